Background: an optimization exercise with open tools, aiming at small area. Do not read the settings as production practice.
In this exercise RTL edits were held to simulation tests only and were not proved equivalent to the original.
Order is by start time. A run may have started before the one above it ended, and the first run may already hold edits.
Some runs may be left out. An edit can pass the tests and still lose a function that they never use.
The flow treats the clock pin as an ideal source, which a real chip does not have.
Power is estimated from default activity; no workload was simulated.

==> flow/design.v <==
package rv_isa_pkg;
    localparam logic [6:0] OPC_OPIMM  = 7'b0010011;
    localparam logic [6:0] OPC_AUIPC  = 7'b0010111;
    localparam logic [6:0] OPC_LUI    = 7'b0110111;
    localparam logic [6:0] OPC_SYSTEM = 7'b1110011;
    localparam logic [2:0] F3_ADDI = 3'b000;
    localparam logic [2:0] F3_PRIV = 3'b000;
    localparam logic [11:0] IMM_EBREAK = 12'h001;
    typedef enum logic [1:0] {
        CMD_NOP  = 2'd0,   
        CMD_ADD  = 2'd1,   
        CMD_PASS = 2'd2,   
        CMD_HALT = 2'd3    
    } cmd_e;
    typedef struct packed {
        logic [11:0]             imm12;
        logic [5-1:0] rs1;
        logic [2:0]              funct3;
        logic [5-1:0] rd;
        logic [6:0]              opcode;
    } i_fmt_t;
    typedef struct packed {
        logic [19:0]             imm20;
        logic [5-1:0] rd;
        logic [6:0]              opcode;
    } u_fmt_t;
    typedef union packed {
        i_fmt_t i_fmt;
        u_fmt_t u_fmt;
    } inst_u;
endpackage
package core_apb_pkg;
    localparam logic [8-1:0] ADDR_INST     = 8'h00;   
    localparam logic [8-1:0] ADDR_PC       = 8'h04;   
    localparam logic [8-1:0] ADDR_STATUS   = 8'h08;   
    localparam logic [8-1:0] ADDR_REG_BASE = 8'h80;
    localparam int unsigned STAT_HALTED  = 0;   
    localparam int unsigned STAT_ILLEGAL = 1;   
endpackage
import rv_isa_pkg::*;
module core_idu (
    input  rv_isa_pkg::inst_u                   inst,
    output logic [5-1:0] rs1_addr,
    output logic [5-1:0] rd,
    output logic [32-1:0]   imm,
    output logic                    use_pc,
    output rv_isa_pkg::cmd_e                    cmd
);
    localparam logic [1:0] IMM_N = 2'd0;
    localparam logic [1:0] IMM_I = 2'd1;
    localparam logic [1:0] IMM_U = 2'd2;
    logic [6:0] opcode;
    logic [2:0] funct3;
    logic       reg1_ren;
    logic       wreg_ren;
    logic [1:0] imm_sel;
    assign opcode = inst.i_fmt.opcode;
    assign funct3 = inst.i_fmt.funct3;
    assign rs1_addr = reg1_ren ? inst.i_fmt.rs1 : '0;
    assign rd       = wreg_ren ? inst.u_fmt.rd  : '0;
    always_comb begin
        case (imm_sel)
            IMM_I:   imm = {{(32-12){inst.i_fmt.imm12[11]}}, inst.i_fmt.imm12};
            IMM_U:   imm = {inst.u_fmt.imm20, {(32-20){1'b0}}};
            default: imm = '0;
        endcase
    end
    always_comb begin
        imm_sel  = IMM_N;
        cmd      = CMD_NOP;
        use_pc   = 1'b0;
        reg1_ren = 1'b0;
        wreg_ren = 1'b0;
        casez ({funct3, opcode})
            {F3_ADDI, OPC_OPIMM}: begin
                imm_sel  = IMM_I;
                cmd      = CMD_ADD;
                reg1_ren = 1'b1;
                wreg_ren = 1'b1;
            end
            {3'b???, OPC_AUIPC}: begin
                imm_sel  = IMM_U;
                cmd      = CMD_ADD;
                use_pc   = 1'b1;   
                wreg_ren = 1'b1;
            end
            {3'b???, OPC_LUI}: begin
                imm_sel  = IMM_U;
                cmd      = CMD_PASS;
                wreg_ren = 1'b1;
            end
            {F3_PRIV, OPC_SYSTEM}: begin
                if (inst.i_fmt.imm12 == IMM_EBREAK) begin
                    cmd = CMD_HALT;
                end
            end
            default: begin
                cmd = CMD_NOP;   
            end
        endcase
    end
endmodule
module core_regfile (
    input  logic                    clk,
    input  logic                    arst_n,
    input  logic [5-1:0] rs1_addr,
    input  logic [5-1:0] host_raddr,
    input  logic                    wen,
    input  logic [5-1:0] waddr,
    input  logic [32-1:0]   wdata,
    output logic [32-1:0]   rs1_data,
    output logic [32-1:0]   host_rdata
);
    localparam int unsigned NREGS = 1 << 5;
    logic [32-1:0] regs [1:NREGS-1];
    always_ff @(posedge clk or negedge arst_n) begin
        if (!arst_n) begin
            for (int i = 1; i < NREGS; i++) begin
                regs[i] <= '0;
            end
        end else if (wen && (waddr != '0)) begin
            regs[waddr] <= wdata;
        end
    end
    always_comb begin
        if (rs1_addr == '0) begin
            rs1_data = '0;
        end else begin
            rs1_data = regs[rs1_addr];
        end
    end
    always_comb begin
        if (host_raddr == '0) begin
            host_rdata = '0;
        end else begin
            host_rdata = regs[host_raddr];
        end
    end
endmodule
import rv_isa_pkg::*;
module core_exu (
    input  logic                    clk,
    input  logic                    arst_n,
    input  logic                    exec_valid,
    input  logic [32-1:0]   rs1_data,
    input  logic [5-1:0] rd,
    input  logic [32-1:0]   imm,
    input  logic                    use_pc,
    input  rv_isa_pkg::cmd_e                    cmd,
    output logic                    wen,
    output logic [5-1:0] waddr,
    output logic [32-1:0]   wdata,
    output logic [32-1:0]   pc,
    output logic                    halted,
    output logic                    illegal
);
    localparam logic [32-1:0] PC_STEP = 4;
    logic [32-1:0] src1;
    logic [32-1:0] result;
    assign src1 = use_pc ? pc : rs1_data;   
    always_comb begin
        case (cmd)
            CMD_ADD:  result = src1 + imm;
            CMD_PASS: result = imm;
            default:  result = '0;
        endcase
    end
    assign wen   = exec_valid && ((cmd == CMD_ADD) || (cmd == CMD_PASS));
    assign waddr = rd;
    assign wdata = result;
    always_ff @(posedge clk or negedge arst_n) begin
        if (!arst_n) begin
            pc      <= 32'h8000_0000;
            halted  <= 1'b0;
            illegal <= 1'b0;
        end else if (exec_valid && !halted) begin
            if (cmd == CMD_HALT) begin
                halted <= 1'b1;
            end else begin
                pc <= pc + PC_STEP;
            end
            if (cmd == CMD_NOP) begin
                illegal <= 1'b1;   
            end
        end
    end
endmodule
import rv_isa_pkg::*;
import core_apb_pkg::*;
module core_host_port (
    input  logic                    clk,
    input  logic                    arst_n,
    input  logic                    psel,
    input  logic                    penable,
    input  logic                    pwrite,
    input  logic [8-1:0] paddr,
    input  logic [32-1:0]   pwdata,
    output logic [32-1:0]   prdata,
    output logic                    pready,
    output logic                    pslverr,
    output rv_isa_pkg::inst_u                   inst,
    output logic                    exec_valid,
    output logic [5-1:0] host_raddr,
    input  logic [32-1:0]   host_rdata,
    input  logic [32-1:0]   pc,
    input  logic                    halted,
    input  logic                    illegal
);
    logic                  access;
    logic                  is_reg;
    logic                  rd_mapped;
    logic                  wr_ok;
    logic                  inst_we;
    logic [32-1:0] status;
    assign access = psel && penable;
    assign is_reg     = (paddr >= ADDR_REG_BASE) && (paddr[1:0] == 2'b00);
    assign host_raddr = paddr[5+1:2];
    assign rd_mapped = (paddr == ADDR_INST) || (paddr == ADDR_PC) ||
                       (paddr == ADDR_STATUS) || is_reg;
    assign wr_ok   = (paddr == ADDR_INST) && !halted;
    assign inst_we = access && pwrite && wr_ok;
    assign pready  = 1'b1;   
    assign pslverr = access && (pwrite ? !wr_ok : !rd_mapped);
    always_comb begin
        status               = '0;
        status[STAT_HALTED]  = halted;
        status[STAT_ILLEGAL] = illegal;
    end
    always_comb begin
        prdata = '0;
        if (is_reg) begin
            prdata = host_rdata;
        end else begin
            case (paddr)
                ADDR_INST:   prdata = inst;
                ADDR_PC:     prdata = pc;
                ADDR_STATUS: prdata = status;
                default:     prdata = '0;
            endcase
        end
    end
    always_ff @(posedge clk or negedge arst_n) begin
        if (!arst_n) begin
            inst       <= '0;   
            exec_valid <= 1'b0;
        end else begin
            exec_valid <= inst_we;   
            if (inst_we) begin
                inst <= pwdata;
            end
        end
    end
endmodule
import rv_isa_pkg::*;
module core_top (
    input  logic                    clk,
    input  logic                    arst_n,
    input  logic                    psel,
    input  logic                    penable,
    input  logic                    pwrite,
    input  logic [8-1:0] paddr,
    input  logic [32-1:0]   pwdata,
    output logic [32-1:0]   prdata,
    output logic                    pready,
    output logic                    pslverr
);
    rv_isa_pkg::inst_u                   inst;
    logic                    exec_valid;
    logic [5-1:0] host_raddr;
    logic [32-1:0]   host_rdata;
    logic [32-1:0]   pc;
    logic                    halted;
    logic                    illegal;
    logic [5-1:0] rs1_addr;
    logic [32-1:0]   rs1_data;
    logic [5-1:0] rd;
    logic [32-1:0]   imm;
    logic                    use_pc;
    rv_isa_pkg::cmd_e                    cmd;
    logic                    wen;
    logic [5-1:0] waddr;
    logic [32-1:0]   wdata;
    core_host_port u_host_port (
        .clk        (clk),
        .arst_n     (arst_n),
        .psel       (psel),
        .penable    (penable),
        .pwrite     (pwrite),
        .paddr      (paddr),
        .pwdata     (pwdata),
        .prdata     (prdata),
        .pready     (pready),
        .pslverr    (pslverr),
        .inst       (inst),
        .exec_valid (exec_valid),
        .host_raddr (host_raddr),
        .host_rdata (host_rdata),
        .pc         (pc),
        .halted     (halted),
        .illegal    (illegal)
    );
    core_idu u_idu (
        .inst     (inst),
        .rs1_addr (rs1_addr),
        .rd       (rd),
        .imm      (imm),
        .use_pc   (use_pc),
        .cmd      (cmd)
    );
    core_regfile u_regfile (
        .clk        (clk),
        .arst_n     (arst_n),
        .rs1_addr   (rs1_addr),
        .host_raddr (host_raddr),
        .wen        (wen),
        .waddr      (waddr),
        .wdata      (wdata),
        .rs1_data   (rs1_data),
        .host_rdata (host_rdata)
    );
    core_exu u_exu (
        .clk        (clk),
        .arst_n     (arst_n),
        .exec_valid (exec_valid),
        .rs1_data   (rs1_data),
        .rd         (rd),
        .imm        (imm),
        .use_pc     (use_pc),
        .cmd        (cmd),
        .wen        (wen),
        .waddr      (waddr),
        .wdata      (wdata),
        .pc         (pc),
        .halted     (halted),
        .illegal    (illegal)
    );
endmodule
==> flow/run.sh <==
#!/bin/bash
# synth_recipe.tcl (not shown) runs the flow's synth.tcl, then flattens the netlist and writes it again
# the make line also repeats each setting of config.mk as NAME=value (left out here)
make -C /OpenROAD-flow-scripts/flow DESIGN_CONFIG=/design/flow/config.mk WORK_HOME=/design/flow/orfs CLKGATE_MAP_FILE= SYNTH_SCRIPT=/design/flow/synth_recipe.tcl finish
==> flow/config.mk <==
export PLATFORM = sky130hd
export DESIGN_NAME = core_top
export DESIGN_NICKNAME = core_top
export VERILOG_FILES = /design/flow/design.v
export SDC_FILE = /design/flow/constraint.sdc
export NUM_CORES = 4
export LEC_CHECK = 0
export CAP_MARGIN = 20
export CORE_MARGIN = 2
export CORE_UTILIZATION = 30
export PLACE_DENSITY = 0.5
export SLEW_MARGIN = 20
==> flow/constraint.sdc <==
create_clock -name core_clock -period 8.0 [get_ports {clk}]
set_input_delay 1.6000 -clock core_clock [delete_from_list [all_inputs] [get_ports {clk}]]
set_output_delay 1.6000 -clock core_clock [all_outputs]
set_load 0.01 [all_outputs]
==> impl_metrics.ini, run 1 <==
[drt]
vias_per_cell = 6.46
routedWlPerCell_um = 38.9
dr.pass1.iters = 10
wl_um = 320000
drt_iter0_drc = 9735
vias = 53100
drc_errors = 0
drt.antenna.violating_nets = 0

[global_route]
grt_use_total_pct = 35.1
grt_pass1_vias = 49900
antenna_found_initial = 13
grt_pass1_wl_um = 435000
grt_max_degree = 167
grt_overflow = 0

[clock_tree]
cts_buffer_depth = 3
clk_pin_slew_ns = 0.06
clk_latency_ns = 0.81
cts_sinks = 1057
cts_buffers = 119
postCtsSetupBuffers = 0
postCtsHoldBufs = 0
cts_tree = done
cts-root-buf = clkbuf_16
ctsResizeCount = 0
ctsHtreeMaxLevel = 3

[sta]
slew_violations = 0
min_period_ns = 7.84
finalHoldViolations = 0
worstMarginPinSlew_ns = 1.29
post-route-period-util_pct = 98.0
setup-violations-final = 0
tns_ns = 0
timing.hold.ws_ns = 0.500
rsz0062_at_grt = false
slew_headroom_pct = 13.9
fin_skew_ns = 0.0380
fmax_ghz = 0.128

[logic_synthesis]
synth_fp_nets = 5741
synth.yosys.seq_area_share_pct = 50.6
synth_area_leader_cell = dfrtp_1
synth_cell_types = 79
synth-async-reset-ratio_pct = 100
synth_edf_count = 0
synth_area_leaders = dfrtp_1 (51%), o21ai_0 (7.9%), nand2_1 (6.6%), a22o_1 (4.6%), a221oi_1 (4.6%)
yosysWarnings = 5
postSynthAreaPerCell_um2 = 9.24
syn_inst = 5654
mappedNetlistArea_um2 = 52200
netlist.area_leader.share_pct = 50.6
synthFlopType = dfrtp_1
synth-seq-cells = 1057

[critical_path]
crit_type = in2out
reg2reg_to = u_regfile.regs[4][27]
startpoint = paddr[2]
cp_max_fo = 14
reg2reg_depth = 24
worstSetupEndpointType = primary output
critPathArrivalTime_ns = 6.24
r2r_slack_ns = 0.45
critPathLaunchType = input port
critPathRequiredTime_ns = 6.40
reg2reg_from = u_host_port.inst[3]

[layout]
seq_area_um2 = 26500
n_fill_cell = 17600
mostFrequentLayoutCells = dfrtp_1 (1056), nand2_1 (900), o21ai_0 (828)
synthToLayoutAreaGrowth_pct = 20.3
final_nets = 5887
final_common_cell = dfrtp_1
multi_input_area_um2 = 24600
drive_above_1_share_pct = 14.5

[placed_design]
dp.final_hpwl_um = 209000
place.gp.congestion = 0.980
io_buffers = 77

[floorplan]
fp.coreArea_um2 = 173000
die_h_um = 421
dieWidth_um = 421
die-area_um2 = 178000
initial_core_util_pct = 30.1
rows = 153
ios = 79

[power_and_ir_drop]
p_leak_nw = 26.4
p_sw_mw = 2.78
ir_drop_uv = 157
clock_power_share_pct = 50.3
intPower_mw = 8.64
power.share.switching_pct = 24.4
power.share.combinational_pct = 2.8
powerDensity_nw_per_um2 = 182
seq_power_share_pct = 46.8

[min_path]
hold_path_depth = 2
hold-path-endpoint = u_regfile.regs[1][18]
hold_class = reg2reg
hp-start = u_regfile.regs[1][18]

[job]
maxCapViolations = 0

[outcome]
status = no timing/DRC/antenna violations
## critical path: stages
cell	delay, ns
clkdlybuf4s50_1	0.76
nand2b_1	0.68
nor2_4	0.31
buf_12	0.27
a22o_1	0.24
a221oi_1	0.26
nand3_1	0.12
nor4_1	0.97
buf_4	0.26
o21ai_0	0.18
clkdlybuf4s50_1	0.54
## how the worst max path moves through the flow
stage                       endpoint  slack (ns)
after floorplan            prdata[6]        2.77
after global placement    prdata[19]        0.03
after detailed placement  prdata[15]        0.42
after CTS                 prdata[15]        0.41
after global routing      prdata[15]        0.20
final                     prdata[15]        0.16
## state kept, by name (all words and copies together) (netlist names)
signal,cells
u_exu.halted,1
u_exu.illegal,1
u_exu.pc,30
u_host_port.exec_valid,1
u_host_port.inst,32
u_regfile.regs,992
## power groups by stage
stage | Sequential [mW] | Clock, mW | Combinational [mW]
after floorplan | 5.45 | 0 | 0.0516
after global routing | 5.35 | 6.02 | 0.338
after CTS | 5.35 | 5.81 | 0.317
after global placement | 5.45 | 0 | 0.317
after detailed placement | 5.45 | 0 | 0.316
final | 5.35 | 5.75 | 0.324
## stage by stage
stage / cell area [um^2] / total power [mW] / setup WS [ns] / utilization (%) / std cells
6_report: 62900 / 11.4 / 0.163 / 36.2 / 8226
5_1_grt: 62800 / 11.7 / 0.195 / 36.2 / 8223
4_1_cts: 62800 / 11.5 / 0.413 / 36.2 / 8221
3_5_place_dp: 58800 / 5.77 / 0.417 / 33.9 / 8003
3_3_place_gp: 58700 / 5.77 / 0.0278 / 33.9 / 8002
2_1_floorplan: 52200 / 5.50 / 2.77 / - / 5654
## cells by family after synthesis
family,count (synthesis),synth area share (%)
buffers and inverters,505,3.68
XOR/XNOR,52,0.872
multiplexers,70,1.52
AO/OA/AOI/OAI,2208,28.2
other,1,0.00718
AND/OR/NAND/NOR,1719,14.1
adder cells (fa/ha/maj),42,1.02
flip-flops,1057,50.6
## cells in the mapped netlist (12+ instances only)
cell	count
mux2_2	60
a221oi_1	272
a21oi_1	279
a22oi_1	293
nor2_1	390
nand2b_1	12
ha_1	41
and2_1	27
buf_2	19
nor2b_1	17
o21ai_0	828
a21o_1	29
nand2_1	925
o31ai_1	22
a22o_1	277
and3_1	17
nand3_1	97
o21ai_1	32
xnor2_1	33
a222oi_1	62
inv_1	16
dfrtp_1	1056
nor4_1	14
xor2_1	19
clkbuf_1	460
nor3_1	49
nand4_1	122
a2111oi_0	19
a221o_1	23
## per-layer routing
metal,vias to the layer above,GRT usage [%],routed length [um],share of wire [%]
met1,26600,45.4,126000,39
met3,1149,10.7,37500,12
li1,21300,-,-,-
met5,-,0,68,0.021
met2,4028,51.3,134000,42
met4,10,20.8,23100,7.2
## final cells by class
cell class | instances | area share (%)
diodes | 4 | 0.0159
clock buffers | 168 | 5.41
clock inverters | 50 | 0.963
inverters | 17 | 0.102
multi-input cells | 4092 | 39.2
flip-flops and latches | 1057 | 42.1
well taps | 2325 | 4.63
repair buffers | 513 | 7.61
==> run 2, diff against run 1 <==
==> flow/design.v (replaced) <==
package rv_isa_pkg;
    localparam logic [6:0] OPC_OPIMM  = 7'b0010011;
    localparam logic [6:0] OPC_AUIPC  = 7'b0010111;
    localparam logic [6:0] OPC_LUI    = 7'b0110111;
    localparam logic [6:0] OPC_SYSTEM = 7'b1110011;
    localparam logic [2:0] F3_ADDI = 3'b000;
    localparam logic [2:0] F3_PRIV = 3'b000;
    localparam logic [11:0] IMM_EBREAK = 12'h001;
    typedef enum logic [1:0] {
        CMD_NOP  = 2'd0,   
        CMD_ADD  = 2'd1,   
        CMD_PASS = 2'd2,   
        CMD_HALT = 2'd3    
    } cmd_e;
    typedef struct packed {
        logic [11:0]             imm12;
        logic [5-1:0] rs1;
        logic [2:0]              funct3;
        logic [5-1:0] rd;
        logic [6:0]              opcode;
    } i_fmt_t;
    typedef struct packed {
        logic [19:0]             imm20;
        logic [5-1:0] rd;
        logic [6:0]              opcode;
    } u_fmt_t;
    typedef union packed {
        i_fmt_t i_fmt;
        u_fmt_t u_fmt;
    } inst_u;
endpackage
package core_apb_pkg;
    localparam logic [8-1:0] ADDR_INST     = 8'h00;   
    localparam logic [8-1:0] ADDR_PC       = 8'h04;   
    localparam logic [8-1:0] ADDR_STATUS   = 8'h08;   
    localparam logic [8-1:0] ADDR_REG_BASE = 8'h80;
    localparam int unsigned STAT_HALTED  = 0;   
    localparam int unsigned STAT_ILLEGAL = 1;   
endpackage
module core_top (
    input  logic                    clk,
    input  logic                    arst_n,
    input  logic                    psel,
    input  logic                    penable,
    input  logic                    pwrite,
    input  logic [8-1:0] paddr,
    input  logic [32-1:0]   pwdata,
    output logic [32-1:0]   prdata,
    output logic                    pready,
    output logic                    pslverr
);
    localparam int unsigned NREGS = 1 << 5;
    logic [31:0] inst;
    logic [31:2] pc;
    logic        exec;       
    logic        halted;
    logic        illegal;
    logic        clr;        
    logic [31:0] regs [1:NREGS-1];
    logic [6:0] opcode;
    logic [2:0] funct3;
    logic       is_addi, is_lui, is_auipc, is_ebreak, is_legal;
    assign opcode    = inst[6:0];
    assign funct3    = inst[14:12];
    assign is_addi   = (opcode == 7'b0010011) && (funct3 == 3'b000);
    assign is_lui    = (opcode == 7'b0110111);
    assign is_auipc  = (opcode == 7'b0010111);
    assign is_ebreak = (opcode == 7'b1110011) && (funct3 == 3'b000) && (inst[31:20] == 12'h001);
    assign is_legal  = is_addi || is_lui || is_auipc || is_ebreak;
    logic                access;
    logic                hi;           
    logic                lo_ok;        
    logic [4:0]          ra;           
    logic                ra_en;        
    logic                sel_pc, sel_inst, sel_stat;
    logic [NREGS-1:1]    sel_r;
    logic [31:0]         rdata;
    assign access = psel && penable;
    assign hi     = paddr[7] && (paddr[1:0] == 2'b00);
    assign lo_ok  = (paddr[7:4] == 4'h0) && (paddr[1:0] == 2'b00);
    assign ra       = exec ? inst[19:15] : paddr[6:2];
    assign ra_en    = exec ? is_addi : hi;
    assign sel_pc   = exec ? is_auipc : (lo_ok && (paddr[3:2] == 2'b01));
    assign sel_stat = !exec && lo_ok && (paddr[3:2] == 2'b10);
    assign sel_inst = !exec && lo_ok && (paddr[3:2] == 2'b00);
    always_comb begin
        for (int i = 1; i < NREGS; i++) begin
            sel_r[i] = ra_en && (ra == i[4:0]);
        end
    end
    always_comb begin
        rdata = ({pc, 2'b00} & {32{sel_pc}}) |
                (inst & {32{sel_inst}}) |
                ({30'd0, illegal, halted} & {32{sel_stat}});
        for (int i = 1; i < NREGS; i++) begin
            rdata = rdata | (regs[i] & {32{sel_r[i]}});
        end
    end
    logic wr_ok, rd_ok, inst_we;
    assign wr_ok   = (paddr == 8'h00) && !halted;
    assign rd_ok   = hi || (lo_ok && (paddr[3:2] != 2'b11));
    assign inst_we = access && pwrite && wr_ok;
    assign prdata  = rdata;
    assign pready  = 1'b1;
    assign pslverr = access && (pwrite ? !wr_ok : !rd_ok);
    logic [31:0] imm;
    logic [31:0] result;
    logic [31:0] wdata;
    logic        wen;
    assign imm    = (is_lui || is_auipc) ? {inst[31:12], 12'h000}
                                         : {{20{inst[31]}}, inst[31:20]};
    assign result = rdata + imm;   
    assign wen   = exec && (is_addi || is_lui || is_auipc) && (inst[11:7] != 5'd0);
    assign wdata = clr ? 32'd0 : result;
    always_ff @(posedge clk) begin
        for (int i = 1; i < NREGS; i++) begin
            if (clr || (wen && (inst[11:7] == i[4:0]))) begin
                regs[i] <= wdata;
            end
        end
    end
    always_ff @(posedge clk or negedge arst_n) begin
        if (!arst_n) begin
            clr <= 1'b1;
        end else begin
            clr <= 1'b0;
        end
    end
    always_ff @(posedge clk or negedge arst_n) begin
        if (!arst_n) begin
            inst    <= '0;
            exec    <= 1'b0;
            pc      <= 30'h2000_0000;   
            halted  <= 1'b0;
            illegal <= 1'b0;
        end else begin
            exec <= inst_we;   
            if (inst_we) begin
                inst <= pwdata;
            end
            if (exec) begin
                if (is_ebreak) begin
                    halted <= 1'b1;
                end else begin
                    pc <= pc + 30'd1;
                end
                if (!is_legal) begin
                    illegal <= 1'b1;
                end
            end
        end
    end
endmodule
==> run 2 against run 1 <==
  * Combinational power grew 92%
  * Register-to-register slack better by 0.33 ns
  * Wire length fell by 44%
  * Non-clock buffer count is 91 lower
  * Sequential power up about 20%
  * Count of clock-buffer cells in the layout decreased by 35
  * Area after synthesis is 19% lower
  * Hold slack lost 0.0050 ns
  * Largest cell class unchanged
  * Clock power fell by about 10%
  * Global-route usage fell by 11 points
==> impl_metrics.ini, run 2 <==
[critical_path]
slowest_stage = or3_1
cp_max_fo = 31
cp_common_cell = a21o_1
crit_type = in2reg
path_buf_inv = 4
slowest_delay_ns = 0.48
critPathArrivalTime_ns = 8.09
critPathRequiredTime_ns = 8.44
critPathLaunchType = input port
critical-path-top-delay-family = compound AO/OA/AOI/OAI gates
worstSetupEndpointType = flop

[power_and_ir_drop]
powerDensity_nw_per_um2 = 234
intPower_mw = 9.40
power.share.switching_pct = 22.9
clock_power_share_pct = 42.4
power.share.combinational_pct = 5.1
p_sw_mw = 2.80
ir_drop_uv = 211
p_leak_nw = 18.9
seq_power_share_pct = 52.5

[logic_synthesis]
postSynthAreaPerCell_um2 = 15.7
synth_area_leader_cell = edfxtp_1
netlist.area_leader.share_pct = 70.2
synthFlopType = edfxtp_1
yosys.cell_count.top_type = edfxtp_1
synth_cell_types = 108
synth_area_leaders = edfxtp_1 (70%), a22oi_1 (4.4%), dfrtp_1 (3.8%), nand2_1 (2.0%), a221oi_1 (1.3%)
synth-seq-cells = 1058
synth_fp_nets = 2785
synth-simple-area-share_pct = 7.67
yosysWarnings = 2
synth_comb_area_leader = compound AO/OA/AOI/OAI gates
synth_edf_count = 992
synth_fa_ha_area_share_pct = 0.961
mappedNetlistArea_um2 = 42400
synth_compound_area_share_pct = 13.7
synth-async-reset-ratio_pct = 6.24
synth_mux_area_share_pct = 0.667
synth-xor-area-share_pct = 1.18
synth.yosys.seq_area_share_pct = 74.1
synth_commonest_cells = edfxtp_1 (992), a22oi_1 (249), nand2_1 (224)
syn_inst = 2708

[job]
maxCapViolations = 0

[sta]
setup-violations-final = 0
post-route-period-util_pct = 95.6
fin_skew_ns = 0.0592
slew_headroom_pct = 24.5
min_period_ns = 7.65
layout_setup_ws_ns = 0.350
slew_violations = 0
tns_ns = 0
fmax_ghz = 0.131
finalHoldViolations = 0
worstMarginPinSlew_ns = 1.13
rsz0062_at_grt = false

[placed_design]
pre_cts_ws_ns = -0.295
dp.final_hpwl_um = 108000
io_buffers = 77
place.gp.congestion = 0.928

[floorplan]
initial_core_util_pct = 30.3
ios = 79
die_h_um = 380
fp.coreArea_um2 = 140000
rows = 137
die-area_um2 = 144000
dieWidth_um = 380

[clock_tree]
clk_pin_slew_ns = 0.06
ctsHtreeMaxLevel = 3
cts_tree = done
cts_sinks = 1058
cts_buffer_depth = 3
cts-root-buf = clkbuf_16
clk_latency_ns = 0.73
cts_buffers = 111

[layout]
reg_top3 = regs x992, inst x32, pc x30
largest_register = regs
drive_above_1_share_pct = 20.1
final_common_cell = edfxtp_1
synthToLayoutAreaGrowth_pct = 22.8
largest_reg_flops = 992
final_nets = 3177
mostFrequentLayoutCells = edfxtp_1 (992), buf_4 (321), a22oi_1 (249)

[global_route]
antenna_found_initial = 9
grt_pass1_vias = 27700
grt_max_degree = 67
grt_use_total_pct = 24.0
grt_pass1_wl_um = 241000
grt_overflow = 0

[drt]
drt_iter0_drc = 4605
drt.antenna.violating_nets = 0
drc_errors = 0
vias_per_cell = 5.84
dr.pass1.iters = 6
wl_um = 178000
routedWlPerCell_um = 35.2
vias = 29600

[min_path]
hold_class = reg2reg

[outcome]
status = no timing/DRC/antenna violations
-- run 2: cell types whose count changed after synthesis, moves of 215 or more --
cell | previous run | this run
a21oi_1 | 279 | 64
nor2_1 | 390 | 94
dfrtp_1 | 1056 | 64
o21ai_0 | 828 | 34
a22o_1 | 277 | 59
edfxtp_1 | 0 | 992
clkbuf_1 | 460 | 91
nand2_1 | 925 | 224
-- run 2: area by class of cell --
type | instances | area (um^2)
fill | 13200 | 87800
antenna | 2 | 5.00
inverter | 17 | 63.8
timing repair buffer | 422 | 3690
sequential | 1058 | 31400
clock inverter | 75 | 729
tap | 1876 | 2350
clock buffer | 133 | 2860
multi-input combinational | 1490 | 11000
-- run 2: what timing repair did --
action / 4_1_cts / 5_1_grt
hold buffers: 0 / 0
endpoints found under the hold margin: 0 / 0
endpoints found under the setup margin: 0 / 31
gates resized for setup: 0 / 1
setup buffers: 0 / 0
-- run 2: metrics by stage --
stage	std cells	hold slack, ns	utilization, %	power (mW)	area (um^2)
6_report	5073	0.495	37.3	12.2	52100
5_1_grt	5071	0.497	37.3	12.5	52100
4_1_cts	5071	0.493	37.2	12.2	52100
3_5_place_dp	4863	0.479	34.7	7.13	48500
3_3_place_gp	4861	0.475	34.6	7.12	48400
2_1_floorplan	2708	0.443	-	6.72	42400
-- run 2: worst register-to-register path, stage by stage (launching register included) --
cell      delay (ns)
dfrtp_1         0.49
and4b_4         0.26
and4_1          0.34
buf_4           0.29
o21ai_2         0.29
buf_4           0.18
nor2_2          0.04
a22oi_1         0.17
and3_1          0.20
nand4_1         0.18
or3_1           0.48
ha_1            0.26
fa_1            0.44
a21o_1          0.18
a21o_1          0.19
a21o_1          0.17
a21oi_1         0.20
o21bai_1        0.11
a211o_1         0.29
a21o_1          0.23
a21oi_1         0.22
o31ai_1         0.13
a211o_1         0.32
a221oi_2        0.34
nand2_1         0.11
a221oi_2        0.26
mux2_2          0.39
buf_12          0.17
-- run 2: routing by layer --
layer  global-route usage, %  wire (um)  vias to the layer above
met5                       0         27                        -
met1                    33.9      73600                    15600
met2                    37.2      80100                     1838
met3                    4.32      17600                      352
li1                        -          -                    11800
met4                    8.32       7110                        4
-- run 2: final timing paths --
check	cells past startpoint	from	slack, ns	end
setup reg to reg	27	inst[4]	0.78	regs[5][30]
hold / removal	1	pc[31]	0.50	pc[31]
min in group asynchronous	1	arst_n	1.07	pc[27]
hold reg to reg	1	pc[31]	0.50	pc[31]
max in group asynchronous	1	arst_n	6.30	inst[11]
setup / recovery	28	paddr[7]	0.35	regs[5][30]
-- run 2: cell families (layout without fill, tap and decap cells) --
group / count (synthesis) / after routing
other cells: 2 / 4
buf+inv: 160 / 647
compound gates: 740 / 740
xor+xnor: 57 / 57
mux: 26 / 26
simple gates: 633 / 633
flops: 1058 / 1058
fa+ha+maj: 32 / 32
-- run 2: power groups by stage --
stage | Combinational [mW] | Clock, mW | Sequential (mW)
3_5_place_dp | 0.610 | 0 | 6.52
6_report | 0.623 | 5.17 | 6.41
5_1_grt | 0.633 | 5.42 | 6.43
4_1_cts | 0.612 | 5.20 | 6.41
3_3_place_gp | 0.606 | 0 | 6.52
2_1_floorplan | 0.220 | 0 | 6.50
==> run 3, diff against run 2 <==
==> flow/config.mk (replaced) <==
export PLATFORM = sky130hd
export DESIGN_NAME = core_top
export DESIGN_NICKNAME = core_top
export VERILOG_FILES = /design/flow/design.v
export SDC_FILE = /design/flow/constraint.sdc
export NUM_CORES = 4
export LEC_CHECK = 0
export CAP_MARGIN = 0
export CORE_MARGIN = 2
export CORE_UTILIZATION = 50
export CTS_BUF_LIST = sky130_fd_sc_hd__clkbuf_2 sky130_fd_sc_hd__clkbuf_4
export GPL_TIMING_DRIVEN = 0
export PLACE_DENSITY = 0.65
export SLEW_MARGIN = 0
==> run 3 against run 2 <==
  * The layout now fails its checks (capacitance limit, slew limit, setup timing)
  * First-iteration DRC count grew 35%
  * Non-clock buffer count decreased by 74
  * Cell area decreased by 1.5%
  * Wire length fell by 4.5%
  * Critical path type is now in2out
==> impl_metrics.ini, run 3 <==
[outcome]
status = complete, but fails checks
so.violations = capacitance limit, slew limit, setup timing

[logic_synthesis]
synth.yosys.seq_area_share_pct = 74.1
yosys.cell_count.top_type = edfxtp_1
synth_cell_types = 108
yosysWarnings = 2
mappedNetlistArea_um2 = 42400
synth-async-reset-ratio_pct = 6.24
synth-seq-cells = 1058
synth_commonest_cells = edfxtp_1 (992), a22oi_1 (249), nand2_1 (224)
postSynthAreaPerCell_um2 = 15.7
netlist.area_leader.share_pct = 70.2
syn_inst = 2708
synth_area_leaders = edfxtp_1 (70%), a22oi_1 (4.4%), dfrtp_1 (3.8%), nand2_1 (2.0%), a221oi_1 (1.3%)
synth_edf_count = 992
synth_area_leader_cell = edfxtp_1
synth_fp_nets = 2785
synthFlopType = edfxtp_1

[floorplan]
initial_core_util_pct = 50.6
dieWidth_um = 295
die-area_um2 = 87200
ios = 79
fp.coreArea_um2 = 83800
die_h_um = 295
rows = 106

[layout]
largest_reg_flops = 992
mostFrequentLayoutCells = edfxtp_1 (992), clkbuf_4 (408), a22oi_1 (249)
drive_above_1_share_pct = 24.0
largest_register = regs
final_common_cell = edfxtp_1
final_nets = 3282
reg_top3 = regs x992, inst x32, pc x30
final_core_util_pct = 61.2
synthToLayoutAreaGrowth_pct = 20.9

[power_and_ir_drop]
intPower_mw = 8.82
clock_power_share_pct = 38.8
ir_drop_uv = 141
seq_power_share_pct = 55.4
power.share.combinational_pct = 5.8
power.share.switching_pct = 23.7
p_sw_mw = 2.74
p_leak_nw = 19.0
powerDensity_nw_per_um2 = 225

[sta]
layout_setup_ws_ns = -0.0751
worstMarginPinSlew_ns = 1.57
finalHoldViolations = 0
fmax_ghz = 0.124
slew_headroom_pct = -4.64
setup-violations-final = 4
slew_violations = 1
min_period_ns = 8.08
post-route-period-util_pct = 101
fin_skew_ns = 0.140

[clock_tree]
cts-root-buf = clkbuf_4
ctsHtreeMaxLevel = 5
cts_sinks = 1058
cts_tree = done
cts_buffers = 285
postCtsHoldBufs = 0
clk_pin_slew_ns = 0.07
clk_latency_ns = 1.18
cts_buffer_depth = 4

[drt]
vias_per_cell = 6.96
drt_iter0_drc = 6207
dr.pass1.iters = 10
vias = 31400
drt.antenna.violating_nets = 0
routedWlPerCell_um = 37.8
drc_errors = 0
wl_um = 170000

[critical_path]
worstSetupEndpointType = primary output
critPathLaunchType = input port
critPathRequiredTime_ns = 6.40
reg2reg_from = inst[2]
crit_type = in2out
startpoint = paddr[5]
cp_max_fo = 10
critPathArrivalTime_ns = 6.48

[placed_design]
io_buffers = 75
pre_cts_ws_ns = -3.63
place.gp.congestion = 0.984
dp.final_hpwl_um = 112000

[global_route]
grt_pass1_wl_um = 230000
grt_pass1_vias = 30100
antenna_found_initial = 9
grt_max_degree = 44
grt_overflow = 0
grt_use_total_pct = 39.0

[job]
maxCapViolations = 1

[min_path]
hold_class = in2async
run 3: kinds of logic (layout without fill, tap and decap cells):
group | after synthesis | in the layout | share of synthesized area (%)
AOI/OAI and AO/OA | 740 | 741 | 13.7
buffers and inverters | 160 | 814 | 1.68
muxes | 26 | 28 | 0.667
other | 2 | 6 | 0.0177
xor gates and xnor gates | 57 | 57 | 1.18
adders and majority gates | 32 | 32 | 0.961
DFF | 1058 | 1058 | 74.1
and+or+nand+nor | 633 | 635 | 7.67
run 3: layout make-up:
cell class / count / area (um^2)
well taps: 1134 / 1420
inverters: 17 / 63.8
plain buffers: 135 / 851
clock buffers: 385 / 2890
fillers: 6301 / 32500
repair buffers: 213 / 3040
clock inverters: 64 / 327
multi-input cells: 1495 / 11300
diodes: 4 / 10.0
flip-flops and latches: 1058 / 31400
run 3: stage by stage:
| stage | cells | area [um^2] | setup TNS [ns] | power (mW) | hold slack, ns |
|---|---|---|---|---|---|
| after floorplan | 2708 | 42400 | 0 | 6.72 | 0.443 |
| after global placement | 3917 | 44600 | -2864.89 | 7.03 | 0.485 |
| after detailed placement | 4008 | 46900 | -1810.24 | 7.12 | 0.488 |
| after CTS | 4478 | 50900 | 0 | 11.5 | 0.446 |
| after global routing | 4502 | 51300 | -0.249 | 11.9 | 0.484 |
| final | 4505 | 51300 | -0.177 | 11.6 | 0.501 |
run 3: worst max-delay path, stage by stage:
cell and delay (ns):
dlygate4sd2_1 0.33, and3b_2 0.31, or2_1 0.27, buf_6 0.18, o21ai_2 0.19, nor2_1 0.31
clkbuf_2 0.42, a222oi_1 1.25, nand4_1 0.32, or4_4 0.72, clkdlybuf4s50_1 0.54
run 3: layer usage:
layer / vias to the layer above / GRT usage, % / share of wire [%]
li1: 12200 / - / -
met1: 15300 / 49.0 / 33
met2: 3149 / 55.7 / 42
met3: 645 / 16.7 / 18
met4: 10 / 24.6 / 7.2
met5: - / 0 / 0.038
run 3: path summary, 6_finish.rpt:
kind                                endpoint  slack [ns]  cells past startpoint
worst max-delay path              prdata[23]       -0.08                     11
worst min-delay path                  pc[21]        0.50                      1
worst max register to register  regs[26][30]        0.13                     23
worst min register to register       illegal        0.50                      1
max in group asynchronous           inst[26]        6.83                      2
min in group core_clock              illegal        0.50                      1
run 3: what timing repair did:
action,4_1_cts,5_1_grt
pin swaps,18,24
resized for setup,177,85
hold endpoints to repair,0,0
endpoints found under the setup margin,690,308
setup buffers,23,22
cloned,4,1
run 3: power by group through the flow:
stage / logic (mW) / clock network [mW] / registers [mW]
2_1_floorplan: 0.220 / 0 / 6.50
3_3_place_gp: 0.489 / 0 / 6.54
3_5_place_dp: 0.609 / 0 / 6.51
4_1_cts: 0.631 / 4.46 / 6.40
5_1_grt: 0.664 / 4.77 / 6.41
6_report: 0.667 / 4.49 / 6.40
==> run 4, diff against run 3 <==
--- a/flow/config.mk
+++ b/flow/config.mk
@@ -8,7 +8,6 @@
 export CAP_MARGIN = 0
 export CORE_MARGIN = 2
 export CORE_UTILIZATION = 50
-export CTS_BUF_LIST = sky130_fd_sc_hd__clkbuf_2 sky130_fd_sc_hd__clkbuf_4
-export GPL_TIMING_DRIVEN = 0
+export CTS_BUF_LIST = sky130_fd_sc_hd__clkbuf_4
 export PLACE_DENSITY = 0.65
 export SLEW_MARGIN = 0
==> run 4 against run 3 <==
  * Global-route usage fell by 0.70 points
  * Highest routed layer unchanged
  * Now clean on timing, DRC and antenna
  * Clock skew fell by 0.012 ns
  * Core utilization fell by 0.45 points
  * Power fell by 0.50%
  * Via count barely moved
  * Maximum frequency rose by 5.5%
  * First-iteration DRC count fell by 17%
  * Hold slack got worse by 0.0016 ns
  * Worst setup slack improved by 0.42 ns
  * Sequential power barely moved
  * Critical path type unchanged
  * Area after synthesis did not move
  * Non-clock buffer count rose by 98
==> impl_metrics.ini, run 4 <==
[placed_design]
place.gp.congestion = 1.00
placed_cells = 4145
dp.final_hpwl_um = 102000
io_buffers = 77

[sta]
setup-violations-final = 0
slew_violations = 0
fin_skew_ns = 0.128
fmax_ghz = 0.131
rsz0062_at_grt = false
finalHoldViolations = 0
worstMarginPinSlew_ns = 1.34
timing.hold.ws_ns = 0.499
tns_ns = 0
slew_headroom_pct = 10.0
post-route-period-util_pct = 95.6
min_period_ns = 7.65

[power_and_ir_drop]
power.total_mw = 11.5
powerDensity_nw_per_um2 = 226
ir_drop_uv = 206
p_leak_nw = 19.3

[logic_synthesis]
synth-seq-cells = 1058
mappedNetlistArea_um2 = 42400
yosys.cell_count.top_type = edfxtp_1
postSynthAreaPerCell_um2 = 15.7
synth_comb_area_leader = compound AO/OA/AOI/OAI gates
synth_fp_nets = 2785
synth.yosys.seq_area_share_pct = 74.1
synthFlopType = edfxtp_1
synth_fa_ha_area_share_pct = 0.961
syn_inst = 2708
synth_mux_area_share_pct = 0.667
synth_compound_area_share_pct = 13.7
synth-xor-area-share_pct = 1.18
synth_commonest_cells = edfxtp_1 (992), a22oi_1 (249), nand2_1 (224)
synth-simple-area-share_pct = 7.67
yosysWarnings = 2
synth_area_leaders = edfxtp_1 (70%), a22oi_1 (4.4%), dfrtp_1 (3.8%), nand2_1 (2.0%), a221oi_1 (1.3%)
synth-async-reset-ratio_pct = 6.24
synth_edf_count = 992
synth_area_leader_cell = edfxtp_1
synth_cell_types = 108
netlist.area_leader.share_pct = 70.2

[drt]
drc_errors = 0
drt_iter0_drc = 5149
vias = 31400
drt.antenna.violating_nets = 0
wl_um = 167000
dr.pass1.iters = 6
vias_per_cell = 6.79
routedWlPerCell_um = 36.2

[min_path]
hold_class = in2async

[clock_tree]
ctsResizeCount = 0
ctsHtreeMaxLevel = 5
postCtsHoldBufs = 0
clk_latency_ns = 1.23
cts_buffers = 289
postCtsSetupBuffers = 0
clk_pin_slew_ns = 0.07
cts_tree = done
cts_buffer_depth = 4
cts_sinks = 1058
cts-root-buf = clkbuf_4

[outcome]
status = no timing/DRC/antenna violations

[floorplan]
die_h_um = 295
die-area_um2 = 87200
initial_core_util_pct = 50.6
ios = 79
fp.coreArea_um2 = 83800
dieWidth_um = 295
rows = 106

[layout]
reg_top3 = regs x992, inst x32, pc x30
largest_register = regs
final_common_cell = edfxtp_1
stdcell_count = 4618
final_nets = 3379
n_fill_cell = 6447
largest_reg_flops = 992
final_core_util_pct = 60.8
mostFrequentLayoutCells = edfxtp_1 (992), clkbuf_4 (402), buf_4 (350)
multi_input_area_um2 = 10900
synthToLayoutAreaGrowth_pct = 20.0
drive_above_1_share_pct = 26.4
seq_area_um2 = 31400

[global_route]
grt_pass1_vias = 30000
grt_max_degree = 70
antenna_found_initial = 8
grt_pass1_wl_um = 227000
grt_overflow = 0
grt_use_total_pct = 38.3

[critical_path]
worstSetupEndpointType = primary output
cp_max_fo = 8
critPathArrivalTime_ns = 6.05
critPathLaunchType = input port
reg2reg_depth = 25
crit_type = in2out
critPathRequiredTime_ns = 6.40

[job]
maxCapViolations = 0
## run 4: cell counts after synthesis
Identical to the previous run, type by type.
## run 4: area by class of cell
cell class	instances	area share, %
Antenna cell	13	0.0639
Sequential cell	1058	61.7
Inverter	17	0.125
Clock inverter	58	0.509
Multi-Input combinational cell	1490	21.4
Timing Repair Buffer	446	7.44
Tap cell	1134	2.79
Clock buffer	402	5.93
## run 4: per-layer routing
| layer | up-vias | part of all wire, % | routed length (um) | GRT usage (%) |
|---|---|---|---|---|
| met2 | 2801 | 44 | 73700 | 56.9 |
| li1 | 12400 | - | - | - |
| met4 | 2 | 6.2 | 10400 | 21.9 |
| met5 | - | 0.0078 | 13 | 0 |
| met3 | 490 | 14 | 22800 | 9.71 |
| met1 | 15700 | 36 | 60400 | 51.7 |
## run 4: report_power, final
| part | switching, mW | total [mW] | internal (mW) |
|---|---|---|---|
| logic | 0.444 | 0.602 | 0.158 |
| clock network | 2.16 | 4.49 | 2.33 |
| registers | 0.0811 | 6.41 | 6.33 |
| total | 2.69 | 11.5 | 8.81 |
## run 4: cells by family after synthesis
group                    after synthesis
AO/OA/AOI/OAI                        740
multiplexers                          26
AND/OR/NAND/NOR                      633
XOR/XNOR                              57
other                                  2
buffers and inverters                160
flip-flops                          1058
adder cells (fa/ha/maj)               32
## run 4: path summary, 6_finish.rpt
kind	startpoint	endpoint	slack, ns
min in group core_clock	pc[8]	pc[8]	0.50
max in group asynchronous	arst_n	pc[28]	6.85
worst min register to register	pc[8]	pc[8]	0.50
worst max-delay path	paddr[2]	prdata[24]	0.35
worst max register to register	inst[4]	regs[22][30]	0.66
worst min-delay path	arst_n	inst[15]	0.50
## run 4: worst max-delay path, stage by stage
cell and delay, ns:
clkdlybuf4s50_1 0.56, buf_4 0.23, nor4b_1 0.16, nor2_1 0.37, buf_4 0.22, nor2_4 0.04
buf_4 0.22, buf_4 0.21, buf_4 0.22, a222oi_1 0.43, nand3_1 0.19, a2111oi_0 0.59
nand4_1 0.39, clkdlybuf4s50_1 0.59
## run 4: through the flow
step	instance area (um^2)	setup slack, ns
after floorplan	42400	0.0229
after CTS	50900	0.430
after global routing	50900	0.158
after global placement	47600	-0.381
final	50900	0.349
after detailed placement	47600	-0.397
==> run 5, diff against run 4 <==
--- a/flow/design.v
+++ b/flow/design.v
@@ -51,6 +51,7 @@
 );
     localparam int unsigned NREGS = 1 << 5;
     logic [31:0] inst;
+    logic        inst_vld;   
     logic [31:2] pc;
     logic        exec;       
     logic        halted;
@@ -70,19 +71,48 @@
     logic                access;
     logic                hi;           
     logic                lo_ok;        
-    logic [4:0]          ra;           
-    logic                ra_en;        
-    logic                sel_pc, sel_inst, sel_stat;
+    logic                inst_we;
+    logic [4:0]          ra_d, ra;           
+    logic                ra_en_d, ra_en;     
+    logic                sel_pc_d, sel_pc;
+    logic                sel_inst_d, sel_inst;
+    logic                sel_stat_d, sel_stat;
     logic [NREGS-1:1]    sel_r;
     logic [31:0]         rdata;
     assign access = psel && penable;
     assign hi     = paddr[7] && (paddr[1:0] == 2'b00);
     assign lo_ok  = (paddr[7:4] == 4'h0) && (paddr[1:0] == 2'b00);
-    assign ra       = exec ? inst[19:15] : paddr[6:2];
-    assign ra_en    = exec ? is_addi : hi;
-    assign sel_pc   = exec ? is_auipc : (lo_ok && (paddr[3:2] == 2'b01));
-    assign sel_stat = !exec && lo_ok && (paddr[3:2] == 2'b10);
-    assign sel_inst = !exec && lo_ok && (paddr[3:2] == 2'b00);
+    always_comb begin
+        if (inst_we) begin
+            ra_d       = pwdata[19:15];
+            ra_en_d    = (pwdata[6:0] == 7'b0010011) && (pwdata[14:12] == 3'b000);
+            sel_pc_d   = (pwdata[6:0] == 7'b0010111);
+            sel_inst_d = 1'b0;
+            sel_stat_d = 1'b0;
+        end else begin
+            ra_d       = paddr[6:2];
+            ra_en_d    = hi;
+            sel_pc_d   = lo_ok && (paddr[3:2] == 2'b01);
+            sel_inst_d = lo_ok && (paddr[3:2] == 2'b00) && inst_vld;
+            sel_stat_d = lo_ok && (paddr[3:2] == 2'b10);
+        end
+    end
+    always_ff @(posedge clk) begin
+        ra <= ra_d;
+    end
+    always_ff @(posedge clk or negedge arst_n) begin
+        if (!arst_n) begin
+            ra_en    <= 1'b0;
+            sel_pc   <= 1'b0;
+            sel_inst <= 1'b0;
+            sel_stat <= 1'b0;
+        end else begin
+            ra_en    <= ra_en_d;
+            sel_pc   <= sel_pc_d;
+            sel_inst <= sel_inst_d;
+            sel_stat <= sel_stat_d;
+        end
+    end
     always_comb begin
         for (int i = 1; i < NREGS; i++) begin
             sel_r[i] = ra_en && (ra == i[4:0]);
@@ -96,26 +126,46 @@
             rdata = rdata | (regs[i] & {32{sel_r[i]}});
         end
     end
-    logic wr_ok, rd_ok, inst_we;
+    logic wr_ok, rd_ok;
     assign wr_ok   = (paddr == 8'h00) && !halted;
     assign rd_ok   = hi || (lo_ok && (paddr[3:2] != 2'b11));
     assign inst_we = access && pwrite && wr_ok;
     assign prdata  = rdata;
     assign pready  = 1'b1;
     assign pslverr = access && (pwrite ? !wr_ok : !rd_ok);
+    logic        imm_u, imm_i;
     logic [31:0] imm;
     logic [31:0] result;
-    logic [31:0] wdata;
     logic        wen;
-    assign imm    = (is_lui || is_auipc) ? {inst[31:12], 12'h000}
-                                         : {{20{inst[31]}}, inst[31:20]};
-    assign result = rdata + imm;   
-    assign wen   = exec && (is_addi || is_lui || is_auipc) && (inst[11:7] != 5'd0);
-    assign wdata = clr ? 32'd0 : result;
+    assign imm_u = exec && (is_lui || is_auipc);
+    assign imm_i = exec && !(is_lui || is_auipc);
+    assign imm   = ({inst[31:12], 12'h000} & {32{imm_u}}) |
+                   ({{20{inst[31]}}, inst[31:20]} & {32{imm_i}});
+    logic [31:0] ap, ag, bp, bg;
+    always_comb begin
+        ap = rdata ^ imm;
+        ag = rdata & imm;
+        bp = ap;
+        bg = ag;
+        for (int i = 1; i <= 5; i++) begin
+            for (int j = 2**i - 1; j < 32; j = j + 2**i) begin
+                bg[j] = bg[j] | (bp[j] & bg[j - 2**(i-1)]);
+                bp[j] = bp[j] & bp[j - 2**(i-1)];
+            end
+        end
+        for (int i = 5; i > 0; i--) begin
+            for (int j = 2**i + 2**(i-1) - 1; j < 32; j = j + 2**i) begin
+                bg[j] = bg[j] | (bp[j] & bg[j - 2**(i-1)]);
+                bp[j] = bp[j] & bp[j - 2**(i-1)];
+            end
+        end
+        result = ap ^ {bg[30:0], 1'b0};
+    end
+    assign wen = exec && (is_addi || is_lui || is_auipc) && (inst[11:7] != 5'd0);
     always_ff @(posedge clk) begin
         for (int i = 1; i < NREGS; i++) begin
             if (clr || (wen && (inst[11:7] == i[4:0]))) begin
-                regs[i] <= wdata;
+                regs[i] <= result;
             end
         end
     end
@@ -126,17 +176,22 @@
             clr <= 1'b0;
         end
     end
+    always_ff @(posedge clk) begin
+        if (inst_we) begin
+            inst <= pwdata;
+        end
+    end
     always_ff @(posedge clk or negedge arst_n) begin
         if (!arst_n) begin
-            inst    <= '0;
-            exec    <= 1'b0;
-            pc      <= 30'h2000_0000;   
-            halted  <= 1'b0;
-            illegal <= 1'b0;
+            inst_vld <= 1'b0;
+            exec     <= 1'b0;
+            pc       <= 30'h2000_0000;   
+            halted   <= 1'b0;
+            illegal  <= 1'b0;
         end else begin
             exec <= inst_we;   
             if (inst_we) begin
-                inst <= pwdata;
+                inst_vld <= 1'b1;
             end
             if (exec) begin
                 if (is_ebreak) begin
==> flow/config.mk (replaced) <==
export PLATFORM = sky130hd
export DESIGN_NAME = core_top
export DESIGN_NICKNAME = core_top
export VERILOG_FILES = /design/flow/design.v
export SDC_FILE = /design/flow/constraint.sdc
export NUM_CORES = 4
export LEC_CHECK = 0
export CAP_MARGIN = 15
export CORE_MARGIN = 2
export CORE_UTILIZATION = 45
export CTS_BUF_LIST = sky130_fd_sc_hd__clkbuf_4 sky130_fd_sc_hd__clkbuf_8
export CTS_CLUSTER_DIAMETER = 50
export CTS_CLUSTER_SIZE = 12
export GPL_TIMING_DRIVEN = 0
export PLACE_DENSITY = 0.6
export SLEW_MARGIN = 15
==> run 5 against run 4 <==
  * Now fails the layout checks on setup timing
  * Largest cell class unchanged
  * Critical endpoint is now regs[30][31]
  * Critical path depth increased by 5
  * Global-route usage down 3.0 points
  * Cell area down 8.0%
  * Combinational power decreased by 12%
==> impl_metrics.ini, run 5 <==
[outcome]
status = complete, but fails checks
so.violations = setup timing

[global_route]
antenna_found_initial = 6
grt_pass1_wl_um = 213000
grt_use_total_pct = 35.3
grt_overflow = 0
grt_pass1_vias = 24300
grt_max_degree = 32

[critical_path]
reg2reg_to = regs[30][31]
cp_max_fo = 23
reg2reg_from = ra_en
slowest_delay_ns = 0.91
crit_type = reg2reg
critPathArrivalTime_ns = 8.62
r2r_slack_ns = -0.04
path_cells = or4bb_1 > nor2_1 > clkbuf_2 > a222oi_1 > nand4_1 > or4_1 > ha_1 > fa_1 > a211oi_1 > o21ai_0 > and4_1 > o211ai_1 > nand3_1 > a31oi_1 > a21oi_1 > fa_1 > xor2_1 > xnor2_2 > buf_6
slowest_stage = a222oi_1
worstSetupEndpointType = flop
critPathRequiredTime_ns = 8.59
critPathLaunchType = flop
cp_common_cell = fa_1
reg2reg_depth = 19

[sta]
fin_skew_ns = 0.0493
layout_setup_ws_ns = -0.0355
rsz0062_at_grt = false
setup-violations-final = 47
tns_ns = -0.934
timing.hold.ws_ns = 0.471
post-route-period-util_pct = 100
finalHoldViolations = 0
fmax_ghz = 0.124
worstMarginPinSlew_ns = 1.43
slew_headroom_pct = 4.81
min_period_ns = 8.04
slew_violations = 0

[job]
maxCapViolations = 0

[drt]
drc_errors = 0
routedWlPerCell_um = 43.1
vias_per_cell = 7.03
drt.antenna.violating_nets = 0
dr.pass1.iters = 8
vias = 26500
wl_um = 162000
drt_iter0_drc = 5733

[clock_tree]
cts_buffers = 107
cts_buffer_depth = 3
clk_pin_slew_ns = 0.08
ctsResizeCount = 0
postCtsHoldBufs = 0
cts-root-buf = clkbuf_8
cts_sinks = 1068
postCtsSetupBuffers = 0
clk_latency_ns = 0.78
cts_tree = done
ctsHtreeMaxLevel = 3

[logic_synthesis]
synth_commonest_cells = edfxtp_1 (1024), a22oi_1 (480), nand4_1 (134)
yosysWarnings = 2
synth_edf_count = 1024
syn_inst = 2272
synthFlopType = edfxtp_1
synth_fp_nets = 2363
postSynthAreaPerCell_um2 = 17.7
synth.yosys.seq_area_share_pct = 79.3
yosys.cell_count.top_type = edfxtp_1
synth_area_leaders = edfxtp_1 (77%), a22oi_1 (9.0%), dfrtp_1 (2.3%), nand4_1 (2.1%), clkbuf_1 (1.0%)
synth_area_leader_cell = edfxtp_1
mappedNetlistArea_um2 = 40100
netlist.area_leader.share_pct = 76.6
synth_cell_types = 50
synth-async-reset-ratio_pct = 3.65
synth-seq-cells = 1068

[min_path]
hold_path_depth = 1
hold-path-endpoint = inst_vld
hp-start = inst_vld
hold_class = reg2reg

[placed_design]
place_area_um2 = 44900
place.gp.congestion = 0.969
pre_cts_ws_ns = 0.511
io_buffers = 77
dp.final_hpwl_um = 106000
placed_cells = 3604

[layout]
reg_top3 = regs x992, inst x32, pc x30
stdcell_count = 3770
largest_reg_flops = 992
fin_area_um2 = 46900
largest_register = regs
final_common_cell = edfxtp_1
synthToLayoutAreaGrowth_pct = 16.8
final_nets = 2641
drive_above_1_share_pct = 14.3
mostFrequentLayoutCells = edfxtp_1 (1024), a22oi_1 (480), nand4_1 (134)

[floorplan]
die-area_um2 = 91600
initial_core_util_pct = 45.4
ios = 79
die_h_um = 303
rows = 109
fp.coreArea_um2 = 88400
dieWidth_um = 303

[power_and_ir_drop]
p_leak_nw = 16.7
ir_drop_uv = 144
powerDensity_nw_per_um2 = 222
[run 5: cell types whose count changed after synthesis, sizes merged, moves of 45 or more]
cell    delta
a221oi    -65
nand3     -55
a22o      -58
nand4     +67
nand2    -185
buf       -45
a21oi     -51
a22oi    +230
[run 5: worst max-delay path by stage]
| stage | from | to | slack [ns] | depth (start not counted) |
|---|---|---|---|---|
| finish | ra_en | regs[30][31] | -0.04 | 19 |
| global route | ra_en | regs[3][31] | 0.07 | 19 |
| CTS | ra_en | regs[12][31] | 0.48 | 19 |
| detailed placement | ra_en | regs[30][30] | 0.51 | 16 |
| global placement | ra_en | regs[14][31] | -0.87 | 18 |
| floorplan | ra_en | regs[10][31] | 2.30 | 18 |
[run 5: final cells by class]
| type | instances | area, um^2 |
|---|---|---|
| timing repair buffer | 169 | 2780 |
| buffer | 114 | 518 |
| sequential | 1068 | 31800 |
| multi-input combinational | 1058 | 8250 |
| fill | 6985 | 41500 |
| clock inverter | 32 | 288 |
| antenna | 7 | 17.5 |
| inverter | 32 | 120 |
| tap | 1165 | 1460 |
| clock buffer | 125 | 1620 |
[run 5: routing by layer]
layer / global-route usage, % / share of wire, %
met1: 47.8 / 35
met2: 51.3 / 43
met3: 11.2 / 16
met4: 18.3 / 6.2
met5: 0 / 0.015
[run 5: critical path, delay by kind of cell, from the launching register on]
kind / cells / cell delay (ns)
xor gates and xnor gates: 2 / 0.65
DFF: 1 / 0.47
and+or+nand+nor: 6 / 2.14
AOI/OAI and AO/OA: 6 / 2.35
buffers and inverters: 2 / 0.74
adders and majority gates: 3 / 1.49
[run 5: metrics by stage]
stage | power, mW | util [%]
finish | 10.4 | 53.0
global route | 10.6 | 53.0
CTS | 10.3 | 53.0
detailed placement | 7.15 | 50.8
global placement | 7.04 | 47.9
floorplan | 6.77 | -
[run 5: logic make-up (layout without fill, tap and decap cells)]
kind of cell,count (synthesis),in the layout,share of synthesized area [%]
buffers and inverters,146,472,1.38
AOI/OAI and AO/OA,613,613,11.5
muxes,1,1,0.0281
xor gates and xnor gates,45,45,0.982
adders and majority gates,46,46,1.73
and+or+nand+nor,351,351,5.01
other,2,9,0.0187
DFF,1068,1068,79.3
[run 5: power by group]
group | switching [mW] | leakage, nW | internal [mW]
clock network | 1.91 | 0.976 | 1.44
registers | 0.0826 | 11.1 | 6.44
logic | 0.366 | 4.60 | 0.163
==> run 6, diff against run 5 <==
--- a/flow/config.mk
+++ b/flow/config.mk
@@ -13,4 +13,5 @@
 export CTS_CLUSTER_SIZE = 12
 export GPL_TIMING_DRIVEN = 0
 export PLACE_DENSITY = 0.6
+export SETUP_SLACK_MARGIN = 0.6
 export SLEW_MARGIN = 15
==> run 6 against run 5 <==
  * Register-to-register slack better by 0.54 ns
  * Non-clock buffer count grew 4
  * Count of clock-buffer cells in the layout did not move
  * Clock power is essentially flat
  * Largest cell class unchanged
  * The layout fails its checks (capacitance limit, slew limit)
  * Cell area about the same
  * Worst setup slack improved by 0.54 ns
  * Clock skew up 0.0022 ns
==> impl_metrics.ini, run 6 <==
[outcome]
status = complete, but fails checks
so.violations = capacitance limit, slew limit

[logic_synthesis]
netlist.area_leader.share_pct = 76.6
yosys.cell_count.top_type = edfxtp_1
synth_commonest_cells = edfxtp_1 (1024), a22oi_1 (480), nand4_1 (134)
synth-seq-cells = 1068
synth.yosys.seq_area_share_pct = 79.3
synth_area_leader_cell = edfxtp_1
mappedNetlistArea_um2 = 40100
synth_area_leaders = edfxtp_1 (77%), a22oi_1 (9.0%), dfrtp_1 (2.3%), nand4_1 (2.1%), clkbuf_1 (1.0%)
syn_inst = 2272
synth_cell_types = 50
synth-async-reset-ratio_pct = 3.65
synth_fp_nets = 2363
yosysWarnings = 2
synthFlopType = edfxtp_1
postSynthAreaPerCell_um2 = 17.7
synth_edf_count = 1024

[layout]
largest_reg_flops = 992
final_common_cell = edfxtp_1
drive_above_1_share_pct = 14.6
synthToLayoutAreaGrowth_pct = 16.9
final_core_util_pct = 53.1
largest_register = regs
reg_top3 = regs x992, inst x32, pc x30
stdcell_count = 3771
mostFrequentLayoutCells = edfxtp_1 (1024), a22oi_1 (480), nand4_1 (134)
final_nets = 2645
fin_area_um2 = 46900

[clock_tree]
clk_pin_slew_ns = 0.08
cts-root-buf = clkbuf_8
ctsHtreeMaxLevel = 3
cts_buffer_depth = 3
cts_sinks = 1068
postCtsHoldBufs = 0
cts_buffers = 107
clk_latency_ns = 0.78
cts_tree = done

[critical_path]
slowest_delay_ns = 1.23
path_cells = or4bb_1 > nor2_1 > clkbuf_4 > a222oi_1 > nand4_1 > or4_1 > ha_1 > fa_1 > a211oi_1 > o21ai_0 > and4_1 > o211ai_1 > buf_4 > nand2_1 > a21o_1 > a21o_1 > fa_1
worstSetupEndpointType = flop
crit_type = reg2reg
critPathLaunchType = flop
critPathRequiredTime_ns = 8.40
cp_max_fo = 31
slowest_stage = fa_1
r2r_slack_ns = 0.50
critPathArrivalTime_ns = 7.89

[sta]
slew_headroom_pct = -0.312
fin_skew_ns = 0.0515
finalHoldViolations = 0
setup-violations-final = 0
min_period_ns = 7.50
fmax_ghz = 0.133
slew_violations = 10
worstMarginPinSlew_ns = 1.50
layout_setup_ws_ns = 0.504
timing.hold.ws_ns = 0.469
post-route-period-util_pct = 93.7
rsz0062_at_grt = false

[power_and_ir_drop]
powerDensity_nw_per_um2 = 221
p_leak_nw = 16.7
ir_drop_uv = 144

[floorplan]
dieWidth_um = 303
fp.coreArea_um2 = 88400
die-area_um2 = 91600
die_h_um = 303
ios = 79
rows = 109
initial_core_util_pct = 45.4

[placed_design]
placed_cells = 3604
place.gp.congestion = 0.969
place_area_um2 = 44900
io_buffers = 77
pre_cts_ws_ns = 0.511
dp.final_hpwl_um = 106000

[drt]
dr.pass1.iters = 7
drc_errors = 0
drt_iter0_drc = 5699
vias = 26400
routedWlPerCell_um = 43.1
vias_per_cell = 7.01
drt.antenna.violating_nets = 0
wl_um = 162000

[job]
maxCapViolations = 1

[global_route]
grt_pass1_wl_um = 213000
antenna_found_initial = 6
grt_use_total_pct = 35.3
grt_pass1_vias = 24300
grt_max_degree = 32
grt_overflow = 0

[min_path]
hold_class = reg2reg
[run 6: final timing paths]
path	cells after the start	end	from
min in group asynchronous	1	pc[7]	arst_n
worst max-delay path	17	regs[17][24]	ra_en
worst max register to register	17	regs[17][24]	ra_en
worst min register to register	1	inst_vld	inst_vld
max in group asynchronous	2	pc[31]	arst_n
worst min-delay path	1	inst_vld	inst_vld
[run 6: layout make-up]
cell class              count  area (um^2)
plain buffers             114          522
diodes                      4         10.0
fillers                  6980        41500
flip-flops and latches   1068        31800
clock buffers             125         1620
well taps                1165         1460
inverters                  32          128
clock inverters            32          288
multi-input cells        1058         8250
repair buffers            173         2810
[run 6: layer usage]
layer / share of wire [%] / vias to the layer above / GRT usage, %
met2: 43 / 2568 / 51.3
met1: 35 / 13400 / 47.8
met5: 0.015 / - / 0
li1: - / 10000 / -
met4: 6.3 / 4 / 18.3
met3: 16 / 469 / 11.2
[run 6: cell families after synthesis]
kind of cell               after synthesis  synth area share [%]
DFF                                   1068                  79.3
AOI/OAI and AO/OA                      613                  11.5
and+or+nand+nor                        351                  5.01
buffers and inverters                  146                  1.38
adders and majority gates               46                  1.73
xor gates and xnor gates                45                 0.982
other                                    2                0.0187
muxes                                    1                0.0281
[run 6: report_power, final]
part           leakage (nW)  switching (mW)  internal, mW
Clock                 0.976            1.90          1.44
Combinational          4.59           0.365         0.164
Sequential             11.1          0.0826          6.44
[run 6: critical path: cells and delay by family (launching register included)]
family,cells,cell delay (ns)
AO/OA/AOI/OAI,6,2.03
buffers and inverters,2,0.54
adder cells (fa/ha/maj),3,2.09
flip-flops,1,0.47
AND/OR/NAND/NOR,6,1.98
[run 6: what timing repair did]
action                     4_1_cts  5_1_grt
pin swaps                        1        3
setup buffers                    0        4
setup endpoints to repair      147      217
gates cloned                     0        0
resized for setup                1        7
[run 6: per-stage QoR]
step	total power, mW	TNS [ns]
floorplan	6.77	0
global placement	7.04	-123.89
detailed placement	7.15	0
CTS	10.3	0
global route	10.6	0
finish	10.4	0
==> run 7, diff against run 6 <==
==> flow/flow/run.sh (new file) <==
#!/bin/bash
# Standard synthesis, unchanged; then the standard layout with three changes to
# how it is made:
#  - clock tree: sink clusters of up to 10 on clkbuf_4, and no dummy loads
#  - port buffers: sky130_fd_sc_hd__buf_1 on every input and output port
#  - repair after synthesis may not use buffers larger than buf_4
#    (flow/dont_use.tcl, run before each repairing step)
set -euo pipefail
bash standard.sh synth > synth.log 2>&1
export CTS_ARGS='-sink_clustering_enable -repair_clock_nets -sink_clustering_size 10 -sink_clustering_max_diameter 40 -buf_list {sky130_fd_sc_hd__clkbuf_4} -dont_use_dummy_load'
export BUFFER_PORTS_ARGS="-inputs -outputs -buffer_cell sky130_fd_sc_hd__buf_1"
DU="$PWD/flow/dont_use.tcl"
export PRE_FLOORPLAN_TCL="$DU" PRE_GLOBAL_PLACE_TCL="$DU" PRE_RESIZE_TCL="$DU" PRE_DETAIL_PLACE_TCL="$DU" PRE_CTS_TCL="$DU" PRE_REPAIR_TIMING_POST_PLACE_TCL="$DU" PRE_DETAIL_ROUTE_TCL="$DU"
bash standard.sh > layout.log 2>&1
==> flow/flow/dont_use.tcl (new file) <==
# Keep repair from using the largest buffers, so it fixes slew with smaller ones.
set_dont_use {sky130_fd_sc_hd__buf_6 sky130_fd_sc_hd__buf_8 sky130_fd_sc_hd__buf_12 sky130_fd_sc_hd__buf_16 sky130_fd_sc_hd__bufbuf_8 sky130_fd_sc_hd__bufbuf_16 sky130_fd_sc_hd__clkbuf_16}
==> flow/standard.sh (new file) <==
#!/bin/bash
# synth_recipe.tcl (not shown) runs the flow's synth.tcl, then flattens the netlist and writes it again
# the make line also repeats each setting of config.mk as NAME=value (left out here)
make -C /OpenROAD-flow-scripts/flow DESIGN_CONFIG=/design/flow/config.mk WORK_HOME=/design/flow/orfs CLKGATE_MAP_FILE= SYNTH_SCRIPT=/design/flow/synth_recipe.tcl "${@:-finish}"
==> flow/config.mk (replaced) <==
export PLATFORM = sky130hd
export DESIGN_NAME = core_top
export DESIGN_NICKNAME = core_top
export VERILOG_FILES = /design/flow/design.v
export SDC_FILE = /design/flow/constraint.sdc
export NUM_CORES = 4
export LEC_CHECK = 0
export CAP_MARGIN = 25
export CORE_MARGIN = 2
export CORE_UTILIZATION = 35
export CTS_BUF_LIST = sky130_fd_sc_hd__clkbuf_4
export CTS_CLUSTER_DIAMETER = 40
export CTS_CLUSTER_SIZE = 10
export GPL_TIMING_DRIVEN = 0
export PLACE_DENSITY = 0.55
export SETUP_SLACK_MARGIN = 0.6
export SLEW_MARGIN = 25
removed: flow/run.sh
==> run 7 against run 6 <==
  * Now clean on timing, DRC and antenna
  * Non-clock buffer count rose by 12
  * Count of clock-buffer cells in the layout rose by 18
  * Maximum frequency rose by 3.6%
  * Synthesized cell count did not move
  * Register-to-register slack improved by 0.26 ns
  * Largest cell class unchanged
  * Largest power group unchanged
==> impl_metrics.ini, run 7 <==
[sta]
slew_headroom_pct = 24.4
post-route-period-util_pct = 90.4
slew_violations = 0
min_period_ns = 7.23
worstMarginPinSlew_ns = 1.13
timing.hold.ws_ns = 0.358
fmax_ghz = 0.138
finalHoldViolations = 0
rsz0062_at_grt = false
fin_skew_ns = 0.116
setup-violations-final = 0
layout_setup_ws_ns = 0.768

[placed_design]
place_area_um2 = 43700
io_buffers = 77
dp.final_hpwl_um = 110000
placed_cells = 3965
pre_cts_ws_ns = -0.112
place.gp.congestion = 0.928

[logic_synthesis]
synthFlopType = edfxtp_1
synth-seq-cells = 1068
yosysWarnings = 2
synth.yosys.seq_area_share_pct = 79.3
synth_edf_count = 1024
syn_inst = 2272
netlist.area_leader.share_pct = 76.6
yosys.cell_count.top_type = edfxtp_1
synth_area_leaders = edfxtp_1 (77%), a22oi_1 (9.0%), dfrtp_1 (2.3%), nand4_1 (2.1%), clkbuf_1 (1.0%)
synth_commonest_cells = edfxtp_1 (1024), a22oi_1 (480), nand4_1 (134)
mappedNetlistArea_um2 = 40100
synth_cell_types = 50
postSynthAreaPerCell_um2 = 17.7
synth-async-reset-ratio_pct = 3.65
synth_fp_nets = 2363
synth_area_leader_cell = edfxtp_1

[critical_path]
critical-path-top-delay-family = simple AND/OR/NAND/NOR gates
slowest_stage = or4_4
path_cells = nand4b_1 > nor2_1 > clkbuf_2 > clkbuf_2 > a22oi_1 > nand4_1 > or4_4 > ha_2 > fa_2 > a211oi_1 > o21ai_0 > and4_1 > o211ai_1 > nand3_1 > a31oi_1 > a21oi_1 > fa_2 > xor2_2 > xnor2_4 > buf_4
path_buf_inv = 3
slowest_delay_ns = 0.59
critPathLaunchType = flop
critPathRequiredTime_ns = 8.74
cp_max_fo = 14
worstSetupEndpointType = flop
crit_type = reg2reg
critPathArrivalTime_ns = 7.97

[drt]
vias = 26800
routedWlPerCell_um = 39.7
dr.pass1.iters = 8
drt_iter0_drc = 5400
drc_errors = 0
wl_um = 164000
vias_per_cell = 6.51
drt.antenna.violating_nets = 0

[global_route]
antenna_found_initial = 14
grt_use_total_pct = 27.4
grt_max_degree = 32
grt_pass1_vias = 24800
grt_pass1_wl_um = 215000
grt_overflow = 0

[floorplan]
dieWidth_um = 343
die-area_um2 = 117000
rows = 124
die_h_um = 343
initial_core_util_pct = 35.2
ios = 79
fp.coreArea_um2 = 114000

[layout]
stdcell_count = 4119
mostFrequentLayoutCells = edfxtp_1 (1024), a22oi_1 (480), clkbuf_4 (144)
final_common_cell = edfxtp_1
fin_area_um2 = 44900
synthToLayoutAreaGrowth_pct = 11.9
final_core_util_pct = 39.4
final_nets = 2694
drive_above_1_share_pct = 15.8
reg_top3 = regs x992, inst x32, pc x30
largest_register = regs
largest_reg_flops = 992

[outcome]
status = no timing/DRC/antenna violations

[job]
maxCapViolations = 0

[power_and_ir_drop]
ir_drop_uv = 143
p_leak_nw = 15.8
powerDensity_nw_per_um2 = 212

[clock_tree]
clk_latency_ns = 1.10
postCtsHoldBufs = 0
cts_sinks = 1068
cts_tree = done
clk_pin_slew_ns = 0.09
cts_buffers = 143

[min_path]
hold_class = in2async
-- run 7: cell counts after synthesis --
Identical to the previous run, type by type.
-- run 7: what timing repair did --
action	in CTS	in global routing
setup endpoints to repair	427	191
cloned	0	1
setup buffers	2	0
pin swaps	2	1
hold endpoints to repair	0	0
resized for setup	9	4
-- run 7: path summary, 6_finish.rpt --
check,from,endpoint,slack [ns],depth (start not counted)
setup reg to reg,ra_en,regs[19][31],0.77,20
min in group core_clock,inst_vld,inst_vld,0.47,1
hold / removal,arst_n,pc[4],0.36,1
hold reg to reg,inst_vld,inst_vld,0.47,1
max in group asynchronous,arst_n,pc[31],6.91,2
setup / recovery,ra_en,regs[19][31],0.77,20
-- run 7: worst register-to-register path, delay by kind of cell, from the launching register on --
kind	cells	cell delay, ns
AOI/OAI and AO/OA	6	1.76
xor gates and xnor gates	2	0.41
adders and majority gates	3	1.18
buffers and inverters	3	1.22
DFF	1	0.47
and+or+nand+nor	6	1.84
-- run 7: report_power, final --
| part | internal, mW | switching (mW) | leakage (nW) |
|---|---|---|---|
| logic | 0.0773 | 0.350 | 4.03 |
| registers | 6.44 | 0.0845 | 11.1 |
| clock network | 0.822 | 1.75 | 0.658 |
| total | 7.34 | 2.18 | 15.8 |
-- run 7: cells by family after synthesis --
| group | share of synthesized area, % |
|---|---|
| compound gates | 11.5 |
| flops | 79.3 |
| xor+xnor | 0.982 |
| other cells | 0.0187 |
| buf+inv | 1.38 |
| fa+ha+maj | 1.73 |
| simple gates | 5.01 |
| mux | 0.0281 |
-- run 7: final cells by class --
class / count / area (um^2)
Fill cell: 10400 / 69100
Sequential cell: 1068 / 31800
Multi-Input combinational cell: 1059 / 8340
Tap cell: 1512 / 1890
Timing Repair Buffer: 185 / 1070
Clock buffer: 143 / 1070
Buffer: 114 / 547
Inverter: 32 / 128
Antenna cell: 6 / 15.0
-- run 7: metrics by stage --
stage / setup TNS, ns / power, mW
2_1_floorplan: 0 / 6.77
3_3_place_gp: -240.45 / 7.02
3_5_place_dp: -1.78 / 7.06
4_1_cts: 0 / 9.50
5_1_grt: 0 / 9.73
6_report: 0 / 9.52
-- run 7: per-layer routing --
metal	routed length (um)	track usage, %	vias up	part of all wire [%]
met1	59900	36.5	13800	37
met4	10200	14.8	8	6.2
li1	-	-	10100	-
met2	69900	40.2	2417	43
met5	55	0	-	0.034
met3	23500	8.27	507	14
==> run 8, diff against run 7 <==
==> flow/flow/run.sh (replaced) <==
#!/bin/bash
# Standard synthesis, unchanged; then the standard layout with these changes to
# how it is made:
#  - clock tree: sink clusters of up to 10 on clkbuf_4, and no dummy loads
#  - port buffers: sky130_fd_sc_hd__buf_1 on every input and output port
#  - buffers from synthesis are removed before global placement
#    (flow/place_prep.tcl), and repair may not use buffers larger than buf_4
#    (flow/dont_use.tcl, run before each repairing step)
set -euo pipefail
bash standard.sh synth > synth.log 2>&1
export CTS_ARGS='-sink_clustering_enable -repair_clock_nets -sink_clustering_size 10 -sink_clustering_max_diameter 35 -buf_list {sky130_fd_sc_hd__clkbuf_4} -dont_use_dummy_load'
export BUFFER_PORTS_ARGS="-inputs -outputs -buffer_cell sky130_fd_sc_hd__buf_1"
DU="$PWD/flow/dont_use.tcl"
export PRE_FLOORPLAN_TCL="$DU" PRE_GLOBAL_PLACE_TCL="$PWD/flow/place_prep.tcl" PRE_RESIZE_TCL="$DU" PRE_DETAIL_PLACE_TCL="$DU" PRE_CTS_TCL="$DU" PRE_REPAIR_TIMING_POST_PLACE_TCL="$DU" PRE_DETAIL_ROUTE_TCL="$DU"
bash standard.sh > layout.log 2>&1
==> flow/flow/place_prep.tcl (new file) <==
# Before global placement: drop the buffers that synthesis inserted, so that
# repair (limited to small buffers by dont_use.tcl) buffers the nets itself.
source [file join [file dirname [info script]] dont_use.tcl]
remove_buffers
--- a/flow/config.mk
+++ b/flow/config.mk
@@ -7,11 +7,11 @@
 export LEC_CHECK = 0
 export CAP_MARGIN = 25
 export CORE_MARGIN = 2
-export CORE_UTILIZATION = 35
+export CORE_UTILIZATION = 40
 export CTS_BUF_LIST = sky130_fd_sc_hd__clkbuf_4
-export CTS_CLUSTER_DIAMETER = 40
+export CTS_CLUSTER_DIAMETER = 35
 export CTS_CLUSTER_SIZE = 10
 export GPL_TIMING_DRIVEN = 0
-export PLACE_DENSITY = 0.55
+export PLACE_DENSITY = 0.6
 export SETUP_SLACK_MARGIN = 0.6
 export SLEW_MARGIN = 25
==> run 8 against run 7 <==
  * Highest routed layer is now met4
  * First-iteration DRC count down 0.69%
  * Wire length fell by 13%
  * Critical path type unchanged
  * Sequential power about the same
  * Core utilization grew 5.5 points
  * Combinational power is 3% lower
  * Die area down 12%
  * Register-to-register slack gained 0.03 ns
  * Non-clock buffer count decreased by 56
==> impl_metrics.ini, run 8 <==
[critical_path]
critPathRequiredTime_ns = 8.78
slowest_stage = or4_1
critPathLaunchType = flop
cp_common_cell = buf_4
slowest_delay_ns = 0.79
cp_max_fo = 18
crit_type = reg2reg
critPathArrivalTime_ns = 7.99
worstSetupEndpointType = flop
path_cells = nand4b_1 > nor2_4 > buf_4 > buf_4 > a22oi_1 > nand4_1 > or4_1 > ha_1 > fa_1 > a211oi_1 > o21ai_0 > and4_1 > o211ai_1 > buf_4 > nand3_1 > a31oi_1 > a21oi_1 > fa_1 > xor2_1 > xnor2_4 > buf_2

[clock_tree]
clk_latency_ns = 1.07
postCtsHoldBufs = 0
cts_sinks = 1068
cts_buffers = 156
clk_pin_slew_ns = 0.10
cts_tree = done

[placed_design]
place.gp.congestion = 0.805
place_area_um2 = 43600
pre_cts_ws_ns = 0.495
dp.final_hpwl_um = 97700
io_buffers = 77

[layout]
final_nets = 2650
final_core_util_pct = 44.9
n_fill_cell = 8410
drive_above_1_share_pct = 16.5
largest_reg_flops = 992
mostFrequentLayoutCells = edfxtp_1 (1024), a22oi_1 (480), buf_4 (162)
reg_top3 = regs x992, inst x32, pc x30
fin_area_um2 = 44800
synthToLayoutAreaGrowth_pct = 11.6
largest_register = regs
final_common_cell = edfxtp_1

[floorplan]
ios = 79
fp.coreArea_um2 = 99700
die-area_um2 = 103000
dieWidth_um = 321
die_h_um = 321
initial_core_util_pct = 40.3
rows = 116

[job]
maxCapViolations = 0

[drt]
wl_um = 143000
dr.pass1.iters = 9
vias = 25600
routedWlPerCell_um = 37.1
drt.antenna.violating_nets = 0
drt_iter0_drc = 5363
drc_errors = 0
vias_per_cell = 6.63

[logic_synthesis]
synth-seq-cells = 1068
synth_area_leader_cell = edfxtp_1
syn_inst = 2272
mappedNetlistArea_um2 = 40100
postSynthAreaPerCell_um2 = 17.7
synth-xor-area-share_pct = 0.982
yosys.cell_count.top_type = edfxtp_1
synth_edf_count = 1024
synth_commonest_cells = edfxtp_1 (1024), a22oi_1 (480), nand4_1 (134)
synth_comb_area_leader = compound AO/OA/AOI/OAI gates
synth_fa_ha_area_share_pct = 1.73
synth-async-reset-ratio_pct = 3.65
synth_mux_area_share_pct = 0.0281
netlist.area_leader.share_pct = 76.6
synth-simple-area-share_pct = 5.01
synthFlopType = edfxtp_1
synth_area_leaders = edfxtp_1 (77%), a22oi_1 (9.0%), dfrtp_1 (2.3%), nand4_1 (2.1%), clkbuf_1 (1.0%)
synth.yosys.seq_area_share_pct = 79.3
synth_fp_nets = 2363
yosysWarnings = 2
synth_cell_types = 50
synth_compound_area_share_pct = 11.5

[min_path]
hold_class = reg2reg

[sta]
slew_headroom_pct = 25.9
layout_setup_ws_ns = 0.796
post-route-period-util_pct = 90.1
rsz0062_at_grt = false
min_period_ns = 7.20
fin_skew_ns = 0.136
tns_ns = 0
setup-violations-final = 0
fmax_ghz = 0.139
slew_violations = 0
worstMarginPinSlew_ns = 1.11
finalHoldViolations = 0

[power_and_ir_drop]
seq_power_share_pct = 68.4
p_sw_mw = 2.14
clock_power_share_pct = 27.3
intPower_mw = 7.41
powerDensity_nw_per_um2 = 213
ir_drop_uv = 114
power.share.switching_pct = 22.4
p_leak_nw = 15.7
power.share.combinational_pct = 4.3

[global_route]
grt_use_total_pct = 27.5
antenna_found_initial = 4
grt_pass1_wl_um = 194000
grt_pass1_vias = 24200
grt_overflow = 0
grt_max_degree = 32

[outcome]
status = no timing/DRC/antenna violations
## run 8: area by class of cell
| type | instances | area, um^2 | share of cell area [%] |
|---|---|---|---|
| flip-flops and latches | 1068 | 31800 | 71.1 |
| multi-input cells | 1058 | 8490 | 19.0 |
| well taps | 1298 | 1620 | 3.63 |
| repair buffers | 243 | 1530 | 3.41 |
| clock buffers | 156 | 1170 | 2.62 |
| inverters | 32 | 128 | 0.285 |
| diodes | 2 | 5.00 | 0.0112 |
## run 8: logic make-up after synthesis
group           after synthesis
fa+ha+maj                    46
simple gates                351
xor+xnor                     45
other cells                   2
mux                           1
compound gates              613
flops                      1068
buf+inv                     146
## run 8: power groups by stage
stage          combinational, mW  sequential (mW)  clock (mW)
2_1_floorplan              0.146             6.63           0
6_report                   0.414             6.52        2.61
4_1_cts                    0.404             6.52        2.62
3_3_place_gp               0.340             6.67           0
5_1_grt                    0.420             6.55        2.83
3_5_place_dp               0.403             6.65           0
## run 8: path summary, 6_finish.rpt
check	startpoint	end	slack, ns	cells past startpoint
max in group asynchronous	arst_n	pc[31]	6.60	2
worst max-delay path	ra_en	regs[29][31]	0.80	21
worst min-delay path	inst_vld	inst_vld	0.48	1
worst min register to register	inst_vld	inst_vld	0.48	1
worst max register to register	ra_en	regs[29][31]	0.80	21
min in group asynchronous	arst_n	inst_vld	0.53	1
## run 8: through the flow
stage / power, mW / hold slack (ns) / instances
3_5_place_dp: 7.05 / 0.453 / 3697
4_1_cts: 9.54 / 0.469 / 3853
5_1_grt: 9.80 / 0.506 / 3856
6_report: 9.54 / 0.475 / 3857
2_1_floorplan: 6.77 / 0.431 / 2272
3_3_place_gp: 7.01 / 0.444 / 3533
## run 8: per-layer routing
layer	share of wire [%]	track usage [%]
met1	36	37.2
met2	46	43.3
met3	13	5.78
met4	4.4	11.3
met5	0	0
## run 8: repair_timing
| item | in CTS | in global routing |
|---|---|---|
| resized for setup | 2 | 5 |
| pin swaps | 0 | 1 |
| setup buffers | 0 | 2 |
| gates cloned | 0 | 0 |
| setup endpoints to repair | 18 | 217 |
| hold endpoints to repair | 0 | 0 |
## run 8: worst max-delay path: cells and delay by family (launching register included)
kind | cells | cell delay, ns
and+or+nand+nor | 6 | 2.06
xor gates and xnor gates | 2 | 0.61
AOI/OAI and AO/OA | 6 | 1.30
buffers and inverters | 4 | 1.10
DFF | 1 | 0.49
adders and majority gates | 3 | 1.35
==> run 9, diff against run 8 <==
--- a/flow/flow/run.sh
+++ b/flow/flow/run.sh
@@ -8,7 +8,7 @@
 #    (flow/dont_use.tcl, run before each repairing step)
 set -euo pipefail
 bash standard.sh synth > synth.log 2>&1
-export CTS_ARGS='-sink_clustering_enable -repair_clock_nets -sink_clustering_size 10 -sink_clustering_max_diameter 35 -buf_list {sky130_fd_sc_hd__clkbuf_4} -dont_use_dummy_load'
+export CTS_ARGS='-sink_clustering_enable -repair_clock_nets -sink_clustering_size 10 -sink_clustering_max_diameter 40 -buf_list {sky130_fd_sc_hd__clkbuf_4} -dont_use_dummy_load'
 export BUFFER_PORTS_ARGS="-inputs -outputs -buffer_cell sky130_fd_sc_hd__buf_1"
 DU="$PWD/flow/dont_use.tcl"
 export PRE_FLOORPLAN_TCL="$DU" PRE_GLOBAL_PLACE_TCL="$PWD/flow/place_prep.tcl" PRE_RESIZE_TCL="$DU" PRE_DETAIL_PLACE_TCL="$DU" PRE_CTS_TCL="$DU" PRE_REPAIR_TIMING_POST_PLACE_TCL="$DU" PRE_DETAIL_ROUTE_TCL="$DU"
--- a/flow/config.mk
+++ b/flow/config.mk
@@ -7,11 +7,11 @@
 export LEC_CHECK = 0
 export CAP_MARGIN = 25
 export CORE_MARGIN = 2
-export CORE_UTILIZATION = 40
+export CORE_UTILIZATION = 35
 export CTS_BUF_LIST = sky130_fd_sc_hd__clkbuf_4
-export CTS_CLUSTER_DIAMETER = 35
+export CTS_CLUSTER_DIAMETER = 40
 export CTS_CLUSTER_SIZE = 10
 export GPL_TIMING_DRIVEN = 0
-export PLACE_DENSITY = 0.6
+export PLACE_DENSITY = 0.55
 export SETUP_SLACK_MARGIN = 0.6
 export SLEW_MARGIN = 25
==> run 9 against run 8 <==
  * Still clean
  * Area after synthesis unchanged
  * Worst setup slack improved by 0.12 ns
  * Cell area rose by 0.42%
  * Power down 0.43%
  * Maximum frequency grew 1.7%
  * Critical path depth shrank 3
  * Clock power is 2% lower
  * Flip-flop and latch count did not move
==> impl_metrics.ini, run 9 <==
[outcome]
status = no timing/DRC/antenna violations

[floorplan]
initial_core_util_pct = 35.2
die-area_um2 = 117000
dieWidth_um = 343
die_h_um = 343
fp.coreArea_um2 = 114000
ios = 79
rows = 124

[layout]
seq_area_um2 = 31800
largest_reg_flops = 992
final_common_cell = edfxtp_1
n_fill_cell = 10300
reg_top3 = regs x992, inst x32, pc x30
largest_register = regs
mostFrequentLayoutCells = edfxtp_1 (1024), a22oi_1 (480), buf_4 (160)
multi_input_area_um2 = 8480
synthToLayoutAreaGrowth_pct = 12.0
drive_above_1_share_pct = 16.4
fin_area_um2 = 45000
final_nets = 2642

[power_and_ir_drop]
power.total_mw = 9.50
p_sw_mw = 2.15
powerDensity_nw_per_um2 = 211
clock_power_share_pct = 27.0
power.share.switching_pct = 22.6
seq_power_share_pct = 68.6
power.share.combinational_pct = 4.4
intPower_mw = 7.36
p_leak_nw = 15.7
ir_drop_uv = 121

[sta]
timing.hold.ws_ns = 0.453
post-route-period-util_pct = 88.5
finalHoldViolations = 0
rsz0062_at_grt = false
layout_setup_ws_ns = 0.916
min_period_ns = 7.08
worstMarginPinSlew_ns = 1.04
slew_violations = 0
slew_headroom_pct = 30.5
fmax_ghz = 0.141
fin_skew_ns = 0.147
setup-violations-final = 0
tns_ns = 0

[clock_tree]
postCtsHoldBufs = 0
cts_buffers = 147
cts_sinks = 1068
clk_pin_slew_ns = 0.10
clk_latency_ns = 1.10
cts_tree = done

[logic_synthesis]
synth_edf_count = 1024
synth.yosys.seq_area_share_pct = 79.3
netlist.area_leader.share_pct = 76.6
synthFlopType = edfxtp_1
synth_commonest_cells = edfxtp_1 (1024), a22oi_1 (480), nand4_1 (134)
yosysWarnings = 2
mappedNetlistArea_um2 = 40100
synth_cell_types = 50
synth_area_leader_cell = edfxtp_1
syn_inst = 2272
synth-seq-cells = 1068
synth_area_leaders = edfxtp_1 (77%), a22oi_1 (9.0%), dfrtp_1 (2.3%), nand4_1 (2.1%), clkbuf_1 (1.0%)
synth-async-reset-ratio_pct = 3.65
synth_fp_nets = 2363
postSynthAreaPerCell_um2 = 17.7
yosys.cell_count.top_type = edfxtp_1

[critical_path]
crit_type = reg2reg
reg2reg_from = ra[3]
critPathRequiredTime_ns = 8.69
worstSetupEndpointType = flop
reg2reg_to = regs[7][28]
critPathLaunchType = flop
r2r_slack_ns = 0.92
critPathArrivalTime_ns = 7.77
reg2reg_depth = 18
cp_max_fo = 31

[drt]
vias = 25500
drt.antenna.violating_nets = 0
drt_iter0_drc = 4447
routedWlPerCell_um = 36.2
dr.pass1.iters = 8
wl_um = 147000
drc_errors = 0
vias_per_cell = 6.28

[global_route]
grt_use_total_pct = 24.6
grt_pass1_vias = 24300
grt_max_degree = 32
antenna_found_initial = 2
grt_pass1_wl_um = 199000
grt_overflow = 0

[min_path]
hold_class = in2async

[job]
maxCapViolations = 0

[placed_design]
place.gp.congestion = 0.809
pre_cts_ws_ns = 0.485
io_buffers = 77
dp.final_hpwl_um = 101000
place_area_um2 = 43800
[run 9: cell counts after synthesis]
No cell type changed its count.
[run 9: final cells by class]
class	count	area share, %
multi-input combinational	1058	18.9
inverter	32	0.284
antenna	2	0.0111
tap	1512	4.21
clock buffer	147	2.45
timing repair buffer	244	3.39
sequential	1068	70.8
[run 9: worst max path at each step]
stage / from / endpoint / slack, ns / cells past startpoint
CTS: ra[3] / regs[7][24] / 0.77 / 17
global route: ra[3] / regs[7][28] / 0.65 / 18
global placement: ra_en / regs[11][31] / -2.86 / 16
floorplan: ra_en / regs[10][31] / 2.30 / 18
finish: ra[3] / regs[7][28] / 0.92 / 18
detailed placement: ra[1] / regs[6][31] / 0.49 / 20
[run 9: cells by family after synthesis]
logic type	after synthesis	share of synthesized area, %
buf+inv	146	1.38
fa+ha+maj	46	1.73
simple gates	351	5.01
compound gates	613	11.5
flops	1068	79.3
other cells	2	0.0187
xor+xnor	45	0.982
mux	1	0.0281
[run 9: layer usage]
metal	share of wire [%]	vias to the layer above	global-route usage, %
met2	46	1991	38.9
met3	12	376	5.61
met1	38	13100	33.3
met5	0.0048	-	0
li1	-	10000	-
met4	3.9	2	9.23
[run 9: through the flow]
| stage | instances | util (%) |
|---|---|---|
| global route | 4062 | 39.4 |
| global placement | 3747 | 36.7 |
| finish | 4063 | 39.4 |
| detailed placement | 3913 | 38.4 |
| floorplan | 2272 | - |
| CTS | 4061 | 39.4 |
[run 9: critical path: stages, from the launching register on]
cell      delay (ns)
dfxtp_1         0.48
nor2_1          0.12
nand3_1         0.36
nor2_4          0.22
buf_4           0.31
buf_4           0.28
a22oi_1         0.22
nand4_1         0.11
or4_4           0.66
ha_1            0.27
fa_1            0.53
a211oi_1        0.34
o21ai_0         0.17
and4_1          0.32
o211ai_1        0.48
nand3_1         0.19
a31oi_1         0.25
nand2b_1        0.12
fa_1            1.19
[run 9: power by group through the flow]
stage	clock network, mW	logic, mW	registers, mW
floorplan	0	0.146	6.63
global route	2.79	0.426	6.54
detailed placement	0	0.409	6.64
global placement	0	0.346	6.67
finish	2.56	0.419	6.52
CTS	2.59	0.411	6.52
[run 9: what timing repair did]
action,CTS,global route
hold endpoints to repair,0,0
resized for setup,3,6
endpoints found under the setup margin,32,218
pin swaps,1,0
setup buffers,1,0
==> run 10, diff against run 9 <==
--- a/flow/config.mk
+++ b/flow/config.mk
@@ -5,7 +5,7 @@
 export SDC_FILE = /design/flow/constraint.sdc
 export NUM_CORES = 4
 export LEC_CHECK = 0
-export CAP_MARGIN = 25
+export CAP_MARGIN = 20
 export CORE_MARGIN = 2
 export CORE_UTILIZATION = 35
 export CTS_BUF_LIST = sky130_fd_sc_hd__clkbuf_4
@@ -14,4 +14,4 @@
 export GPL_TIMING_DRIVEN = 0
 export PLACE_DENSITY = 0.55
 export SETUP_SLACK_MARGIN = 0.6
-export SLEW_MARGIN = 25
+export SLEW_MARGIN = 20
==> run 10 against run 9 <==
  * Die area stayed put
  * Global-route usage hardly changed
  * Sequential share of layout area is 0.11 points higher
  * Worst setup slack worse by 0.0069 ns
  * Via count is 0.57% lower
  * Non-clock buffer count is 10 lower
  * Synthesized cell count stayed put
  * Sequential power hardly changed
==> impl_metrics.ini, run 10 <==
[layout]
final_common_cell = edfxtp_1
final_nets = 2631
final_core_util_pct = 39.4
drive_above_1_share_pct = 16.0
synthToLayoutAreaGrowth_pct = 11.8
fin_area_um2 = 44900
largest_reg_flops = 992
mostFrequentLayoutCells = edfxtp_1 (1024), a22oi_1 (480), buf_4 (154)
largest_register = regs
reg_top3 = regs x992, inst x32, pc x30
stdcell_count = 4053

[floorplan]
ios = 79
initial_core_util_pct = 35.2
fp.coreArea_um2 = 114000
dieWidth_um = 343
die-area_um2 = 117000
die_h_um = 343
rows = 124

[logic_synthesis]
yosys.cell_count.top_type = edfxtp_1
netlist.area_leader.share_pct = 76.6
synth_fp_nets = 2363
synth-async-reset-ratio_pct = 3.65
synth_area_leader_cell = edfxtp_1
synth-seq-cells = 1068
synth_commonest_cells = edfxtp_1 (1024), a22oi_1 (480), nand4_1 (134)
syn_inst = 2272
synth.yosys.seq_area_share_pct = 79.3
mappedNetlistArea_um2 = 40100
synth_cell_types = 50
yosysWarnings = 2
postSynthAreaPerCell_um2 = 17.7
synth_area_leaders = edfxtp_1 (77%), a22oi_1 (9.0%), dfrtp_1 (2.3%), nand4_1 (2.1%), clkbuf_1 (1.0%)
synth_edf_count = 1024
synthFlopType = edfxtp_1

[critical_path]
critPathLaunchType = flop
critical-path-top-delay-family = simple AND/OR/NAND/NOR gates
startpoint = ra_en
path_buf_inv = 3
critPathArrivalTime_ns = 7.92
cp_common_cell = buf_4
worstSetupEndpointType = flop
slowest_delay_ns = 0.76
path_cells = nand4b_1 > nor2_4 > buf_4 > buf_4 > a22oi_1 > nand4_1 > or4_1 > ha_1 > fa_1 > a211oi_1 > o21ai_0 > and4_1 > o211ai_1 > nand3_1 > a31oi_1 > a21oi_1 > fa_2 > xor2_1 > xnor2_2 > buf_2
cp_max_fo = 18
critPathRequiredTime_ns = 8.83
slowest_stage = or4_1
reg2reg_from = ra_en
crit_type = reg2reg

[sta]
rsz0062_at_grt = false
min_period_ns = 7.09
post-route-period-util_pct = 88.6
fin_skew_ns = 0.124
slew_violations = 0
worstMarginPinSlew_ns = 1.14
timing.hold.ws_ns = 0.460
slew_headroom_pct = 24.0
setup-violations-final = 0
fmax_ghz = 0.141
finalHoldViolations = 0

[global_route]
antenna_found_initial = 2
grt_overflow = 0
grt_max_degree = 32
grt_pass1_wl_um = 198000
grt_pass1_vias = 24300
grt_use_total_pct = 24.6

[drt]
vias = 25400
routedWlPerCell_um = 36.3
wl_um = 147000
dr.pass1.iters = 8
vias_per_cell = 6.26
drt_iter0_drc = 4433
drt.antenna.violating_nets = 0
drc_errors = 0

[clock_tree]
clk_pin_slew_ns = 0.08
cts_sinks = 1068
clk_latency_ns = 1.05
cts_tree = done
cts_buffers = 146

[placed_design]
io_buffers = 77
placed_cells = 3903
dp.final_hpwl_um = 99900
place_area_um2 = 43800
place.gp.congestion = 0.809

[min_path]
hold_class = reg2reg
hp-start = inst_vld

[outcome]
status = no timing/DRC/antenna violations

[job]
maxCapViolations = 0

[power_and_ir_drop]
powerDensity_nw_per_um2 = 211
ir_drop_uv = 104
p_leak_nw = 15.6
power.total_mw = 9.49
-- run 10: kinds of logic (layout without fill, tap and decap cells) --
| kind of cell | after synthesis | count (layout) | synth area share, % |
|---|---|---|---|
| other | 2 | 5 | 0.0187 |
| AO/OA/AOI/OAI | 613 | 613 | 11.5 |
| flip-flops | 1068 | 1068 | 79.3 |
| XOR/XNOR | 45 | 45 | 0.982 |
| multiplexers | 1 | 1 | 0.0281 |
| buffers and inverters | 146 | 412 | 1.38 |
| AND/OR/NAND/NOR | 351 | 351 | 5.01 |
| adder cells (fa/ha/maj) | 46 | 46 | 1.73 |
-- run 10: final timing paths --
check | endpoint | slack (ns) | cells after the start
worst max register to register | regs[30][31] | 0.91 | 20
min in group asynchronous | sel_stat | 0.50 | 1
worst min register to register | inst_vld | 0.46 | 1
worst max-delay path | regs[30][31] | 0.91 | 20
max in group asynchronous | pc[18] | 6.59 | 2
worst min-delay path | inst_vld | 0.46 | 1
-- run 10: final cells by class --
type                            count  area, um^2
Timing Repair Buffer              234        1460
Clock buffer                      146        1100
Tap cell                         1512        1890
Inverter                           32         128
Antenna cell                        3        7.51
Sequential cell                  1068       31800
Fill cell                       10300       69100
Multi-Input combinational cell   1058        8480
-- run 10: report_power, final --
group | internal (mW) | switching, mW
registers | 6.44 | 0.0842
clock network | 0.839 | 1.71
logic | 0.0750 | 0.342
total | 7.35 | 2.14
-- run 10: stage by stage --
step	TNS, ns	worst slack [ns]
finish	0	0.909
global route	0	0.610
CTS	0	0.783
detailed placement	0	0.477
global placement	-1549.48	-2.86
floorplan	0	2.30
-- run 10: worst register-to-register path, cell delays in order (launching register included) --
cell and delay (ns):
dfrtp_1 0.49, nand4b_1 0.44, nor2_4 0.23, buf_4 0.30, buf_4 0.31, a22oi_1 0.25, nand4_1 0.13, or4_1 0.76
ha_1 0.33, fa_1 0.53, a211oi_1 0.35, o21ai_0 0.18, and4_1 0.32, o211ai_1 0.45, nand3_1 0.20, a31oi_1 0.24
a21oi_1 0.17, fa_2 0.44, xor2_1 0.32, xnor2_2 0.17, buf_2 0.30
-- run 10: per-layer routing --
layer / share of wire (%) / track usage, % / wire, um
met1: 38 / 33.1 / 56300
met2: 46 / 38.8 / 67400
met3: 12 / 5.88 / 17900
met4: 3.9 / 9.08 / 5690
met5: 0 / 0 / 0
-- run 10: repair_timing --
action                                  4_1_cts  5_1_grt
resized for setup                             2        7
hold buffers                                  0        0
setup buffers                                 1        0
endpoints found under the hold margin         0        0
endpoints found under the setup margin       18      209
pin swaps                                     1        0

==> afterwards: timing with drivers on the ports <==
How much do the figures lean on ideal ports? The routed layouts below were timed once more, with nothing changed but the port constraints. Step 1 assumes that a clkbuf_16 drives the clock port and a buf_2 every other input. Step 2 moves the port delays by t, midway between the first and last clock arrival at a register: inputs arrive t later, outputs are due t later. That takes back most of the time a late clock gives input paths. a / b / c = ideal ports / drivers / drivers and shift; a / b = the first two.
run	t (ns)	setup slack, ns	worst hold slack (ns)	worst register clock-pin slew, ns	worst data-port slew with drivers (ns)
run 1	0.879	0.163 / 0.129 / 0.129	0.500 / 0.500 / 0.500	0.07 / 0.07	0.06
run 2	0.776	0.350 / 0.396 / -0.379	0.495 / 0.495 / 0.495	0.07 / 0.07	0.05
run 3	1.171	-0.075 / -0.097 / -1.153	0.501 / 0.464 / 0.501	0.08 / 0.08	0.05
run 4	1.232	0.349 / 0.323 / -0.578	0.499 / 0.459 / 0.504	0.08 / 0.08	0.06
run 5	0.821	-0.035 / -0.035 / -0.035	0.471 / 0.471 / 0.471	0.09 / 0.09	0.04
run 6	0.820	0.504 / 0.504 / 0.504	0.469 / 0.469 / 0.469	0.09 / 0.09	0.05
run 7	1.109	0.768 / 0.768 / 0.768	0.358 / 0.324 / 0.470	0.11 / 0.11	0.04
run 8	1.065	0.796 / 0.796 / 0.796	0.475 / 0.475 / 0.475	0.11 / 0.11	0.04
run 9	1.092	0.916 / 0.916 / 0.916	0.453 / 0.412 / 0.470	0.12 / 0.12	0.04
run 10	1.060	0.909 / 0.909 / 0.909	0.460 / 0.457 / 0.460	0.12 / 0.12	0.04
Met with ideal ports but missed after step 2: setup timing in run 2 and run 4. For run 3, which loses most, drivers alone change the setup slack by -0.022 ns; drivers and shift together by -1.078 ns.
